This design comes from an exercise in tuning for small area on the open sky130 flow, not from production work.
The RTL was checked by simulation tests, not by an equivalence proof against the original design.
Order is by start time. A run may have started before the one above it ended, and the first run may already hold edits.
The series may have gaps, and a smaller design here may also do less where the tests do not look.
No driver is modelled on the clock port, so clocking that relies on it looks cheaper here than on a real chip.
No activity file was given, so power comes from the tool's default toggle rates.

### flow/run.sh
#!/bin/bash
# synth_recipe.tcl (not shown) runs the flow's synth.tcl, then flattens the netlist and writes it again
# the make line also repeats each setting of config.mk as NAME=value (left out here)
make -C /OpenROAD-flow-scripts/flow DESIGN_CONFIG=/design/flow/config.mk WORK_HOME=/design/flow/orfs CLKGATE_MAP_FILE= SYNTH_SCRIPT=/design/flow/synth_recipe.tcl finish
### flow/config.mk
export PLATFORM = sky130hd
export DESIGN_NAME = split_cache_top
export DESIGN_NICKNAME = split_cache_top
export VERILOG_FILES = /design/flow/design.v
export SDC_FILE = /design/flow/constraint.sdc
export NUM_CORES = 4
export LEC_CHECK = 0
export CAP_MARGIN = 20
export CORE_MARGIN = 2
export CORE_UTILIZATION = 40
export PLACE_DENSITY = 0.55
export SLEW_MARGIN = 20
### flow/constraint.sdc
create_clock -name core_clock -period 12.0 [get_ports {clk_i}]
set_input_delay 2.4000 -clock core_clock [delete_from_list [all_inputs] [get_ports {clk_i}]]
set_output_delay 2.4000 -clock core_clock [all_outputs]
set_load 0.01 [all_outputs]
### flow/design.v
package cache_pkg;
    localparam int ADDR_W   = 32;
    localparam int OFFSET_W = 6;
    localparam int INDEX_W  = 4;
    localparam int NUM_SETS = 16;
    localparam int TAG_W    = ADDR_W - INDEX_W - OFFSET_W;
    localparam int D_WAYS = 8;
    localparam int I_WAYS = 4;
    localparam int WAY_W = 3;
    localparam int AGE_W = 3;
    localparam int LINE_W = TAG_W + 2 + AGE_W;
    localparam int CNT_W = 16;
    typedef enum logic [1:0] {I, S, E, M} mesi_e;
    typedef enum logic [2:0] {
        OP_READ      = 3'd0,
        OP_WRITE     = 3'd1,
        OP_FETCH     = 3'd2,
        OP_SNOOP_INV = 3'd3,
        OP_SNOOP_RD  = 3'd4
    } op_e;
    typedef struct packed {
        logic [TAG_W-1:0]    tag;
        logic [INDEX_W-1:0]  index;
        logic [OFFSET_W-1:0] offset;
    } address_t;
    typedef struct packed {
        logic [TAG_W-1:0] tag;
        mesi_e            mesi;
        logic [AGE_W-1:0] age;
    } cache_line_t;
    typedef cache_line_t [D_WAYS-1:0] d_set_t;
    typedef cache_line_t [I_WAYS-1:0] i_set_t;
    typedef struct packed {
        op_e      op;
        address_t address;
    } command_t;
    typedef struct packed {
        logic             hit;
        logic [WAY_W-1:0] way;
        mesi_e            mesi;
        logic             victim_dirty;
        logic             is_instr;
    } rsp_t;
    typedef struct packed {
        logic [CNT_W-1:0] hit_count;
        logic [CNT_W-1:0] miss_count;
    } stats_t;
endpackage
`timescale 1ns/100ps
module set_store #(
    parameter int SET_W = 216
) (
    input  logic                           clk_i,
    input  logic                           rst_n_i,
    input  logic                           rd_en_i,
    input  logic [cache_pkg::INDEX_W-1:0]  rd_index_i,
    output logic [SET_W-1:0]               rd_set_o,
    input  logic                           wr_en_i,
    input  logic [cache_pkg::INDEX_W-1:0]  wr_index_i,
    input  logic [SET_W-1:0]               wr_set_i
);
    localparam int LINE_W = cache_pkg::LINE_W;
    localparam int WAYS   = SET_W / LINE_W;
    function automatic [SET_W-1:0] cold_set(input integer ways);
        cold_set = '0;
        for (int w = 0; w < ways; w++) begin
            cold_set[w*LINE_W +: LINE_W] = LINE_W'(w);
        end
    endfunction
    localparam logic [SET_W-1:0] COLD_SET = cold_set(WAYS);
    logic [SET_W-1:0] sets_q [cache_pkg::NUM_SETS];
    always_ff @(posedge clk_i) begin
        if (!rst_n_i) begin
            for (int s = 0; s < cache_pkg::NUM_SETS; s++) begin
                sets_q[s] <= COLD_SET;
            end
        end else if (wr_en_i) begin
            sets_q[wr_index_i] <= wr_set_i;
        end
    end
    always_ff @(posedge clk_i) begin
        if (rd_en_i) begin
            if (wr_en_i && (wr_index_i == rd_index_i)) begin
                rd_set_o <= wr_set_i;
            end else begin
                rd_set_o <= sets_q[rd_index_i];
            end
        end
    end
endmodule
`timescale 1ns/100ps
module way_update #(
    parameter int  WAYS   = 8,
    parameter int  LINE_W = 27,
    parameter int  SET_W  = WAYS * LINE_W
) (
    input  logic                           lookup_en_i,
    input  cache_pkg::command_t            cmd_i,
    input  logic [SET_W-1:0]               set_i,
    output logic [SET_W-1:0]               set_o,
    output logic                           wr_en_o,
    output logic [cache_pkg::INDEX_W-1:0]  wr_index_o,
    output cache_pkg::rsp_t                rsp_o
);
    localparam int IDX_W = $clog2(WAYS);
    localparam int AGE_W = cache_pkg::AGE_W;
    localparam int TAG_W = cache_pkg::TAG_W;
    localparam int AGE_LSB  = 0;
    localparam int MESI_LSB = AGE_W;
    localparam int TAG_LSB  = AGE_W + 2;
    logic [WAYS-1:0]  hit_vec;
    logic             hit;
    logic [IDX_W-1:0] hit_way;
    logic [IDX_W-1:0] inv_way;
    logic             found_inv;
    logic [IDX_W-1:0] oldest_way;
    logic [AGE_W-1:0] oldest_age;
    logic [IDX_W-1:0] victim_way;
    logic [IDX_W-1:0] sel_way;
    logic [AGE_W-1:0] touched_age;
    logic [1:0]       sel_mesi;
    logic             is_snoop;
    logic [1:0]       new_mesi;
    logic [TAG_W-1:0] tag_in  [WAYS];
    logic [1:0]       mesi_in [WAYS];
    logic [AGE_W-1:0] age_in  [WAYS];
    always_comb begin
        for (int w = 0; w < WAYS; w++) begin
            tag_in[w]  = set_i[w*LINE_W + TAG_LSB  +: TAG_W];
            mesi_in[w] = set_i[w*LINE_W + MESI_LSB +: 2];
            age_in[w]  = set_i[w*LINE_W + AGE_LSB  +: AGE_W];
        end
    end
    always_comb begin
        for (int w = 0; w < WAYS; w++) begin
            hit_vec[w] = (mesi_in[w] != cache_pkg::I) && (tag_in[w] == cmd_i.address.tag);
        end
    end
    assign hit = |hit_vec;
    always_comb begin
        hit_way = '0;
        for (int w = 0; w < WAYS; w++) begin
            if (hit_vec[w]) begin
                hit_way = IDX_W'(w);
            end
        end
    end
    always_comb begin
        oldest_way = '0;
        oldest_age = age_in[0];
        for (int w = 1; w < WAYS; w++) begin
            if (age_in[w] > oldest_age) begin
                oldest_age = age_in[w];
                oldest_way = IDX_W'(w);
            end
        end
        inv_way   = '0;
        found_inv = 1'b0;
        for (int w = WAYS - 1; w >= 0; w--) begin
            if (mesi_in[w] == cache_pkg::I) begin
                inv_way   = IDX_W'(w);
                found_inv = 1'b1;
            end
        end
        victim_way = found_inv ? inv_way : oldest_way;
    end
    assign sel_way     = hit ? hit_way : victim_way;
    assign is_snoop    = (cmd_i.op == cache_pkg::OP_SNOOP_INV) || (cmd_i.op == cache_pkg::OP_SNOOP_RD);
    assign wr_index_o  = cmd_i.address.index;
    always_comb begin
        touched_age = age_in[0];
        sel_mesi    = mesi_in[0];
        for (int w = 1; w < WAYS; w++) begin
            if (sel_way == IDX_W'(w)) begin
                touched_age = age_in[w];
                sel_mesi    = mesi_in[w];
            end
        end
    end
    always_comb begin
        new_mesi = sel_mesi;
        case (cmd_i.op)
            cache_pkg::OP_SNOOP_INV: if (hit) new_mesi = cache_pkg::I;
            cache_pkg::OP_SNOOP_RD: begin
                if (hit && ((sel_mesi == cache_pkg::M) || (sel_mesi == cache_pkg::E))) begin
                    new_mesi = cache_pkg::S;
                end
            end
            cache_pkg::OP_WRITE: new_mesi = cache_pkg::M;
            default: if (!hit) new_mesi = cache_pkg::E;
        endcase
    end
    always_comb begin
        set_o   = set_i;
        wr_en_o = 1'b0;
        rsp_o   = '0;
        if (lookup_en_i) begin
            if (is_snoop) begin
                if (hit) begin
                    for (int w = 0; w < WAYS; w++) begin
                        if (sel_way == IDX_W'(w)) begin
                            set_o[w*LINE_W + MESI_LSB +: 2] = new_mesi;
                        end
                    end
                    wr_en_o = 1'b1;
                end
            end else begin
                for (int w = 0; w < WAYS; w++) begin
                    if (age_in[w] < touched_age) begin
                        set_o[w*LINE_W + AGE_LSB +: AGE_W] = age_in[w] + 1'b1;
                    end
                end
                for (int w = 0; w < WAYS; w++) begin
                    if (sel_way == IDX_W'(w)) begin
                        set_o[w*LINE_W + AGE_LSB  +: AGE_W] = '0;
                        set_o[w*LINE_W + TAG_LSB  +: TAG_W] = cmd_i.address.tag;
                        set_o[w*LINE_W + MESI_LSB +: 2]     = new_mesi;
                    end
                end
                wr_en_o = 1'b1;
            end
            rsp_o.hit          = hit;
            rsp_o.way          = (is_snoop && !hit) ? '0 : cache_pkg::WAY_W'(sel_way);
            rsp_o.mesi         = (is_snoop && !hit) ? cache_pkg::I : cache_pkg::mesi_e'(new_mesi);
            rsp_o.victim_dirty = !is_snoop && !hit && (sel_mesi == cache_pkg::M);
            rsp_o.is_instr     = (WAYS == cache_pkg::I_WAYS);
        end
    end
endmodule
`timescale 1ns/100ps
module command_router (
    input  logic                           clk_i,
    input  logic                           rst_n_i,
    input  logic                           cmd_valid_i,
    input  cache_pkg::command_t            cmd_i,
    output logic                           d_rd_en_o,
    output logic                           i_rd_en_o,
    output logic [cache_pkg::INDEX_W-1:0]  rd_index_o,
    output logic                           d_lookup_en_o,
    output logic                           i_lookup_en_o,
    output cache_pkg::command_t            stage_cmd_o,
    input  cache_pkg::rsp_t                d_rsp_i,
    input  cache_pkg::rsp_t                i_rsp_i,
    output logic                           rsp_valid_o,
    output cache_pkg::rsp_t                rsp_o,
    output cache_pkg::stats_t              stats_o
);
    logic     to_data;
    logic     to_instr;
    logic     s1_valid_q;
    logic     s1_d_en_q;
    logic     s1_i_en_q;
    cache_pkg::command_t s1_cmd_q;
    logic     s1_snoop;
    logic     s1_counted;
    cache_pkg::rsp_t     merged;
    always_comb begin
        to_data  = 1'b0;
        to_instr = 1'b0;
        case (cmd_i.op)
            cache_pkg::OP_READ, cache_pkg::OP_WRITE: to_data = 1'b1;
            cache_pkg::OP_FETCH: to_instr = 1'b1;
            cache_pkg::OP_SNOOP_INV, cache_pkg::OP_SNOOP_RD: begin
                to_data  = 1'b1;
                to_instr = 1'b1;
            end
            default: begin
                to_data  = 1'b0;
                to_instr = 1'b0;
            end
        endcase
    end
    assign d_rd_en_o  = cmd_valid_i && to_data;
    assign i_rd_en_o  = cmd_valid_i && to_instr;
    assign rd_index_o = cmd_i.address.index;
    always_ff @(posedge clk_i) begin
        if (!rst_n_i) begin
            s1_valid_q <= 1'b0;
            s1_d_en_q  <= 1'b0;
            s1_i_en_q  <= 1'b0;
        end else begin
            s1_valid_q <= cmd_valid_i;
            s1_d_en_q  <= d_rd_en_o;
            s1_i_en_q  <= i_rd_en_o;
        end
    end
    always_ff @(posedge clk_i) begin
        if (cmd_valid_i) begin
            s1_cmd_q <= cmd_i;
        end
    end
    assign d_lookup_en_o = s1_d_en_q;
    assign i_lookup_en_o = s1_i_en_q;
    assign stage_cmd_o   = s1_cmd_q;
    assign s1_snoop   = ((s1_cmd_q.op == cache_pkg::OP_SNOOP_INV) || (s1_cmd_q.op == cache_pkg::OP_SNOOP_RD));
    assign s1_counted = s1_valid_q && !s1_snoop;
    always_comb begin
        if (s1_snoop) begin
            merged              = d_rsp_i.hit ? d_rsp_i : i_rsp_i;
            merged.hit          = d_rsp_i.hit | i_rsp_i.hit;
            merged.victim_dirty = 1'b0;
        end else if (s1_i_en_q) begin
            merged = i_rsp_i;
        end else begin
            merged = d_rsp_i;
        end
    end
    always_ff @(posedge clk_i) begin
        if (!rst_n_i) begin
            rsp_valid_o <= 1'b0;
            stats_o     <= '0;
        end else begin
            rsp_valid_o <= s1_valid_q;
            if (s1_counted) begin
                if (merged.hit) begin
                    stats_o.hit_count <= stats_o.hit_count + 1'b1;
                end else begin
                    stats_o.miss_count <= stats_o.miss_count + 1'b1;
                end
            end
        end
    end
    always_ff @(posedge clk_i) begin
        if (s1_valid_q) begin
            rsp_o <= merged;
        end
    end
endmodule
`timescale 1ns/100ps
module split_cache_top (
    input  logic                 clk_i,
    input  logic                 rst_n_i,
    input  logic                 cmd_valid_i,
    input  logic [34:0]          cmd_i,
    output logic                 rsp_valid_o,
    output logic [7:0]           rsp_o,
    output logic [31:0]          stats_o
);
    localparam int D_SET_W = cache_pkg::D_WAYS * cache_pkg::LINE_W;
    localparam int I_SET_W = cache_pkg::I_WAYS * cache_pkg::LINE_W;
    cache_pkg::command_t cmd;
    cache_pkg::rsp_t     rsp;
    cache_pkg::stats_t   stats;
    assign cmd     = cmd_i;
    assign rsp_o   = rsp;
    assign stats_o = stats;
    logic               d_rd_en;
    logic               i_rd_en;
    logic [cache_pkg::INDEX_W-1:0] rd_index;
    logic [D_SET_W-1:0] d_rd_set;
    logic [I_SET_W-1:0] i_rd_set;
    logic     d_lookup_en;
    logic     i_lookup_en;
    cache_pkg::command_t stage_cmd;
    cache_pkg::rsp_t     d_rsp;
    cache_pkg::rsp_t     i_rsp;
    logic [D_SET_W-1:0] d_wr_set;
    logic [I_SET_W-1:0] i_wr_set;
    logic               d_wr_en;
    logic               i_wr_en;
    logic [cache_pkg::INDEX_W-1:0] d_wr_index;
    logic [cache_pkg::INDEX_W-1:0] i_wr_index;
    command_router u_router (
        .clk_i         (clk_i),
        .rst_n_i       (rst_n_i),
        .cmd_valid_i   (cmd_valid_i),
        .cmd_i         (cmd),
        .d_rd_en_o     (d_rd_en),
        .i_rd_en_o     (i_rd_en),
        .rd_index_o    (rd_index),
        .d_lookup_en_o (d_lookup_en),
        .i_lookup_en_o (i_lookup_en),
        .stage_cmd_o   (stage_cmd),
        .d_rsp_i       (d_rsp),
        .i_rsp_i       (i_rsp),
        .rsp_valid_o   (rsp_valid_o),
        .rsp_o         (rsp),
        .stats_o       (stats)
    );
    set_store #(.SET_W(D_SET_W)) u_d_store (
        .clk_i      (clk_i),
        .rst_n_i    (rst_n_i),
        .rd_en_i    (d_rd_en),
        .rd_index_i (rd_index),
        .rd_set_o   (d_rd_set),
        .wr_en_i    (d_wr_en),
        .wr_index_i (d_wr_index),
        .wr_set_i   (d_wr_set)
    );
    way_update #(.WAYS(cache_pkg::D_WAYS), .LINE_W(cache_pkg::LINE_W), .SET_W(D_SET_W)) u_d_update (
        .lookup_en_i (d_lookup_en),
        .cmd_i       (stage_cmd),
        .set_i       (d_rd_set),
        .set_o       (d_wr_set),
        .wr_en_o     (d_wr_en),
        .wr_index_o  (d_wr_index),
        .rsp_o       (d_rsp)
    );
    set_store #(.SET_W(I_SET_W)) u_i_store (
        .clk_i      (clk_i),
        .rst_n_i    (rst_n_i),
        .rd_en_i    (i_rd_en),
        .rd_index_i (rd_index),
        .rd_set_o   (i_rd_set),
        .wr_en_i    (i_wr_en),
        .wr_index_i (i_wr_index),
        .wr_set_i   (i_wr_set)
    );
    way_update #(.WAYS(cache_pkg::I_WAYS), .LINE_W(cache_pkg::LINE_W), .SET_W(I_SET_W)) u_i_update (
        .lookup_en_i (i_lookup_en),
        .cmd_i       (stage_cmd),
        .set_i       (i_rd_set),
        .set_o       (i_wr_set),
        .wr_en_o     (i_wr_en),
        .wr_index_o  (i_wr_index),
        .rsp_o       (i_rsp)
    );
endmodule
==> reports/metrics.yaml, run 1 <==
start_util_pct: 40.2
syn_to_final_growth_pct: 12.5
clockRootBuffer: "clkbuf_16"
cts_buffers: 599
worst_pin_slew_ns: 1.24
wirelength_um: 813000
first_global_vias: 147000
worstSetupStartpointType: "flop"
synth_cell_types: 97
antenna_left: 0
ys_ff_latch: 5581
ys_seq_area_share_pct: 68.5
rsz0062_at_grt: "no"
slowest_delay_ns: 0.38
p_switching_w: 0.0108
hold_path_class: "reg2reg"
outcome: "complete, no violations"
power_leakage_nw: 96.1
synth_compound_area_share_pct: 1.37
synth_comb_area_leader: "multiplexers"
netlist_area_um2: 244000
worst_r2r_startpoint: "u_d_store.rd_set_o[1]"
postSynthCellCount: 16100
ys_warn_count: 11
cts.sinks: 5581
drt_pass1_iterations: 6
maxCapViolations: 0
relSlewSlack_pct: 17.1
postPlaceCellArea_um2: 256000
maxSlewViolCount: 0
layout-drive-gt1-share_pct: 20.0
ys_async_sr_fraction_pct: 0
ys.flop_type: "edfxtp_1"
yosys.area.top_type: "edfxtp_1"
fp.coreArea_um2: 607000
p_clk_share_pct: 40.6
synthXorXnorAreaFrac_pct: 1.10
htreeDepth: 6
setup_viol: 0
fin_worst_skew_ns: 0.0685
reg2reg_to: "u_d_store.sets_q[7][110]"
cell_internal_pwr_w: 0.0334
synth-simple-area-share_pct: 9.88
final_cell_area_um2: 275000
die_area_um2: 616000
share_comb_of_total_power_pct: 8.8
setup_tns_ns: 0
die_x_um: 785
grt_overflow: 0
switching_share_pct: 24.5
die_h_um: 785
portBuffers: 72
hold_start: "u_router.stats_o[23]"
p_per_area_nw_per_um2: 161
ios: 79
clock_latency_ns: 1.13
drc: 0
gr-usage-all-layers_pct: 25.9
vias_per_cell: 6.01
seqPwrFrac_pct: 50.6
hold_viol: 0
endpoint_kind: "flop"
crit_top_cell: "ha_1"
min_path_cells: 2
grt_first_pass_wirelength_um: 1140000
crit_fanout: 17
synth_edf_count: 5545
synthTopCellsByArea: "edfxtp_1, mux4_2, nor2_1, clkbuf_1, mux2i_1"
required_ns: 12.80
num_rows: 286
cts_tree: "built"
reg2reg_depth: 50
whs_endpoint: "u_router.stats_o[23]"
cts_max_path_buffers: 4
crit_slowest_cell: "edfxtp_1"
gp_congestion: 0.851
synth_fa_ha_area_share_pct: 0.349
fmax_mhz: 89.8
synth_mux_area_share_pct: 16.3
path_clk_slew_ns: 0.06
critPathKind: "reg2reg"
avgSynthCellArea_um2: 15.2
dp_hpwl_um: 410000
cp.arrival_ns: 11.94
final_util_pct: 45.2
grt_max_degree: 129
grt_antenna_before_repair: 19
fill_cells: 52900
fin_crit_sh_pct: 92.8
synth_top_area_share_pct: 68.2
rrSetupSlack_ns: 0.86
syn_nets: 16200
fin_crit_ns: 11.14
drtIter0Drc: 20200
nNetsFinal: 16100
wl_per_cell_um: 33.2
irDropWorstVdd_mv: 0.130
vias: 147000
## metal layers
layer	part of all wire (%)	track usage, %	vias up
li1	-	-	59400
met1	40	36.8	78900
met2	47	41.4	7935
met3	9.6	4.63	1206
met4	3.1	7.04	2
met5	0.00098	0	-
## cell families after synthesis
group	after synthesis
AND/OR/NAND/NOR	6131
multiplexers	1946
buffers and inverters	1495
AO/OA/AOI/OAI	558
adder cells (fa/ha/maj)	68
flip-flops	5581
XOR/XNOR	304
## cells in the final DEF (no fill, tap or decap), types with 27 or more instances in the layout
cell	n
a21oi_1	41
and2_1	36
buf_12	85
buf_4	589
bufinv_16	27
clkbuf_1	165
clkbuf_16	606
clkdlybuf4s50_1	66
clkinv_1	127
clkinv_2	79
dfxtp_1	36
edfxtp_1	5545
ha_1	68
inv_1	45
mux2i_1	293
mux4_2	1621
nand2_1	652
nand2_4	64
nand3_1	38
nand4_1	49
nor2_1	4937
nor3_1	123
nor4_1	52
o21ai_0	363
xnor2_1	149
xor2_1	150
## flip-flops by register name, indices dropped and copies added, names as in the netlist
| register | count |
|---|---|
| u_router.s1_cmd_q | 29 |
| u_i_store.rd_set_o | 108 |
| u_i_store.sets_q | 1728 |
| u_router.rsp_valid_o | 1 |
| u_router.s1_valid_q | 1 |
| u_router.s1_d_en_q | 1 |
| u_d_store.sets_q | 3456 |
| u_router.rsp_o | 8 |
| u_d_store.rd_set_o | 216 |
| u_router.stats_o | 32 |
| u_router.s1_i_en_q | 1 |
## worst max-delay path, delay by kind of cell (launching register included)
| kind | cells | cell delay [ns] |
|---|---|---|
| AO/OA/AOI/OAI | 22 | 4.76 |
| adder cells (fa/ha/maj) | 8 | 2.09 |
| buffers and inverters | 5 | 0.70 |
| flip-flops | 1 | 0.38 |
| multiplexers | 4 | 1.30 |
| AND/OR/NAND/NOR | 11 | 1.59 |
## cell usage after synthesis, drive strengths merged, types with 45 or more instances
cell type,number
clkbuf,1182
mux4,1621
ha,68
buf,268
xor2,150
nand2,726
nor2,4964
nor3,125
edfxtp,5545
xnor2,154
mux2i,310
inv,45
o21ai,380
a21oi,45
nand4,49
nor4,54
## power groups by stage
stage / clock [W] / sequential (W) / combinational, W
after CTS: 0.0182 / 0.0224 / 0.00385
final: 0.0180 / 0.0224 / 0.00387
after global routing: 0.0189 / 0.0224 / 0.00407
after detailed placement: 0 / 0.0228 / 0.00384
after global placement: 0 / 0.0228 / 0.00385
after floorplan: 0 / 0.0228 / 0.00233
## cell type report
class,instances,area (um^2),area share (%)
antenna,19,47.5,0.0173
multi-input combinational,9007,71600,26.1
sequential,5581,167000,60.9
clock buffer,771,15800,5.75
tap,8064,10100,3.67
clock inverter,294,2760,1.00
timing repair buffer,746,6890,2.51
inverter,45,169,0.0615
## worst max path at each step
| stage | startpoint | endpoint | cells past startpoint |
|---|---|---|---|
| final | u_d_store.rd_set_o[1] | u_d_store.sets_q[7][110] | 50 |
| after global routing | u_d_store.rd_set_o[1] | u_d_store.rd_set_o[110] | 50 |
| after CTS | u_d_store.rd_set_o[1] | u_d_store.rd_set_o[56] | 47 |
| after detailed placement | u_d_store.rd_set_o[1] | u_d_store.rd_set_o[56] | 47 |
| after global placement | u_d_store.rd_set_o[1] | u_d_store.sets_q[4][56] | 47 |
| after floorplan | u_d_store.rd_set_o[28] | u_d_store.sets_q[10][135] | 47 |
## through the flow
stage                     setup WS, ns  total power (W)  hold WS, ns  instances
after floorplan                   1.34           0.0252        0.508      16100
after global placement           0.303           0.0266        0.491      23400
final                            0.860           0.0442        0.524      24500
after global routing            0.0644           0.0454        0.566      24500
after CTS                        0.529           0.0444        0.526      24500
after detailed placement         0.583           0.0266        0.501      23400
## repair_timing
action | in CTS | in global routing
endpoints found under the hold margin | 0 | 0
endpoints found under the setup margin | 0 | 309
resized for setup | 0 | 7
setup buffers | 0 | 0
hold buffers | 0 | 0
==> run 2: changes to the inputs <==
==> flow/design.v (replaced) <==
package cache_pkg;
    localparam int ADDR_W   = 32;
    localparam int OFFSET_W = 6;
    localparam int INDEX_W  = 4;
    localparam int NUM_SETS = 16;
    localparam int TAG_W    = ADDR_W - INDEX_W - OFFSET_W;
    localparam int D_WAYS = 8;
    localparam int I_WAYS = 4;
    localparam int WAY_W = 3;
    localparam int CNT_W = 16;
    localparam logic [1:0] MESI_I = 2'd0;
    localparam logic [1:0] MESI_S = 2'd1;
    localparam logic [1:0] MESI_E = 2'd2;
    localparam logic [1:0] MESI_M = 2'd3;
    localparam logic [2:0] OP_READ      = 3'd0;
    localparam logic [2:0] OP_WRITE     = 3'd1;
    localparam logic [2:0] OP_FETCH     = 3'd2;
    localparam logic [2:0] OP_SNOOP_INV = 3'd3;
    localparam logic [2:0] OP_SNOOP_RD  = 3'd4;
endpackage
`timescale 1ns/100ps
module set_store #(
    parameter int WAYS  = 8,
    parameter int AGE_W = 3
) (
    input  logic                                 clk_i,
    input  logic                                 rst_n_i,
    input  logic [cache_pkg::NUM_SETS-1:0]       set_sel_i,    
    output logic [WAYS*cache_pkg::TAG_W-1:0]     tag_o,
    output logic [WAYS*2-1:0]                    mesi_o,
    output logic [WAYS*AGE_W-1:0]                age_o,
    input  logic [WAYS-1:0]                      tag_we_i,
    input  logic [cache_pkg::TAG_W-1:0]          tag_i,
    input  logic [WAYS-1:0]                      mesi_we_i,
    input  logic [1:0]                           mesi_i,
    input  logic                                 age_we_i,
    input  logic [WAYS*AGE_W-1:0]                age_i
);
    localparam int TAG_W  = cache_pkg::TAG_W;
    localparam int SETS   = cache_pkg::NUM_SETS;
    localparam int TSET_W = WAYS * TAG_W;
    localparam int MSET_W = WAYS * 2;
    localparam int ASET_W = WAYS * AGE_W;
    function automatic [ASET_W-1:0] cold_ages();
        cold_ages = '0;
        for (int w = 0; w < WAYS; w++) begin
            cold_ages[w*AGE_W +: AGE_W] = AGE_W'(w);
        end
    endfunction
    localparam logic [ASET_W-1:0] COLD_AGES = cold_ages();
    logic [SETS*TSET_W-1:0] tag_q;
    logic [SETS*MSET_W-1:0] mesi_q;
    logic [SETS*ASET_W-1:0] age_q;
    logic [1:0]        mesi_d;
    logic [ASET_W-1:0] age_d;
    assign mesi_d = rst_n_i ? mesi_i : cache_pkg::MESI_I;
    assign age_d  = rst_n_i ? age_i  : COLD_AGES;
    always_ff @(posedge clk_i) begin
        for (int s = 0; s < SETS; s++) begin
            for (int w = 0; w < WAYS; w++) begin
                if (tag_we_i[w] && set_sel_i[s]) begin
                    tag_q[(s*WAYS + w)*TAG_W +: TAG_W] <= tag_i;
                end
                if (!rst_n_i || (mesi_we_i[w] && set_sel_i[s])) begin
                    mesi_q[(s*WAYS + w)*2 +: 2] <= mesi_d;
                end
            end
            if (!rst_n_i || (age_we_i && set_sel_i[s])) begin
                age_q[s*ASET_W +: ASET_W] <= age_d;
            end
        end
    end
    always_comb begin
        tag_o  = '0;
        mesi_o = '0;
        age_o  = '0;
        for (int s = 0; s < SETS; s++) begin
            tag_o  = tag_o  | ({TSET_W{set_sel_i[s]}} & tag_q[s*TSET_W +: TSET_W]);
            mesi_o = mesi_o | ({MSET_W{set_sel_i[s]}} & mesi_q[s*MSET_W +: MSET_W]);
            age_o  = age_o  | ({ASET_W{set_sel_i[s]}} & age_q[s*ASET_W +: ASET_W]);
        end
    end
endmodule
`timescale 1ns/100ps
module way_update #(
    parameter int WAYS  = 8,
    parameter int AGE_W = 3
) (
    input  logic                                 lookup_en_i,
    input  logic [2:0]                           op_i,
    input  logic [cache_pkg::TAG_W-1:0]          tag_i,
    input  logic [WAYS*cache_pkg::TAG_W-1:0]     tag_set_i,
    input  logic [WAYS*2-1:0]                    mesi_set_i,
    input  logic [WAYS*AGE_W-1:0]                age_set_i,
    output logic [WAYS-1:0]                      tag_we_o,
    output logic [WAYS-1:0]                      mesi_we_o,
    output logic [1:0]                           mesi_o,
    output logic                                 age_we_o,
    output logic [WAYS*AGE_W-1:0]                age_o,
    output logic                                 hit_o,
    output logic [cache_pkg::WAY_W-1:0]          way_o,
    output logic [1:0]                           rsp_mesi_o,
    output logic                                 victim_dirty_o
);
    localparam int TAG_W = cache_pkg::TAG_W;
    localparam int IDX_W = $clog2(WAYS);
    logic [TAG_W-1:0] tag_in  [WAYS];
    logic [1:0]       mesi_in [WAYS];
    logic [AGE_W-1:0] age_in  [WAYS];
    logic [WAYS-1:0]  valid_vec;
    logic [WAYS-1:0]  hit_vec;
    logic [WAYS-1:0]  inv_vec;
    logic [WAYS-1:0]  old_vec;
    logic [WAYS-1:0]  sel_vec;
    logic             hit;
    logic             any_inv;
    logic [AGE_W-1:0] touched_age;
    logic [1:0]       sel_mesi;
    logic [IDX_W-1:0] sel_way;
    logic [1:0]       new_mesi;
    logic             is_snoop;
    always_comb begin
        for (int w = 0; w < WAYS; w++) begin
            tag_in[w]  = tag_set_i[w*TAG_W +: TAG_W];
            mesi_in[w] = mesi_set_i[w*2 +: 2];
            age_in[w]  = age_set_i[w*AGE_W +: AGE_W];
        end
    end
    always_comb begin
        for (int w = 0; w < WAYS; w++) begin
            valid_vec[w] = (mesi_in[w] != cache_pkg::MESI_I);
            hit_vec[w]   = valid_vec[w] && (tag_in[w] == tag_i);
            old_vec[w]   = (age_in[w] == AGE_W'(WAYS - 1));
        end
    end
    assign hit     = |hit_vec;
    assign any_inv = ~&valid_vec;
    always_comb begin
        for (int w = 0; w < WAYS; w++) begin
            inv_vec[w] = !valid_vec[w];
            for (int v = 0; v < w; v++) begin
                if (!valid_vec[v]) inv_vec[w] = 1'b0;
            end
        end
    end
    assign sel_vec = hit ? hit_vec : (any_inv ? inv_vec : old_vec);
    always_comb begin
        touched_age = '0;
        sel_mesi    = '0;
        sel_way     = '0;
        for (int w = 0; w < WAYS; w++) begin
            touched_age = touched_age | ({AGE_W{sel_vec[w]}} & age_in[w]);
            sel_mesi    = sel_mesi    | ({2{sel_vec[w]}} & mesi_in[w]);
            sel_way     = sel_way     | ({IDX_W{sel_vec[w]}} & IDX_W'(w));
        end
    end
    assign is_snoop = (op_i == cache_pkg::OP_SNOOP_INV) || (op_i == cache_pkg::OP_SNOOP_RD);
    always_comb begin
        new_mesi = sel_mesi;
        case (op_i)
            cache_pkg::OP_SNOOP_INV: if (hit) new_mesi = cache_pkg::MESI_I;
            cache_pkg::OP_SNOOP_RD: begin
                if (hit && sel_mesi[1]) new_mesi = cache_pkg::MESI_S;
            end
            cache_pkg::OP_WRITE: new_mesi = cache_pkg::MESI_M;
            default: if (!hit) new_mesi = cache_pkg::MESI_E;
        endcase
    end
    always_comb begin
        for (int w = 0; w < WAYS; w++) begin
            if (sel_vec[w]) begin
                age_o[w*AGE_W +: AGE_W] = '0;
            end else if (age_in[w] < touched_age) begin
                age_o[w*AGE_W +: AGE_W] = age_in[w] + 1'b1;
            end else begin
                age_o[w*AGE_W +: AGE_W] = age_in[w];
            end
        end
    end
    assign tag_we_o  = {WAYS{lookup_en_i && !is_snoop && !hit}} & sel_vec;
    assign mesi_we_o = {WAYS{lookup_en_i && (!is_snoop || hit)}} & sel_vec;
    assign mesi_o    = new_mesi;
    assign age_we_o  = lookup_en_i && !is_snoop;
    assign hit_o          = lookup_en_i && hit;
    assign way_o          = (lookup_en_i && !(is_snoop && !hit)) ? cache_pkg::WAY_W'(sel_way) : '0;
    assign rsp_mesi_o     = (lookup_en_i && !(is_snoop && !hit)) ? new_mesi : cache_pkg::MESI_I;
    assign victim_dirty_o = lookup_en_i && !is_snoop && !hit && (sel_mesi == cache_pkg::MESI_M);
endmodule
`timescale 1ns/100ps
module command_router (
    input  logic                           clk_i,
    input  logic                           rst_n_i,
    input  logic                           cmd_valid_i,
    input  logic [34:0]                    cmd_i,
    output logic                           d_lookup_en_o,
    output logic                           i_lookup_en_o,
    output logic [2:0]                     op_o,
    output logic [cache_pkg::TAG_W-1:0]    tag_o,
    output logic [cache_pkg::NUM_SETS-1:0] set_sel_o,
    input  logic                           d_hit_i,
    input  logic [cache_pkg::WAY_W-1:0]    d_way_i,
    input  logic [1:0]                     d_mesi_i,
    input  logic                           d_victim_dirty_i,
    input  logic                           i_hit_i,
    input  logic [cache_pkg::WAY_W-1:0]    i_way_i,
    input  logic [1:0]                     i_mesi_i,
    input  logic                           i_victim_dirty_i,
    output logic                           rsp_valid_o,
    output logic [7:0]                     rsp_o,
    output logic [31:0]                    stats_o
);
    logic                          s1_valid_q;
    logic [2:0]                    s1_op_q;
    logic [cache_pkg::TAG_W-1:0]   s1_tag_q;
    logic [cache_pkg::NUM_SETS-1:0] s1_set_q;
    logic                          s1_snoop;
    logic                          s1_fetch;
    logic                          s1_data;
    logic [7:0]                    merged;
    logic [cache_pkg::CNT_W-1:0]   hit_count_q;
    logic [cache_pkg::CNT_W-1:0]   miss_count_q;
    always_ff @(posedge clk_i) begin
        if (!rst_n_i) begin
            s1_valid_q <= 1'b0;
        end else begin
            s1_valid_q <= cmd_valid_i;
        end
    end
    always_ff @(posedge clk_i) begin
        s1_op_q    <= cmd_i[34:32];
        s1_tag_q   <= cmd_i[31:10];
        for (int s = 0; s < cache_pkg::NUM_SETS; s++) begin
            s1_set_q[s] <= (cmd_i[9:6] == cache_pkg::INDEX_W'(s));
        end
    end
    assign s1_snoop = (s1_op_q == cache_pkg::OP_SNOOP_INV) || (s1_op_q == cache_pkg::OP_SNOOP_RD);
    assign s1_fetch = (s1_op_q == cache_pkg::OP_FETCH);
    assign s1_data  = (s1_op_q == cache_pkg::OP_READ) || (s1_op_q == cache_pkg::OP_WRITE);
    assign d_lookup_en_o = s1_valid_q && (s1_data || s1_snoop);
    assign i_lookup_en_o = s1_valid_q && (s1_fetch || s1_snoop);
    assign op_o          = s1_op_q;
    assign tag_o         = s1_tag_q;
    assign set_sel_o     = s1_set_q;
    always_comb begin
        if (s1_snoop) begin
            if (d_hit_i) merged = {1'b1, d_way_i, d_mesi_i, 1'b0, 1'b0};
            else         merged = {i_hit_i, i_way_i, i_mesi_i, 1'b0, 1'b1};
        end else if (s1_fetch) begin
            merged = {i_hit_i, i_way_i, i_mesi_i, i_victim_dirty_i, 1'b1};
        end else begin
            merged = {d_hit_i, d_way_i, d_mesi_i, d_victim_dirty_i, 1'b0};
        end
    end
    always_ff @(posedge clk_i) begin
        if (!rst_n_i) begin
            rsp_valid_o  <= 1'b0;
            hit_count_q  <= '0;
            miss_count_q <= '0;
        end else begin
            rsp_valid_o <= s1_valid_q;
            if (s1_valid_q && !s1_snoop) begin
                if (merged[7]) begin
                    hit_count_q <= hit_count_q + 1'b1;
                end else begin
                    miss_count_q <= miss_count_q + 1'b1;
                end
            end
        end
    end
    assign stats_o = {hit_count_q, miss_count_q};
    always_ff @(posedge clk_i) begin
        if (s1_valid_q) begin
            rsp_o <= merged;
        end
    end
endmodule
`timescale 1ns/100ps
module split_cache_top (
    input  logic                 clk_i,
    input  logic                 rst_n_i,
    input  logic                 cmd_valid_i,
    input  logic [34:0]          cmd_i,
    output logic                 rsp_valid_o,
    output logic [7:0]           rsp_o,
    output logic [31:0]          stats_o
);
    localparam int TAG_W   = cache_pkg::TAG_W;
    localparam int D_WAYS  = cache_pkg::D_WAYS;
    localparam int I_WAYS  = cache_pkg::I_WAYS;
    localparam int D_AGE_W = $clog2(D_WAYS);
    localparam int I_AGE_W = $clog2(I_WAYS);
    logic                          d_lookup_en;
    logic                          i_lookup_en;
    logic [2:0]                    op;
    logic [TAG_W-1:0]              tag;
    logic [cache_pkg::NUM_SETS-1:0] set_sel;
    logic [D_WAYS*TAG_W-1:0]       d_tag_set;
    logic [D_WAYS*2-1:0]           d_mesi_set;
    logic [D_WAYS*D_AGE_W-1:0]     d_age_set;
    logic [D_WAYS-1:0]             d_tag_we;
    logic [D_WAYS-1:0]             d_mesi_we;
    logic [1:0]                    d_mesi_wr;
    logic                          d_age_we;
    logic [D_WAYS*D_AGE_W-1:0]     d_age_wr;
    logic                          d_hit;
    logic [cache_pkg::WAY_W-1:0]   d_way;
    logic [1:0]                    d_mesi;
    logic                          d_victim_dirty;
    logic [I_WAYS*TAG_W-1:0]       i_tag_set;
    logic [I_WAYS*2-1:0]           i_mesi_set;
    logic [I_WAYS*I_AGE_W-1:0]     i_age_set;
    logic [I_WAYS-1:0]             i_tag_we;
    logic [I_WAYS-1:0]             i_mesi_we;
    logic [1:0]                    i_mesi_wr;
    logic                          i_age_we;
    logic [I_WAYS*I_AGE_W-1:0]     i_age_wr;
    logic                          i_hit;
    logic [cache_pkg::WAY_W-1:0]   i_way;
    logic [1:0]                    i_mesi;
    logic                          i_victim_dirty;
    command_router u_router (
        .clk_i            (clk_i),
        .rst_n_i          (rst_n_i),
        .cmd_valid_i      (cmd_valid_i),
        .cmd_i            (cmd_i),
        .d_lookup_en_o    (d_lookup_en),
        .i_lookup_en_o    (i_lookup_en),
        .op_o             (op),
        .tag_o            (tag),
        .set_sel_o        (set_sel),
        .d_hit_i          (d_hit),
        .d_way_i          (d_way),
        .d_mesi_i         (d_mesi),
        .d_victim_dirty_i (d_victim_dirty),
        .i_hit_i          (i_hit),
        .i_way_i          (i_way),
        .i_mesi_i         (i_mesi),
        .i_victim_dirty_i (i_victim_dirty),
        .rsp_valid_o      (rsp_valid_o),
        .rsp_o            (rsp_o),
        .stats_o          (stats_o)
    );
    set_store #(.WAYS(D_WAYS), .AGE_W(D_AGE_W)) u_d_store (
        .clk_i     (clk_i),
        .rst_n_i   (rst_n_i),
        .set_sel_i (set_sel),
        .tag_o     (d_tag_set),
        .mesi_o    (d_mesi_set),
        .age_o     (d_age_set),
        .tag_we_i  (d_tag_we),
        .tag_i     (tag),
        .mesi_we_i (d_mesi_we),
        .mesi_i    (d_mesi_wr),
        .age_we_i  (d_age_we),
        .age_i     (d_age_wr)
    );
    way_update #(.WAYS(D_WAYS), .AGE_W(D_AGE_W)) u_d_update (
        .lookup_en_i    (d_lookup_en),
        .op_i           (op),
        .tag_i          (tag),
        .tag_set_i      (d_tag_set),
        .mesi_set_i     (d_mesi_set),
        .age_set_i      (d_age_set),
        .tag_we_o       (d_tag_we),
        .mesi_we_o      (d_mesi_we),
        .mesi_o         (d_mesi_wr),
        .age_we_o       (d_age_we),
        .age_o          (d_age_wr),
        .hit_o          (d_hit),
        .way_o          (d_way),
        .rsp_mesi_o     (d_mesi),
        .victim_dirty_o (d_victim_dirty)
    );
    set_store #(.WAYS(I_WAYS), .AGE_W(I_AGE_W)) u_i_store (
        .clk_i     (clk_i),
        .rst_n_i   (rst_n_i),
        .set_sel_i (set_sel),
        .tag_o     (i_tag_set),
        .mesi_o    (i_mesi_set),
        .age_o     (i_age_set),
        .tag_we_i  (i_tag_we),
        .tag_i     (tag),
        .mesi_we_i (i_mesi_we),
        .mesi_i    (i_mesi_wr),
        .age_we_i  (i_age_we),
        .age_i     (i_age_wr)
    );
    way_update #(.WAYS(I_WAYS), .AGE_W(I_AGE_W)) u_i_update (
        .lookup_en_i    (i_lookup_en),
        .op_i           (op),
        .tag_i          (tag),
        .tag_set_i      (i_tag_set),
        .mesi_set_i     (i_mesi_set),
        .age_set_i      (i_age_set),
        .tag_we_o       (i_tag_we),
        .mesi_we_o      (i_mesi_we),
        .mesi_o         (i_mesi_wr),
        .age_we_o       (i_age_we),
        .age_o          (i_age_wr),
        .hit_o          (i_hit),
        .way_o          (i_way),
        .rsp_mesi_o     (i_mesi),
        .victim_dirty_o (i_victim_dirty)
    );
endmodule
==> run 2 against run 1 <==
Die area is 20% lower; sequential power is 5% lower; clock power is about 10% lower; flip-flop and latch count is 378 lower; utilization is 0.35 points higher; critical path type unchanged; still clean on timing, DRC and antenna; critical endpoint is now u_d_store.age_q[278].
==> reports/metrics.yaml, run 2 <==
outcome: "complete, no violations"
setup_viol: 0
cts_max_path_buffers: 4
fp.coreArea_um2: 485000
syn_nets: 10500
power_leakage_nw: 68.8
required_ns: 12.70
top_register: "u_d_store.tag_q"
final_util_pct: 45.6
maxSlewViolCount: 0
gp_congestion: 0.822
hold_path_class: "reg2reg"
final_common_cell: "edfxtp_1"
critical_path.top_delay_family: "compound AO/OA/AOI/OAI gates"
die_x_um: 701
vias: 112000
drc: 0
synth_cell_types: 73
post_cts_buffers: 0
setup_tns_ns: 0
fin_crit_sh_pct: 70.9
hold_start: "u_router.hit_count_q[15]"
critPathKind: "reg2reg"
ys_async_sr_fraction_pct: 0
fin_crit_ns: 8.51
relSlewSlack_pct: 21.7
grt_overflow: 0
synth_common_cells: "edfxtp_1, a22o_1, a221oi_1"
synth_edf_count: 5128
num_rows: 256
drt_pass1_iterations: 7
ios: 79
placedCellCount: 16700
ys_ff_latch: 5203
wirelength_um: 631000
p_per_area_nw_per_um2: 180
worst_r2r_startpoint: "u_router.s1_set_q[1]"
cts_buffers: 545
final_cell_mix: "edfxtp_1, a22o_1, a221oi_1"
fmax_mhz: 117
slowest_delay_ns: 1.06
path_clk_slew_ns: 0.06
postCtsHoldBufs: 0
yosysMostFrequentCell: "edfxtp_1"
hold_viol: 0
vias_per_cell: 6.38
cp.arrival_ns: 9.21
netlist_area_um2: 194000
ys_warn_count: 11
dp_hpwl_um: 314000
finalPower_w: 0.0399
synth_top_area_share_pct: 79.2
worst_pin_slew_ns: 1.17
cts_tree: "built"
ctsResizeCount: 0
layout-drive-gt1-share_pct: 13.6
die_area_um2: 492000
worst-path-buf-inv: 4
rrSetupSlack_ns: 3.49
htreeDepth: 6
worstSetupStartpointType: "flop"
crit_slowest_cell: "dfxtp_4"
fin_worst_skew_ns: 0.0571
die_h_um: 701
drtIter0Drc: 15400
final_cells: 17600
grt_max_degree: 129
wl_per_cell_um: 35.8
crit_fanout: 81
synthTopCellsByArea: "edfxtp_1, a22o_1, a221oi_1, xor2_1, buf_6"
cp-startpoint: "u_router.s1_set_q[1]"
portBuffers: 72
cts.sinks: 5203
top_regs: "u_d_store.tag_q (2816), u_i_store.tag_q (1408), u_d_store.age_q (384)"
gr-usage-all-layers_pct: 24.8
maxCapViolations: 0
grt_antenna_before_repair: 19
ys_seq_area_share_pct: 80.0
largest_reg_flops: 2816
syn_to_final_growth_pct: 13.6
path_cells: "buf_12 -> a22o_1 -> a221oi_1 -> nand4_1 -> xor2_1 -> nor4_1 -> nand4_1 -> o22ai_1 -> nor4_1 -> a21oi_4 -> buf_4 -> inv_1 -> a222oi_1 -> o2111ai_1 -> a211oi_1 -> buf_4 -> ha_1 -> nor3_1 -> a311oi_4 -> and2_1 -> o21ai_1"
clock_latency_ns: 1.07
yosys.area.top_type: "edfxtp_1"
antenna_left: 0
timing.hold.ws_ns: 0.503
avgSynthCellArea_um2: 18.7
irDropWorstVdd_mv: 0.173
nNetsFinal: 10800
first_global_vias: 112000
rsz0062_at_grt: "no"
clockRootBuffer: "clkbuf_16"
grt_first_pass_wirelength_um: 871000
postSynthCellCount: 10400
endpoint_kind: "flop"
ys.flop_type: "edfxtp_1"
start_util_pct: 40.1
==> run 2: cell type report <==
cell class	instances	area [um^2]
antenna	9	22.5
clock inverter	283	2420
multi-input combinational	4426	35300
fill	41100	264000
clock buffer	682	14400
inverter	58	218
timing repair buffer	533	4850
tap	6450	8070
sequential	5203	156000
==> run 2: cells by family (layout without fill, tap and decap cells) <==
kind of cell,count (synthesis),count (layout),synth area share [%]
buffers and inverters,778,1556,2.43
AO/OA/AOI/OAI,2903,2903,12.6
AND/OR/NAND/NOR,1166,1166,3.25
multiplexers,16,16,0.0824
XOR/XNOR,299,299,1.35
adder cells (fa/ha/maj),42,42,0.270
flip-flops,5203,5203,80.0
other,0,9,0
==> run 2: power breakdown <==
| group | leakage, nW | total, W | switching, W | internal [W] |
|---|---|---|---|---|
| Sequential | 47.5 | 0.0212 | 0.000274 | 0.0209 |
| Combinational | 13.1 | 0.00253 | 0.00182 | 0.000711 |
| Clock | 8.21 | 0.0162 | 0.00710 | 0.00906 |
==> run 2: path summary, 6_finish.rpt <==
path                                                 end  depth (start not counted)
worst max register to register      u_d_store.age_q[278]                         21
worst min-delay path            u_router.hit_count_q[15]                          2
worst max-delay path                u_d_store.age_q[278]                         21
worst min register to register  u_router.hit_count_q[15]                          2
==> run 2: metal layers <==
layer	GRT usage, %	wire length (um)
met3	3.46	52500
met5	0	82
met4	8.18	22400
met2	41.0	302000
met1	34.1	254000
==> run 2: per-stage QoR <==
step | setup WS (ns) | area (um^2)
finish | 3.49 | 221000
global route | 3.11 | 221000
CTS | 3.39 | 221000
detailed placement | 3.38 | 204000
global placement | 3.35 | 204000
floorplan | 2.93 | 194000
==> run 2: worst register-to-register path, delay by kind of cell, from the launching register on <==
family | cells | cell delay (ns)
AO/OA/AOI/OAI | 9 | 3.18
AND/OR/NAND/NOR | 6 | 2.01
buffers and inverters | 4 | 1.53
flip-flops | 1 | 1.06
adder cells (fa/ha/maj) | 1 | 0.25
XOR/XNOR | 1 | 0.17
==> run 3: changes to the inputs <==
--- a/flow/design.v
+++ b/flow/design.v
@@ -28,22 +28,21 @@
     input  logic [cache_pkg::NUM_SETS-1:0]       set_sel_i,    
     output logic [WAYS*cache_pkg::TAG_W-1:0]     tag_o,
     output logic [WAYS*2-1:0]                    mesi_o,
-    output logic [WAYS*AGE_W-1:0]                age_o,
+    output logic [(WAYS-2)*AGE_W:0]              age_o,
     input  logic [WAYS-1:0]                      tag_we_i,
     input  logic [cache_pkg::TAG_W-1:0]          tag_i,
-    input  logic [WAYS-1:0]                      mesi_we_i,
-    input  logic [1:0]                           mesi_i,
-    input  logic                                 age_we_i,
-    input  logic [WAYS*AGE_W-1:0]                age_i
+    input  logic                                 state_we_i,
+    input  logic [WAYS*2-1:0]                    mesi_i,
+    input  logic [(WAYS-2)*AGE_W:0]              age_i
 );
     localparam int TAG_W  = cache_pkg::TAG_W;
     localparam int SETS   = cache_pkg::NUM_SETS;
     localparam int TSET_W = WAYS * TAG_W;
     localparam int MSET_W = WAYS * 2;
-    localparam int ASET_W = WAYS * AGE_W;
+    localparam int ASET_W = (WAYS - 2) * AGE_W + 1;
     function automatic [ASET_W-1:0] cold_ages();
         cold_ages = '0;
-        for (int w = 0; w < WAYS; w++) begin
+        for (int w = 0; w < WAYS - 2; w++) begin
             cold_ages[w*AGE_W +: AGE_W] = AGE_W'(w);
         end
     endfunction
@@ -51,9 +50,9 @@
     logic [SETS*TSET_W-1:0] tag_q;
     logic [SETS*MSET_W-1:0] mesi_q;
     logic [SETS*ASET_W-1:0] age_q;
-    logic [1:0]        mesi_d;
+    logic [MSET_W-1:0] mesi_d;
     logic [ASET_W-1:0] age_d;
-    assign mesi_d = rst_n_i ? mesi_i : cache_pkg::MESI_I;
+    assign mesi_d = rst_n_i ? mesi_i : '0;
     assign age_d  = rst_n_i ? age_i  : COLD_AGES;
     always_ff @(posedge clk_i) begin
         for (int s = 0; s < SETS; s++) begin
@@ -61,26 +60,51 @@
                 if (tag_we_i[w] && set_sel_i[s]) begin
                     tag_q[(s*WAYS + w)*TAG_W +: TAG_W] <= tag_i;
                 end
-                if (!rst_n_i || (mesi_we_i[w] && set_sel_i[s])) begin
-                    mesi_q[(s*WAYS + w)*2 +: 2] <= mesi_d;
-                end
             end
-            if (!rst_n_i || (age_we_i && set_sel_i[s])) begin
-                age_q[s*ASET_W +: ASET_W] <= age_d;
+            if (!rst_n_i || (state_we_i && set_sel_i[s])) begin
+                mesi_q[s*MSET_W +: MSET_W] <= mesi_d;
+                age_q[s*ASET_W +: ASET_W]  <= age_d;
             end
         end
     end
-    always_comb begin
-        tag_o  = '0;
-        mesi_o = '0;
-        age_o  = '0;
-        for (int s = 0; s < SETS; s++) begin
-            tag_o  = tag_o  | ({TSET_W{set_sel_i[s]}} & tag_q[s*TSET_W +: TSET_W]);
-            mesi_o = mesi_o | ({MSET_W{set_sel_i[s]}} & mesi_q[s*MSET_W +: MSET_W]);
-            age_o  = age_o  | ({ASET_W{set_sel_i[s]}} & age_q[s*ASET_W +: ASET_W]);
+    for (genvar b = 0; b < TSET_W; b++) begin : g_tag_rd
+        logic [SETS-1:0] col;
+        for (genvar s = 0; s < SETS; s++) begin : g_col
+            assign col[s] = tag_q[s*TSET_W + b];
+        end
+        rd_mux16 u_mux (.sel_i(set_sel_i), .d_i(col), .q_o(tag_o[b]));
+    end
+    for (genvar b = 0; b < MSET_W; b++) begin : g_mesi_rd
+        logic [SETS-1:0] col;
+        for (genvar s = 0; s < SETS; s++) begin : g_col
+            assign col[s] = mesi_q[s*MSET_W + b];
+        end
+        rd_mux16 u_mux (.sel_i(set_sel_i), .d_i(col), .q_o(mesi_o[b]));
+    end
+    for (genvar b = 0; b < ASET_W; b++) begin : g_age_rd
+        logic [SETS-1:0] col;
+        for (genvar s = 0; s < SETS; s++) begin : g_col
+            assign col[s] = age_q[s*ASET_W + b];
         end
+        rd_mux16 u_mux (.sel_i(set_sel_i), .d_i(col), .q_o(age_o[b]));
     end
 endmodule
+module rd_mux16 (
+    input  logic [15:0] sel_i,
+    input  logic [15:0] d_i,
+    output logic        q_o
+);
+    logic [15:0] p;
+    logic [5:0]  g;
+    assign p = sel_i & d_i;
+    assign g[0] = p[0]  | p[1]  | p[2];
+    assign g[1] = p[3]  | p[4]  | p[5];
+    assign g[2] = p[6]  | p[7]  | p[8];
+    assign g[3] = p[9]  | p[10] | p[11];
+    assign g[4] = p[12] | p[13] | p[14];
+    assign g[5] = p[15];
+    assign q_o  = (g[0] | g[1] | g[2]) | (g[3] | g[4] | g[5]);
+endmodule
 `timescale 1ns/100ps
 module way_update #(
     parameter int WAYS  = 8,
@@ -91,12 +115,11 @@
     input  logic [cache_pkg::TAG_W-1:0]          tag_i,
     input  logic [WAYS*cache_pkg::TAG_W-1:0]     tag_set_i,
     input  logic [WAYS*2-1:0]                    mesi_set_i,
-    input  logic [WAYS*AGE_W-1:0]                age_set_i,
+    input  logic [(WAYS-2)*AGE_W:0]              age_set_i,
     output logic [WAYS-1:0]                      tag_we_o,
-    output logic [WAYS-1:0]                      mesi_we_o,
-    output logic [1:0]                           mesi_o,
-    output logic                                 age_we_o,
-    output logic [WAYS*AGE_W-1:0]                age_o,
+    output logic                                 state_we_o,
+    output logic [WAYS*2-1:0]                    mesi_o,
+    output logic [(WAYS-2)*AGE_W:0]              age_o,
     output logic                                 hit_o,
     output logic [cache_pkg::WAY_W-1:0]          way_o,
     output logic [1:0]                           rsp_mesi_o,
@@ -112,6 +135,7 @@
     logic [WAYS-1:0]  inv_vec;
     logic [WAYS-1:0]  old_vec;
     logic [WAYS-1:0]  sel_vec;
+    logic [WAYS-1:0]  upd_vec;
     logic             hit;
     logic             any_inv;
     logic [AGE_W-1:0] touched_age;
@@ -123,9 +147,33 @@
         for (int w = 0; w < WAYS; w++) begin
             tag_in[w]  = tag_set_i[w*TAG_W +: TAG_W];
             mesi_in[w] = mesi_set_i[w*2 +: 2];
-            age_in[w]  = age_set_i[w*AGE_W +: AGE_W];
         end
     end
+    logic [WAYS-1:0]  age_used;
+    logic [AGE_W-1:0] free_lo;
+    logic [AGE_W-1:0] free_hi;
+    logic             last_older;
+    logic [AGE_W-1:0] new_age [WAYS];
+    always_comb begin
+        age_used = '0;
+        for (int w = 0; w < WAYS - 2; w++) begin
+            age_in[w] = age_set_i[w*AGE_W +: AGE_W];
+            for (int a = 0; a < WAYS; a++) begin
+                if (age_in[w] == AGE_W'(a)) age_used[a] = 1'b1;
+            end
+        end
+        free_lo = '0;
+        for (int a = WAYS - 1; a >= 0; a--) begin
+            if (!age_used[a]) free_lo = AGE_W'(a);
+        end
+        free_hi = '0;
+        for (int a = 0; a < WAYS; a++) begin
+            if (!age_used[a]) free_hi = AGE_W'(a);
+        end
+        last_older       = age_set_i[(WAYS-2)*AGE_W];
+        age_in[WAYS - 2] = last_older ? free_hi : free_lo;
+        age_in[WAYS - 1] = last_older ? free_lo : free_hi;
+    end
     always_comb begin
         for (int w = 0; w < WAYS; w++) begin
             valid_vec[w] = (mesi_in[w] != cache_pkg::MESI_I);
@@ -144,17 +192,18 @@
         end
     end
     assign sel_vec = hit ? hit_vec : (any_inv ? inv_vec : old_vec);
+    assign is_snoop = (op_i == cache_pkg::OP_SNOOP_INV) || (op_i == cache_pkg::OP_SNOOP_RD);
+    assign upd_vec = is_snoop ? '0 : sel_vec;
     always_comb begin
         touched_age = '0;
         sel_mesi    = '0;
         sel_way     = '0;
         for (int w = 0; w < WAYS; w++) begin
-            touched_age = touched_age | ({AGE_W{sel_vec[w]}} & age_in[w]);
+            touched_age = touched_age | ({AGE_W{upd_vec[w]}} & age_in[w]);
             sel_mesi    = sel_mesi    | ({2{sel_vec[w]}} & mesi_in[w]);
             sel_way     = sel_way     | ({IDX_W{sel_vec[w]}} & IDX_W'(w));
         end
     end
-    assign is_snoop = (op_i == cache_pkg::OP_SNOOP_INV) || (op_i == cache_pkg::OP_SNOOP_RD);
     always_comb begin
         new_mesi = sel_mesi;
         case (op_i)
@@ -168,19 +217,22 @@
     end
     always_comb begin
         for (int w = 0; w < WAYS; w++) begin
-            if (sel_vec[w]) begin
-                age_o[w*AGE_W +: AGE_W] = '0;
+            mesi_o[w*2 +: 2] = sel_vec[w] ? new_mesi : mesi_in[w];
+            if (upd_vec[w]) begin
+                new_age[w] = '0;
             end else if (age_in[w] < touched_age) begin
-                age_o[w*AGE_W +: AGE_W] = age_in[w] + 1'b1;
+                new_age[w] = age_in[w] + 1'b1;
             end else begin
-                age_o[w*AGE_W +: AGE_W] = age_in[w];
+                new_age[w] = age_in[w];
             end
         end
+        for (int w = 0; w < WAYS - 2; w++) begin
+            age_o[w*AGE_W +: AGE_W] = new_age[w];
+        end
+        age_o[(WAYS-2)*AGE_W] = upd_vec[WAYS-1] || (!upd_vec[WAYS-2] && last_older);
     end
     assign tag_we_o  = {WAYS{lookup_en_i && !is_snoop && !hit}} & sel_vec;
-    assign mesi_we_o = {WAYS{lookup_en_i && (!is_snoop || hit)}} & sel_vec;
-    assign mesi_o    = new_mesi;
-    assign age_we_o  = lookup_en_i && !is_snoop;
+    assign state_we_o = lookup_en_i && (!is_snoop || hit);
     assign hit_o          = lookup_en_i && hit;
     assign way_o          = (lookup_en_i && !(is_snoop && !hit)) ? cache_pkg::WAY_W'(sel_way) : '0;
     assign rsp_mesi_o     = (lookup_en_i && !(is_snoop && !hit)) ? new_mesi : cache_pkg::MESI_I;
@@ -212,7 +264,7 @@
     logic                          s1_valid_q;
     logic [2:0]                    s1_op_q;
     logic [cache_pkg::TAG_W-1:0]   s1_tag_q;
-    logic [cache_pkg::NUM_SETS-1:0] s1_set_q;
+    logic [cache_pkg::INDEX_W-1:0] s1_index_q;
     logic                          s1_snoop;
     logic                          s1_fetch;
     logic                          s1_data;
@@ -229,9 +281,7 @@
     always_ff @(posedge clk_i) begin
         s1_op_q    <= cmd_i[34:32];
         s1_tag_q   <= cmd_i[31:10];
-        for (int s = 0; s < cache_pkg::NUM_SETS; s++) begin
-            s1_set_q[s] <= (cmd_i[9:6] == cache_pkg::INDEX_W'(s));
-        end
+        s1_index_q <= cmd_i[9:6];
     end
     assign s1_snoop = (s1_op_q == cache_pkg::OP_SNOOP_INV) || (s1_op_q == cache_pkg::OP_SNOOP_RD);
     assign s1_fetch = (s1_op_q == cache_pkg::OP_FETCH);
@@ -240,7 +290,11 @@
     assign i_lookup_en_o = s1_valid_q && (s1_fetch || s1_snoop);
     assign op_o          = s1_op_q;
     assign tag_o         = s1_tag_q;
-    assign set_sel_o     = s1_set_q;
+    always_comb begin
+        for (int s = 0; s < cache_pkg::NUM_SETS; s++) begin
+            set_sel_o[s] = (s1_index_q == cache_pkg::INDEX_W'(s));
+        end
+    end
     always_comb begin
         if (s1_snoop) begin
             if (d_hit_i) merged = {1'b1, d_way_i, d_mesi_i, 1'b0, 1'b0};
@@ -269,9 +323,7 @@
     end
     assign stats_o = {hit_count_q, miss_count_q};
     always_ff @(posedge clk_i) begin
-        if (s1_valid_q) begin
-            rsp_o <= merged;
-        end
+        rsp_o <= merged;
     end
 endmodule
 `timescale 1ns/100ps
@@ -296,24 +348,22 @@
     logic [cache_pkg::NUM_SETS-1:0] set_sel;
     logic [D_WAYS*TAG_W-1:0]       d_tag_set;
     logic [D_WAYS*2-1:0]           d_mesi_set;
-    logic [D_WAYS*D_AGE_W-1:0]     d_age_set;
+    logic [(D_WAYS-2)*D_AGE_W:0]   d_age_set;
     logic [D_WAYS-1:0]             d_tag_we;
-    logic [D_WAYS-1:0]             d_mesi_we;
-    logic [1:0]                    d_mesi_wr;
-    logic                          d_age_we;
-    logic [D_WAYS*D_AGE_W-1:0]     d_age_wr;
+    logic                          d_state_we;
+    logic [D_WAYS*2-1:0]           d_mesi_wr;
+    logic [(D_WAYS-2)*D_AGE_W:0]   d_age_wr;
     logic                          d_hit;
     logic [cache_pkg::WAY_W-1:0]   d_way;
     logic [1:0]                    d_mesi;
     logic                          d_victim_dirty;
     logic [I_WAYS*TAG_W-1:0]       i_tag_set;
     logic [I_WAYS*2-1:0]           i_mesi_set;
-    logic [I_WAYS*I_AGE_W-1:0]     i_age_set;
+    logic [(I_WAYS-2)*I_AGE_W:0]   i_age_set;
     logic [I_WAYS-1:0]             i_tag_we;
-    logic [I_WAYS-1:0]             i_mesi_we;
-    logic [1:0]                    i_mesi_wr;
-    logic                          i_age_we;
-    logic [I_WAYS*I_AGE_W-1:0]     i_age_wr;
+    logic                          i_state_we;
+    logic [I_WAYS*2-1:0]           i_mesi_wr;
+    logic [(I_WAYS-2)*I_AGE_W:0]   i_age_wr;
     logic                          i_hit;
     logic [cache_pkg::WAY_W-1:0]   i_way;
     logic [1:0]                    i_mesi;
@@ -349,9 +399,8 @@
         .age_o     (d_age_set),
         .tag_we_i  (d_tag_we),
         .tag_i     (tag),
-        .mesi_we_i (d_mesi_we),
+        .state_we_i (d_state_we),
         .mesi_i    (d_mesi_wr),
-        .age_we_i  (d_age_we),
         .age_i     (d_age_wr)
     );
     way_update #(.WAYS(D_WAYS), .AGE_W(D_AGE_W)) u_d_update (
@@ -362,9 +411,8 @@
         .mesi_set_i     (d_mesi_set),
         .age_set_i      (d_age_set),
         .tag_we_o       (d_tag_we),
-        .mesi_we_o      (d_mesi_we),
+        .state_we_o     (d_state_we),
         .mesi_o         (d_mesi_wr),
-        .age_we_o       (d_age_we),
         .age_o          (d_age_wr),
         .hit_o          (d_hit),
         .way_o          (d_way),
@@ -380,9 +428,8 @@
         .age_o     (i_age_set),
         .tag_we_i  (i_tag_we),
         .tag_i     (tag),
-        .mesi_we_i (i_mesi_we),
+        .state_we_i (i_state_we),
         .mesi_i    (i_mesi_wr),
-        .age_we_i  (i_age_we),
         .age_i     (i_age_wr)
     );
     way_update #(.WAYS(I_WAYS), .AGE_W(I_AGE_W)) u_i_update (
@@ -393,9 +440,8 @@
         .mesi_set_i     (i_mesi_set),
         .age_set_i      (i_age_set),
         .tag_we_o       (i_tag_we),
-        .mesi_we_o      (i_mesi_we),
+        .state_we_o     (i_state_we),
         .mesi_o         (i_mesi_wr),
-        .age_we_o       (i_age_we),
         .age_o          (i_age_wr),
         .hit_o          (i_hit),
         .way_o          (i_way),
==> flow/flow/run.sh (new file) <==
#!/bin/bash
# Standard layout with three changes:
#  - synthesis maps the logic with an area-oriented ABC script (flow/abc_speed.script
#    replaces ORFS's); registers are mapped exactly as in the standard synthesis;
#  - clock tree synthesis uses clkbuf_8 in clusters of at most 20 sinks and no dummy loads;
#  - after clock tree synthesis, flow/post_cts.tcl upsizes the clock buffers whose
#    flip-flop clock pins have a slow slew.
set -euo pipefail
rm -rf orfs_scripts
cp -r "$FLOW_HOME/scripts" orfs_scripts
cp flow/abc_speed.script orfs_scripts/abc_speed.script
export SCRIPTS_DIR="$PWD/orfs_scripts"
export CTS_ARGS="-sink_clustering_enable -repair_clock_nets -dont_use_dummy_load -buf_list sky130_fd_sc_hd__clkbuf_8 -sink_clustering_size 20 -sink_clustering_max_diameter 50"
export POST_CTS_TCL="$PWD/flow/post_cts.tcl"
bash standard.sh finish > standard.log 2>&1
==> flow/flow/abc_speed.script (new file) <==
&get -n
&st
&dch -f
&nf -R 1000 -a -A 8 -F 8
&put
==> flow/flow/post_cts.tcl (new file) <==
# Upsize the clock buffers that drive flip-flop clock pins with a slow slew,
# then legalize the placement again.
proc my_slow_clk_drivers { limit } {
  set drivers [dict create]
  foreach pin [get_pins -hierarchical */CLK] {
    set s [get_property $pin slew_max]
    if { $s > $limit } {
      set net [get_nets -of_objects $pin]
      foreach d [get_pins -of_objects $net -filter "direction==output"] {
        dict set drivers [get_full_name [get_cells -of_objects $d]] 1
      }
    }
  }
  return [dict keys $drivers]
}
set my_clk_slew_target 0.100
for { set i 0 } { $i < 3 } { incr i } {
  estimate_parasitics -placement
  set slow [my_slow_clk_drivers $my_clk_slew_target]
  puts "post-CTS clock slew pass $i: [llength $slow] slow drivers"
  if { [llength $slow] == 0 } { break }
  foreach inst $slow {
    set master [get_property [get_cells $inst] ref_name]
    set bigger ""
    if { $master eq "sky130_fd_sc_hd__clkbuf_4" } { set bigger sky130_fd_sc_hd__clkbuf_8 }
    if { $master eq "sky130_fd_sc_hd__clkbuf_8" } { set bigger sky130_fd_sc_hd__clkbuf_16 }
    if { $bigger ne "" } {
      puts "  $inst $master -> $bigger"
      replace_cell $inst $bigger
    }
  }
  detailed_placement
}
estimate_parasitics -placement
==> flow/standard.sh (new file) <==
#!/bin/bash
# synth_recipe.tcl (not shown) runs the flow's synth.tcl, then flattens the netlist and writes it again
# the make line also repeats each setting of config.mk as NAME=value (left out here)
make -C /OpenROAD-flow-scripts/flow DESIGN_CONFIG=/design/flow/config.mk WORK_HOME=/design/flow/orfs CLKGATE_MAP_FILE= SYNTH_SCRIPT=/design/flow/synth_recipe.tcl "${@:-finish}"
==> flow/config.mk (replaced) <==
export PLATFORM = sky130hd
export DESIGN_NAME = split_cache_top
export DESIGN_NICKNAME = split_cache_top
export VERILOG_FILES = /design/flow/design.v
export SDC_FILE = /design/flow/constraint.sdc
export NUM_CORES = 4
export LEC_CHECK = 0
export CAP_MARGIN = 10
export CORE_MARGIN = 2
export CORE_UTILIZATION = 65
export PLACE_DENSITY = 0.75
export SLEW_MARGIN = 10
removed: flow/run.sh
==> run 3 against run 2 <==
Clock skew grew 0.11 ns; first-iteration DRC count grew 61%; highest routed layer unchanged; critical path type unchanged; utilization up 26 points; register-to-register slack got worse by 1.5 ns; maximum frequency fell by 15%; flip-flop and latch count fell by 140.
==> reports/metrics.yaml, run 3 <==
outcome: "complete, no violations"
top_register: "u_d_store.tag_q"
syn_to_final_growth_pct: 9.18
fp.coreArea_um2: 276000
critPathKind: "reg2reg"
vias: 104000
hold_viol: 0
crit_fanout: 19
yosysMostFrequentCell: "edfxtp_1"
layout-drive-gt1-share_pct: 11.2
worst_pin_slew_ns: 1.31
grt_first_pass_wirelength_um: 670000
worst-path-buf-inv: 3
relSlewSlack_pct: 12.6
synthXorXnorAreaFrac_pct: 0.608
die_area_um2: 281000
ys_ff_latch: 5063
drc: 0
ys_warn_count: 13
syn_nets: 9079
portBuffers: 72
cp.arrival_ns: 10.74
grt_max_degree: 143
synth_compound_area_share_pct: 11.3
setup_viol: 0
postPlaceCellArea_um2: 190000
worstSetupStartpointType: "flop"
irDropWorstVdd_mv: 0.130
fin_worst_skew_ns: 0.163
multi_input_area_um2: 29800
drt_pass1_iterations: 13
final_cell_mix: "edfxtp_1, a222oi_1, nand2_1"
first_global_vias: 99900
ios: 79
nNetsFinal: 9953
synth-simple-area-share_pct: 3.56
ys_async_sr_fraction_pct: 0
die_x_um: 530
synth_cell_types: 57
rsz0062_at_grt: "no"
die_h_um: 530
wl_per_cell_um: 34.7
power_leakage_nw: 61.1
num_rows: 193
synth_top_area_share_pct: 83.2
crit_slowest_cell: "nor4b_4"
yosys.area.top_type: "edfxtp_1"
hold_path_class: "reg2reg"
postSynthCellCount: 8987
final_common_cell: "edfxtp_1"
largest_reg_flops: 2816
synth_fa_ha_area_share_pct: 0.375
fill_cells: 16200
start_util_pct: 65.3
fin_crit_ns: 9.99
critical_path.top_delay_family: "simple AND/OR/NAND/NOR gates"
fmax_mhz: 100
synth_edf_count: 4992
netlist_area_um2: 180000
wirelength_um: 471000
finalPower_w: 0.0313
clock_latency_ns: 1.17
gr-usage-all-layers_pct: 32.9
synth_mux_area_share_pct: 0.0847
gp_congestion: 0.905
slowest_delay_ns: 1.03
final_util_pct: 71.2
antenna_left: 0
final_cell_area_um2: 197000
endpoint_kind: "flop"
ys.flop_type: "edfxtp_1"
grt_antenna_before_repair: 12
maxCapViolations: 0
maxSlewViolCount: 0
p_per_area_nw_per_um2: 159
top_regs: "u_d_store.tag_q (2816), u_i_store.tag_q (1408), u_d_store.age_q (304)"
path_clk_slew_ns: 0.08
synthTopCellsByArea: "edfxtp_1, a222oi_1, a211oi_1, nand2_1, dfxtp_1"
seqCellArea_um2: 151000
path_cells: "nand2b_1 -> nor2_4 -> buf_4 -> a222oi_1 -> nand2_1 -> a211oi_1 -> nand2_1 -> nand2_1 -> or4_1 -> nor4_1 -> nand4_1 -> nand4_1 -> nor4b_4 -> clkinv_1 -> o31a_1 -> o221ai_1 -> a21oi_1 -> nor2_1 -> nor2_1 -> nor2_1 -> clkinv_1 -> a21oi_1"
grt_overflow: 0
synth_comb_area_leader: "compound AO/OA/AOI/OAI gates"
ys_seq_area_share_pct: 84.0
synth_common_cells: "edfxtp_1, a222oi_1, nand2_1"
cts_tree: "built"
dp_hpwl_um: 253000
setup_tns_ns: 0
vias_per_cell: 7.63
avgSynthCellArea_um2: 20.0
cts.sinks: 5063
drtIter0Drc: 24700
required_ns: 12.76
fin_crit_sh_pct: 83.2
## run 3: changes by cell type after synthesis, moves of 214 or more
cell,delta
a222oi_1,+1550
a22o_1,-1180
a221oi_1,-1127
nand2_1,+309
a211oi_1,+247
nand3_1,+235
nand4_1,-227
buf_2,-222
xor2_1,-214
## run 3: layout make-up
class / count / share of cell area [%]
flip-flops and latches: 5063 / 77.0
multi-input cells: 3882 / 15.1
clock buffers: 396 / 3.29
well taps: 3705 / 2.36
repair buffers: 476 / 2.12
inverters: 42 / 0.0802
diodes: 8 / 0.0102
## run 3: path summary, 6_finish.rpt
check	from	cells past startpoint	endpoint	slack, ns
max reg2reg	u_router.s1_index_q[2]	22	u_d_store.mesi_q[40]	2.01
min	u_router.hit_count_q[15]	1	u_router.hit_count_q[15]	0.46
max	u_router.s1_index_q[2]	22	u_d_store.mesi_q[40]	2.01
min reg2reg	u_router.hit_count_q[15]	1	u_router.hit_count_q[15]	0.46
## run 3: cell families (layout without fill, tap and decap cells)
family,after synthesis,after routing
DFF,5063,5063
xor gates and xnor gates,125,125
and+or+nand+nor,1415,1415
buffers and inverters,42,914
AOI/OAI and AO/OA,2273,2273
adders and majority gates,54,54
muxes,15,15
other,0,8
## run 3: stage by stage
stage	hold slack, ns	setup WS (ns)	std cells
after global placement	0.437	2.75	13200
after floorplan	0.472	-0.427	8987
final	0.455	2.01	13600
after global routing	0.467	1.71	13600
after detailed placement	0.446	2.42	13200
## run 3: where the power goes
| group | internal [W] | total (W) | switching (W) |
|---|---|---|---|
| registers | 0.0202 | 0.0204 | 0.000219 |
| clock network | 0.00358 | 0.00866 | 0.00508 |
| logic | 0.000616 | 0.00224 | 0.00162 |
| total | 0.0244 | 0.0313 | 0.00692 |
## run 3: worst reg2reg max path, cell delays in order, from the launching register on
cell and delay [ns]:
dfxtp_1 0.83, nand2b_1 0.46, nor2_4 0.26, buf_4 0.33
a222oi_1 0.39, nand2_1 0.11, a211oi_1 0.46, nand2_1 0.67
nand2_1 0.20, or4_1 0.23, nor4_1 0.10, nand4_1 0.63
nand4_1 0.32, nor4b_4 1.03, clkinv_1 0.38, o31a_1 0.53
o221ai_1 0.37, a21oi_1 0.13, nor2_1 0.11, nor2_1 0.06
nor2_1 0.74, clkinv_1 0.44, a21oi_1 0.92
## run 3: routing by layer
metal	global-route usage, %	share of wire [%]	wire length (um)	vias to the layer above
met5	0.103	0.014	65	-
met4	11.6	3.8	17800	6
met3	7.39	15	71100	1088
met2	51.1	46	219000	9032
met1	46.8	35	164000	51500
li1	-	-	-	42000
==> run 4: changes to the inputs <==
==> flow/flow/run.sh (replaced) <==
#!/bin/bash
# Standard layout with four changes:
#  - synthesis maps the logic with an area-oriented ABC script (flow/abc_speed.script
#    replaces ORFS's); registers are mapped exactly as in the standard synthesis;
#  - the ports are buffered with buf_1;
#  - clock tree synthesis uses clkbuf_4 in clusters of at most 10 sinks (clkbuf_8 higher
#    up the tree) and no dummy loads;
#  - after clock tree synthesis, flow/post_cts.tcl upsizes the clock buffers whose
#    flip-flop clock pins have a slow slew.
set -euo pipefail
rm -rf orfs_scripts
cp -r "$FLOW_HOME/scripts" orfs_scripts
cp flow/abc_speed.script orfs_scripts/abc_speed.script
export SCRIPTS_DIR="$PWD/orfs_scripts"
export BUFFER_PORTS_ARGS="-buffer_cell sky130_fd_sc_hd__buf_1"
export CTS_ARGS="-sink_clustering_enable -repair_clock_nets -dont_use_dummy_load -buf_list {sky130_fd_sc_hd__clkbuf_4 sky130_fd_sc_hd__clkbuf_8} -sink_clustering_buffer sky130_fd_sc_hd__clkbuf_4 -sink_clustering_size 10 -sink_clustering_max_diameter 30"
export POST_CTS_TCL="$PWD/flow/post_cts.tcl"
bash standard.sh finish > standard.log 2>&1
==> run 4 against run 3 <==
Global-route usage rose by 0.57 points; die area is the same; first-iteration DRC count decreased by 0.83%; clock-buffer cell count grew 338; synthesized cell count unchanged; worst hold slack gained 0.0036 ns; via count increased by 1.3%.
==> reports/metrics.yaml, run 4 <==
required_ns: 12.80
cts.sinks: 5063
num_rows: 193
ys_async_sr_fraction_pct: 0
synth_edf_count: 4992
path_clk_slew_ns: 0.10
final_cell_mix: "edfxtp_1, a222oi_1, clkbuf_4"
maxCapViolations: 0
worst-path-stages: 21
rsz0062_at_grt: "no"
cp.arrival_ns: 10.82
grt_antenna_before_repair: 10
synth_cell_types: 57
wl_per_cell_um: 34.4
yosysMostFrequentCell: "edfxtp_1"
layout-drive-gt1-share_pct: 14.1
yosys.area.top_type: "edfxtp_1"
share_comb_of_total_power_pct: 7.3
fin_worst_skew_ns: 0.146
drt_pass1_iterations: 14
grt_max_degree: 138
min_path_cells: 2
cts_tree: "built"
path_cells: "nand2b_1 -> nor2_4 -> buf_12 -> a222oi_1 -> nand2_1 -> a211oi_1 -> and2_0 -> a2111oi_0 -> nand4_1 -> or4_1 -> nand4_1 -> nor4b_4 -> clkinv_1 -> o31a_1 -> o221ai_1 -> a21oi_1 -> nor2_1 -> nor2_1 -> nor2_1 -> clkinv_1 -> a21oi_1"
ys.flop_type: "edfxtp_1"
final_cells: 13900
relSlewSlack_pct: 11.0
worstSetupStartpointType: "flop"
die_area_um2: 281000
ys_ff_latch: 5063
crit_slowest_cell: "nor4b_4"
synthTopCellsByArea: "edfxtp_1, a222oi_1, a211oi_1, nand2_1, dfxtp_1"
synth_top_area_share_pct: 83.2
ios: 79
dp_hpwl_um: 254000
p_switching_w: 0.00707
clock_latency_ns: 1.26
top_register: "u_d_store.tag_q"
irDropWorstVdd_mv: 0.108
cp-startpoint: "u_router.s1_index_q[2]"
rrSetupSlack_ns: 1.98
outcome: "complete, no violations"
portBuffers: 72
netlist_area_um2: 180000
gr-usage-all-layers_pct: 33.5
critPathCapture: "u_d_store.mesi_q[168]"
critPathKind: "reg2reg"
crit_top_cell: "nor2_1"
reg2reg_to: "u_d_store.mesi_q[168]"
syn_nets: 9079
worst_r2r_startpoint: "u_router.s1_index_q[2]"
wirelength_um: 479000
vias_per_cell: 7.55
first_global_vias: 103000
seqPwrFrac_pct: 65.8
fin_crit_sh_pct: 83.5
hold_path_class: "reg2reg"
fmax_mhz: 99.8
gp_congestion: 0.877
ys_warn_count: 13
grt_first_pass_wirelength_um: 681000
fp.coreArea_um2: 276000
setup_tns_ns: 0
drtIter0Drc: 24500
worst_pin_slew_ns: 1.33
grt_overflow: 0
die_x_um: 530
syn_to_final_growth_pct: 8.73
largest_reg_flops: 2816
die_h_um: 530
reg2reg_depth: 21
avgSynthCellArea_um2: 20.0
antenna_left: 0
hold_viol: 0
slowest_delay_ns: 1.04
ys_seq_area_share_pct: 84.0
setup_viol: 0
critical_path.top_delay_family: "simple AND/OR/NAND/NOR gates"
endpoint_kind: "flop"
placedCellCount: 13200
worst-path-buf-inv: 3
crit_fanout: 76
top_regs: "u_d_store.tag_q (2816), u_i_store.tag_q (1408), u_d_store.age_q (304)"
p_clk_share_pct: 26.9
power_leakage_nw: 61.2
synth_common_cells: "edfxtp_1, a222oi_1, nand2_1"
drc: 0
final_common_cell: "edfxtp_1"
switching_share_pct: 22.8
postSynthCellCount: 8987
maxSlewViolCount: 0
nNetsFinal: 10300
fill_cells: 16400
vias: 105000
cell_internal_pwr_w: 0.0239
fin_crit_ns: 10.02
p_per_area_nw_per_um2: 158
start_util_pct: 65.3
## run 4: kinds of logic after synthesis
kind of cell,count (synthesis),share of synthesized area (%)
mux,15,0.0847
buf+inv,42,0.0875
compound gates,2273,11.3
simple gates,1415,3.56
flops,5063,84.0
fa+ha+maj,54,0.375
xor+xnor,125,0.608
## run 4: worst register-to-register path: cells and delay by family, from the launching register on
family,cells,cell delay (ns)
AO/OA/AOI/OAI,7,3.25
buffers and inverters,3,1.05
flip-flops,1,0.86
AND/OR/NAND/NOR,11,4.48
## run 4: how the worst min path moves through the flow
stage | start | endpoint | slack, ns
2_1_floorplan | u_router.miss_count_q[15] | u_router.miss_count_q[15] | 0.47
3_3_place_gp | u_router.hit_count_q[15] | u_router.hit_count_q[15] | 0.44
3_5_place_dp | u_router.miss_count_q[15] | u_router.miss_count_q[15] | 0.45
5_1_grt | u_router.miss_count_q[15] | u_router.miss_count_q[15] | 0.50
6_report | u_router.miss_count_q[15] | u_router.miss_count_q[15] | 0.46
## run 4: stage by stage
| stage | area (um^2) | util [%] | hold WS [ns] | setup slack, ns | power, W |
|---|---|---|---|---|---|
| after global placement | 190000 | 68.8 | 0.440 | 2.77 | 0.0229 |
| after floorplan | 180000 | - | 0.472 | -0.427 | 0.0221 |
| after detailed placement | 190000 | 68.8 | 0.450 | 2.58 | 0.0230 |
| final | 196000 | 71.0 | 0.459 | 1.98 | 0.0310 |
| after global routing | 196000 | 71.0 | 0.500 | 1.90 | 0.0319 |
## run 4: metal layers
metal	up-vias	wire length [um]	GRT usage, %
met5	-	92	0
met4	4	18600	12.9
met3	1099	74400	8.58
met2	9065	219000	51.1
met1	51900	167000	47.3
li1	42900	-	-
## run 4: area by class of cell
type                            instances  area [um^2]  share of cell area (%)
Sequential cell                      5063       151000                    77.3
Multi-Input combinational cell       3882        29800                    15.2
Clock buffer                          734         6040                    3.09
Tap cell                             3705         4640                    2.37
Timing Repair Buffer                  481         3780                    1.93
Inverter                               42          158                  0.0805
Antenna cell                            4         10.0                 0.00511
## run 4: power groups by stage
stage / clock network, W / logic (W) / registers, W
final: 0.00834 / 0.00225 / 0.0204
after global routing: 0.00909 / 0.00238 / 0.0205
after detailed placement: 0 / 0.00218 / 0.0208
after global placement: 0 / 0.00210 / 0.0208
after floorplan: 0 / 0.00126 / 0.0209
==> run 5: changes to the inputs <==
--- a/flow/design.v
+++ b/flow/design.v
@@ -31,8 +31,9 @@
     output logic [(WAYS-2)*AGE_W:0]              age_o,
     input  logic [WAYS-1:0]                      tag_we_i,
     input  logic [cache_pkg::TAG_W-1:0]          tag_i,
-    input  logic                                 state_we_i,
-    input  logic [WAYS*2-1:0]                    mesi_i,
+    input  logic [WAYS-1:0]                      mesi_we_i,
+    input  logic [1:0]                           mesi_i,
+    input  logic                                 age_we_i,
     input  logic [(WAYS-2)*AGE_W:0]              age_i
 );
     localparam int TAG_W  = cache_pkg::TAG_W;
@@ -50,9 +51,9 @@
     logic [SETS*TSET_W-1:0] tag_q;
     logic [SETS*MSET_W-1:0] mesi_q;
     logic [SETS*ASET_W-1:0] age_q;
-    logic [MSET_W-1:0] mesi_d;
+    logic [1:0]        mesi_d;
     logic [ASET_W-1:0] age_d;
-    assign mesi_d = rst_n_i ? mesi_i : '0;
+    assign mesi_d = rst_n_i ? mesi_i : cache_pkg::MESI_I;
     assign age_d  = rst_n_i ? age_i  : COLD_AGES;
     always_ff @(posedge clk_i) begin
         for (int s = 0; s < SETS; s++) begin
@@ -60,51 +61,26 @@
                 if (tag_we_i[w] && set_sel_i[s]) begin
                     tag_q[(s*WAYS + w)*TAG_W +: TAG_W] <= tag_i;
                 end
+                if (!rst_n_i || (mesi_we_i[w] && set_sel_i[s])) begin
+                    mesi_q[(s*WAYS + w)*2 +: 2] <= mesi_d;
+                end
             end
-            if (!rst_n_i || (state_we_i && set_sel_i[s])) begin
-                mesi_q[s*MSET_W +: MSET_W] <= mesi_d;
-                age_q[s*ASET_W +: ASET_W]  <= age_d;
+            if (!rst_n_i || (age_we_i && set_sel_i[s])) begin
+                age_q[s*ASET_W +: ASET_W] <= age_d;
             end
         end
     end
-    for (genvar b = 0; b < TSET_W; b++) begin : g_tag_rd
-        logic [SETS-1:0] col;
-        for (genvar s = 0; s < SETS; s++) begin : g_col
-            assign col[s] = tag_q[s*TSET_W + b];
-        end
-        rd_mux16 u_mux (.sel_i(set_sel_i), .d_i(col), .q_o(tag_o[b]));
-    end
-    for (genvar b = 0; b < MSET_W; b++) begin : g_mesi_rd
-        logic [SETS-1:0] col;
-        for (genvar s = 0; s < SETS; s++) begin : g_col
-            assign col[s] = mesi_q[s*MSET_W + b];
-        end
-        rd_mux16 u_mux (.sel_i(set_sel_i), .d_i(col), .q_o(mesi_o[b]));
-    end
-    for (genvar b = 0; b < ASET_W; b++) begin : g_age_rd
-        logic [SETS-1:0] col;
-        for (genvar s = 0; s < SETS; s++) begin : g_col
-            assign col[s] = age_q[s*ASET_W + b];
+    always_comb begin
+        tag_o  = '0;
+        mesi_o = '0;
+        age_o  = '0;
+        for (int s = 0; s < SETS; s++) begin
+            tag_o  = tag_o  | ({TSET_W{set_sel_i[s]}} & tag_q[s*TSET_W +: TSET_W]);
+            mesi_o = mesi_o | ({MSET_W{set_sel_i[s]}} & mesi_q[s*MSET_W +: MSET_W]);
+            age_o  = age_o  | ({ASET_W{set_sel_i[s]}} & age_q[s*ASET_W +: ASET_W]);
         end
-        rd_mux16 u_mux (.sel_i(set_sel_i), .d_i(col), .q_o(age_o[b]));
     end
 endmodule
-module rd_mux16 (
-    input  logic [15:0] sel_i,
-    input  logic [15:0] d_i,
-    output logic        q_o
-);
-    logic [15:0] p;
-    logic [5:0]  g;
-    assign p = sel_i & d_i;
-    assign g[0] = p[0]  | p[1]  | p[2];
-    assign g[1] = p[3]  | p[4]  | p[5];
-    assign g[2] = p[6]  | p[7]  | p[8];
-    assign g[3] = p[9]  | p[10] | p[11];
-    assign g[4] = p[12] | p[13] | p[14];
-    assign g[5] = p[15];
-    assign q_o  = (g[0] | g[1] | g[2]) | (g[3] | g[4] | g[5]);
-endmodule
 `timescale 1ns/100ps
 module way_update #(
     parameter int WAYS  = 8,
@@ -117,8 +93,9 @@
     input  logic [WAYS*2-1:0]                    mesi_set_i,
     input  logic [(WAYS-2)*AGE_W:0]              age_set_i,
     output logic [WAYS-1:0]                      tag_we_o,
-    output logic                                 state_we_o,
-    output logic [WAYS*2-1:0]                    mesi_o,
+    output logic [WAYS-1:0]                      mesi_we_o,
+    output logic [1:0]                           mesi_o,
+    output logic                                 age_we_o,
     output logic [(WAYS-2)*AGE_W:0]              age_o,
     output logic                                 hit_o,
     output logic [cache_pkg::WAY_W-1:0]          way_o,
@@ -135,7 +112,6 @@
     logic [WAYS-1:0]  inv_vec;
     logic [WAYS-1:0]  old_vec;
     logic [WAYS-1:0]  sel_vec;
-    logic [WAYS-1:0]  upd_vec;
     logic             hit;
     logic             any_inv;
     logic [AGE_W-1:0] touched_age;
@@ -192,18 +168,17 @@
         end
     end
     assign sel_vec = hit ? hit_vec : (any_inv ? inv_vec : old_vec);
-    assign is_snoop = (op_i == cache_pkg::OP_SNOOP_INV) || (op_i == cache_pkg::OP_SNOOP_RD);
-    assign upd_vec = is_snoop ? '0 : sel_vec;
     always_comb begin
         touched_age = '0;
         sel_mesi    = '0;
         sel_way     = '0;
         for (int w = 0; w < WAYS; w++) begin
-            touched_age = touched_age | ({AGE_W{upd_vec[w]}} & age_in[w]);
+            touched_age = touched_age | ({AGE_W{sel_vec[w]}} & age_in[w]);
             sel_mesi    = sel_mesi    | ({2{sel_vec[w]}} & mesi_in[w]);
             sel_way     = sel_way     | ({IDX_W{sel_vec[w]}} & IDX_W'(w));
         end
     end
+    assign is_snoop = (op_i == cache_pkg::OP_SNOOP_INV) || (op_i == cache_pkg::OP_SNOOP_RD);
     always_comb begin
         new_mesi = sel_mesi;
         case (op_i)
@@ -217,8 +192,7 @@
     end
     always_comb begin
         for (int w = 0; w < WAYS; w++) begin
-            mesi_o[w*2 +: 2] = sel_vec[w] ? new_mesi : mesi_in[w];
-            if (upd_vec[w]) begin
+            if (sel_vec[w]) begin
                 new_age[w] = '0;
             end else if (age_in[w] < touched_age) begin
                 new_age[w] = age_in[w] + 1'b1;
@@ -229,10 +203,12 @@
         for (int w = 0; w < WAYS - 2; w++) begin
             age_o[w*AGE_W +: AGE_W] = new_age[w];
         end
-        age_o[(WAYS-2)*AGE_W] = upd_vec[WAYS-1] || (!upd_vec[WAYS-2] && last_older);
+        age_o[(WAYS-2)*AGE_W] = sel_vec[WAYS-1] || (!sel_vec[WAYS-2] && last_older);
     end
     assign tag_we_o  = {WAYS{lookup_en_i && !is_snoop && !hit}} & sel_vec;
-    assign state_we_o = lookup_en_i && (!is_snoop || hit);
+    assign mesi_we_o = {WAYS{lookup_en_i && (!is_snoop || hit)}} & sel_vec;
+    assign mesi_o    = new_mesi;
+    assign age_we_o  = lookup_en_i && !is_snoop;
     assign hit_o          = lookup_en_i && hit;
     assign way_o          = (lookup_en_i && !(is_snoop && !hit)) ? cache_pkg::WAY_W'(sel_way) : '0;
     assign rsp_mesi_o     = (lookup_en_i && !(is_snoop && !hit)) ? new_mesi : cache_pkg::MESI_I;
@@ -264,7 +240,7 @@
     logic                          s1_valid_q;
     logic [2:0]                    s1_op_q;
     logic [cache_pkg::TAG_W-1:0]   s1_tag_q;
-    logic [cache_pkg::INDEX_W-1:0] s1_index_q;
+    logic [cache_pkg::NUM_SETS-1:0] s1_set_q;
     logic                          s1_snoop;
     logic                          s1_fetch;
     logic                          s1_data;
@@ -281,7 +257,9 @@
     always_ff @(posedge clk_i) begin
         s1_op_q    <= cmd_i[34:32];
         s1_tag_q   <= cmd_i[31:10];
-        s1_index_q <= cmd_i[9:6];
+        for (int s = 0; s < cache_pkg::NUM_SETS; s++) begin
+            s1_set_q[s] <= (cmd_i[9:6] == cache_pkg::INDEX_W'(s));
+        end
     end
     assign s1_snoop = (s1_op_q == cache_pkg::OP_SNOOP_INV) || (s1_op_q == cache_pkg::OP_SNOOP_RD);
     assign s1_fetch = (s1_op_q == cache_pkg::OP_FETCH);
@@ -290,11 +268,7 @@
     assign i_lookup_en_o = s1_valid_q && (s1_fetch || s1_snoop);
     assign op_o          = s1_op_q;
     assign tag_o         = s1_tag_q;
-    always_comb begin
-        for (int s = 0; s < cache_pkg::NUM_SETS; s++) begin
-            set_sel_o[s] = (s1_index_q == cache_pkg::INDEX_W'(s));
-        end
-    end
+    assign set_sel_o     = s1_set_q;
     always_comb begin
         if (s1_snoop) begin
             if (d_hit_i) merged = {1'b1, d_way_i, d_mesi_i, 1'b0, 1'b0};
@@ -323,7 +297,9 @@
     end
     assign stats_o = {hit_count_q, miss_count_q};
     always_ff @(posedge clk_i) begin
-        rsp_o <= merged;
+        if (s1_valid_q) begin
+            rsp_o <= merged;
+        end
     end
 endmodule
 `timescale 1ns/100ps
@@ -350,8 +326,9 @@
     logic [D_WAYS*2-1:0]           d_mesi_set;
     logic [(D_WAYS-2)*D_AGE_W:0]   d_age_set;
     logic [D_WAYS-1:0]             d_tag_we;
-    logic                          d_state_we;
-    logic [D_WAYS*2-1:0]           d_mesi_wr;
+    logic [D_WAYS-1:0]             d_mesi_we;
+    logic [1:0]                    d_mesi_wr;
+    logic                          d_age_we;
     logic [(D_WAYS-2)*D_AGE_W:0]   d_age_wr;
     logic                          d_hit;
     logic [cache_pkg::WAY_W-1:0]   d_way;
@@ -361,8 +338,9 @@
     logic [I_WAYS*2-1:0]           i_mesi_set;
     logic [(I_WAYS-2)*I_AGE_W:0]   i_age_set;
     logic [I_WAYS-1:0]             i_tag_we;
-    logic                          i_state_we;
-    logic [I_WAYS*2-1:0]           i_mesi_wr;
+    logic [I_WAYS-1:0]             i_mesi_we;
+    logic [1:0]                    i_mesi_wr;
+    logic                          i_age_we;
     logic [(I_WAYS-2)*I_AGE_W:0]   i_age_wr;
     logic                          i_hit;
     logic [cache_pkg::WAY_W-1:0]   i_way;
@@ -399,8 +377,9 @@
         .age_o     (d_age_set),
         .tag_we_i  (d_tag_we),
         .tag_i     (tag),
-        .state_we_i (d_state_we),
+        .mesi_we_i (d_mesi_we),
         .mesi_i    (d_mesi_wr),
+        .age_we_i  (d_age_we),
         .age_i     (d_age_wr)
     );
     way_update #(.WAYS(D_WAYS), .AGE_W(D_AGE_W)) u_d_update (
@@ -411,8 +390,9 @@
         .mesi_set_i     (d_mesi_set),
         .age_set_i      (d_age_set),
         .tag_we_o       (d_tag_we),
-        .state_we_o     (d_state_we),
+        .mesi_we_o      (d_mesi_we),
         .mesi_o         (d_mesi_wr),
+        .age_we_o       (d_age_we),
         .age_o          (d_age_wr),
         .hit_o          (d_hit),
         .way_o          (d_way),
@@ -428,8 +408,9 @@
         .age_o     (i_age_set),
         .tag_we_i  (i_tag_we),
         .tag_i     (tag),
-        .state_we_i (i_state_we),
+        .mesi_we_i (i_mesi_we),
         .mesi_i    (i_mesi_wr),
+        .age_we_i  (i_age_we),
         .age_i     (i_age_wr)
     );
     way_update #(.WAYS(I_WAYS), .AGE_W(I_AGE_W)) u_i_update (
@@ -440,8 +421,9 @@
         .mesi_set_i     (i_mesi_set),
         .age_set_i      (i_age_set),
         .tag_we_o       (i_tag_we),
-        .state_we_o     (i_state_we),
+        .mesi_we_o      (i_mesi_we),
         .mesi_o         (i_mesi_wr),
+        .age_we_o       (i_age_we),
         .age_o          (i_age_wr),
         .hit_o          (i_hit),
         .way_o          (i_way),
==> flow/run.sh (new file) <==
#!/bin/bash
# synth_recipe.tcl (not shown) runs the flow's synth.tcl, then flattens the netlist and writes it again
# the make line also repeats each setting of config.mk as NAME=value (left out here)
make -C /OpenROAD-flow-scripts/flow DESIGN_CONFIG=/design/flow/config.mk WORK_HOME=/design/flow/orfs CLKGATE_MAP_FILE= SYNTH_SCRIPT=/design/flow/synth_recipe.tcl finish
--- a/flow/config.mk
+++ b/flow/config.mk
@@ -8,5 +8,8 @@
 export CAP_MARGIN = 10
 export CORE_MARGIN = 2
 export CORE_UTILIZATION = 65
+export CTS_BUF_LIST = sky130_fd_sc_hd__clkbuf_8
+export CTS_CLUSTER_DIAMETER = 40
+export CTS_CLUSTER_SIZE = 16
 export PLACE_DENSITY = 0.75
 export SLEW_MARGIN = 10
removed: flow/flow/run.sh
removed: flow/flow/abc_speed.script
removed: flow/flow/post_cts.tcl
removed: flow/standard.sh
==> run 5 against run 4 <==
Non-clock buffer count increased by 34; cell area rose by 6.1%; maximum frequency rose by 9.7%; highest routed layer unchanged.
==> reports/metrics.yaml, run 5 <==
outcome: "complete, no violations"
die_area_um2: 295000
hold_path_class: "reg2reg"
num_rows: 197
clock_latency_ns: 1.25
setup_viol: 0
rrSetupSlack_ns: 2.87
htreeDepth: 6
synth_edf_count: 5000
ys_ff_latch: 5075
required_ns: 12.87
top_register: "u_d_store.tag_q"
power_leakage_nw: 65.4
irDropWorstVdd_mv: 0.146
cts_max_path_buffers: 4
hold_viol: 0
cp-startpoint: "u_router.s1_set_q[4]"
grt_first_pass_wirelength_um: 776000
yosysMostFrequentCell: "edfxtp_1"
worstSetupStartpointType: "flop"
vias: 114000
final_cell_mix: "edfxtp_1, a22o_1, a221oi_1"
grt_max_degree: 129
grt_antenna_before_repair: 21
wirelength_um: 554000
gr-usage-all-layers_pct: 37.0
nNetsFinal: 10800
p_per_area_nw_per_um2: 167
avgSynthCellArea_um2: 18.3
wl_per_cell_um: 37.0
fin_worst_skew_ns: 0.0787
syn_nets: 10400
cts.sinks: 5075
synth_top_area_share_pct: 79.5
ys_async_sr_fraction_pct: 0
synthTopCellsByArea: "edfxtp_1, a22o_1, a221oi_1, xor2_1, nand4_1"
final_util_pct: 72.0
endpoint_kind: "flop"
seqCellArea_um2: 152000
syn_to_final_growth_pct: 9.95
critPathKind: "reg2reg"
grt_overflow: 0
vias_per_cell: 7.58
yosys.area.top_type: "edfxtp_1"
reg2reg_to: "u_d_store.age_q[222]"
reg2reg_depth: 24
top_regs: "u_d_store.tag_q (2816), u_i_store.tag_q (1408), u_d_store.age_q (304)"
crit_fanout: 87
netlist_area_um2: 189000
gp_congestion: 0.922
ctsResizeCount: 0
dp_hpwl_um: 288000
portBuffers: 72
maxSlewViolCount: 0
multi_input_area_um2: 34700
hold_start: "u_router.hit_count_q[9]"
fp.coreArea_um2: 289000
drt_pass1_iterations: 8
fmax_mhz: 109
worst_pin_slew_ns: 1.32
min_path_cells: 2
drtIter0Drc: 20100
worst_r2r_startpoint: "u_router.s1_set_q[4]"
path_clk_slew_ns: 0.09
fin_crit_ns: 9.13
die_x_um: 543
final_common_cell: "edfxtp_1"
relSlewSlack_pct: 11.9
ios: 79
ys_warn_count: 13
antenna_left: 0
synth_cell_types: 77
postSynthCellCount: 10300
layout-drive-gt1-share_pct: 14.4
largest_reg_flops: 2816
post_cts_buffers: 0
rsz0062_at_grt: "no"
synth_common_cells: "edfxtp_1, a22o_1, a221oi_1"
start_util_pct: 65.5
clockRootBuffer: "clkbuf_8"
die_h_um: 543
cts_buffers: 534
ys.flop_type: "edfxtp_1"
ys_seq_area_share_pct: 80.3
first_global_vias: 110000
postCtsHoldBufs: 0
drc: 0
fin_crit_sh_pct: 76.1
fill_cells: 16500
maxCapViolations: 0
cp.arrival_ns: 10.01
cts_tree: "built"
whs_endpoint: "u_router.hit_count_q[9]"
setup_tns_ns: 0
[run 5: cell count changes after synthesis, moves of 156 or more]
cell | before | now
a22o_1 | 5 | 1162
buf_2 | 0 | 236
buf_1 | 0 | 172
nand2_1 | 496 | 291
clkbuf_1 | 0 | 244
a22oi_1 | 37 | 193
a221oi_1 | 12 | 1160
nand3_1 | 277 | 37
a211oi_1 | 260 | 4
nand4_1 | 99 | 308
a222oi_1 | 1551 | 2
xor2_1 | 52 | 265
[run 5: logic make-up after synthesis]
group	after synthesis	share of synthesized area, %
xor+xnor	279	1.29
buf+inv	762	1.87
simple gates	1291	3.53
mux	14	0.0768
compound gates	2836	12.6
flops	5075	80.3
fa+ha+maj	59	0.391
[run 5: cell type report]
| type | instances | area share [%] |
|---|---|---|
| timing repair buffer | 515 | 2.19 |
| inverter | 58 | 0.105 |
| clock inverter | 425 | 1.94 |
| antenna | 12 | 0.0145 |
| sequential | 5075 | 73.1 |
| tap | 3880 | 2.34 |
| clock buffer | 546 | 3.62 |
| multi-input combinational | 4479 | 16.7 |
[run 5: where the power goes]
group          leakage, nW  switching (W)  internal [W]  total, W
registers             46.3       0.000245        0.0202    0.0204
logic                 13.2        0.00173      0.000694   0.00242
clock network         5.88        0.00645       0.00550    0.0119
[run 5: worst max path at each step]
| stage | to | cells after the start |
|---|---|---|
| global placement | u_d_store.age_q[155] | 22 |
| finish | u_d_store.age_q[222] | 24 |
| detailed placement | u_d_store.age_q[22] | 22 |
| floorplan | u_d_store.age_q[103] | 17 |
| CTS | u_d_store.age_q[117] | 22 |
| global route | u_d_store.age_q[222] | 24 |
[run 5: per-layer routing]
metal / track usage (%) / part of all wire (%) / vias up
met5: 0 / 0.014 / -
met4: 16.6 / 5.3 / 10
met3: 7.98 / 15 / 1765
met2: 58.4 / 47 / 10600
met1: 50.2 / 33 / 56900
li1: - / - / 44400
[run 5: worst max-delay path, stage by stage, from the launching register on]
cell and delay (ns):
dfxtp_4 1.11, buf_12 0.61, a22o_1 0.26, a221oi_1 0.05
and4_1 0.27, and2_1 0.47, nor4_1 0.43, nand4_1 0.13
nor2_1 0.52, buf_4 0.35, nor4_1 0.10, buf_4 0.22
and2_1 0.43, a31oi_2 0.36, buf_4 0.38, nand2b_1 0.15
nand2_1 0.09, a21oi_1 0.08, nor4_1 0.56, buf_4 0.27
ha_1 0.20, nor2_1 0.08, a311oi_4 0.37, mux2_1 0.35
nor2_1 0.74
[run 5: through the flow]
stage	area [um^2]	cells	worst slack, ns	total power (W)	hold WS [ns]
6_report	208000	15000	2.87	0.0348	0.499
5_1_grt	208000	15000	2.72	0.0356	0.530
4_1_cts	208000	15000	3.08	0.0347	0.502
3_5_place_dp	196000	14000	3.14	0.0231	0.487
3_3_place_gp	196000	14000	3.33	0.0230	0.467
2_1_floorplan	189000	10300	4.27	0.0222	0.496
==> run 6: changes to the inputs <==
--- a/flow/design.v
+++ b/flow/design.v
@@ -31,9 +31,8 @@
     output logic [(WAYS-2)*AGE_W:0]              age_o,
     input  logic [WAYS-1:0]                      tag_we_i,
     input  logic [cache_pkg::TAG_W-1:0]          tag_i,
-    input  logic [WAYS-1:0]                      mesi_we_i,
-    input  logic [1:0]                           mesi_i,
-    input  logic                                 age_we_i,
+    input  logic                                 state_we_i,
+    input  logic [WAYS*2-1:0]                    mesi_i,
     input  logic [(WAYS-2)*AGE_W:0]              age_i
 );
     localparam int TAG_W  = cache_pkg::TAG_W;
@@ -51,9 +50,9 @@
     logic [SETS*TSET_W-1:0] tag_q;
     logic [SETS*MSET_W-1:0] mesi_q;
     logic [SETS*ASET_W-1:0] age_q;
-    logic [1:0]        mesi_d;
+    logic [MSET_W-1:0] mesi_d;
     logic [ASET_W-1:0] age_d;
-    assign mesi_d = rst_n_i ? mesi_i : cache_pkg::MESI_I;
+    assign mesi_d = rst_n_i ? mesi_i : '0;
     assign age_d  = rst_n_i ? age_i  : COLD_AGES;
     always_ff @(posedge clk_i) begin
         for (int s = 0; s < SETS; s++) begin
@@ -61,26 +60,51 @@
                 if (tag_we_i[w] && set_sel_i[s]) begin
                     tag_q[(s*WAYS + w)*TAG_W +: TAG_W] <= tag_i;
                 end
-                if (!rst_n_i || (mesi_we_i[w] && set_sel_i[s])) begin
-                    mesi_q[(s*WAYS + w)*2 +: 2] <= mesi_d;
-                end
             end
-            if (!rst_n_i || (age_we_i && set_sel_i[s])) begin
-                age_q[s*ASET_W +: ASET_W] <= age_d;
+            if (!rst_n_i || (state_we_i && set_sel_i[s])) begin
+                mesi_q[s*MSET_W +: MSET_W] <= mesi_d;
+                age_q[s*ASET_W +: ASET_W]  <= age_d;
             end
         end
     end
-    always_comb begin
-        tag_o  = '0;
-        mesi_o = '0;
-        age_o  = '0;
-        for (int s = 0; s < SETS; s++) begin
-            tag_o  = tag_o  | ({TSET_W{set_sel_i[s]}} & tag_q[s*TSET_W +: TSET_W]);
-            mesi_o = mesi_o | ({MSET_W{set_sel_i[s]}} & mesi_q[s*MSET_W +: MSET_W]);
-            age_o  = age_o  | ({ASET_W{set_sel_i[s]}} & age_q[s*ASET_W +: ASET_W]);
+    for (genvar b = 0; b < TSET_W; b++) begin : g_tag_rd
+        logic [SETS-1:0] col;
+        for (genvar s = 0; s < SETS; s++) begin : g_col
+            assign col[s] = tag_q[s*TSET_W + b];
+        end
+        rd_mux16 u_mux (.sel_i(set_sel_i), .d_i(col), .q_o(tag_o[b]));
+    end
+    for (genvar b = 0; b < MSET_W; b++) begin : g_mesi_rd
+        logic [SETS-1:0] col;
+        for (genvar s = 0; s < SETS; s++) begin : g_col
+            assign col[s] = mesi_q[s*MSET_W + b];
+        end
+        rd_mux16 u_mux (.sel_i(set_sel_i), .d_i(col), .q_o(mesi_o[b]));
+    end
+    for (genvar b = 0; b < ASET_W; b++) begin : g_age_rd
+        logic [SETS-1:0] col;
+        for (genvar s = 0; s < SETS; s++) begin : g_col
+            assign col[s] = age_q[s*ASET_W + b];
         end
+        rd_mux16 u_mux (.sel_i(set_sel_i), .d_i(col), .q_o(age_o[b]));
     end
 endmodule
+module rd_mux16 (
+    input  logic [15:0] sel_i,
+    input  logic [15:0] d_i,
+    output logic        q_o
+);
+    logic [15:0] p;
+    logic [5:0]  g;
+    assign p = sel_i & d_i;
+    assign g[0] = p[0]  | p[1]  | p[2];
+    assign g[1] = p[3]  | p[4]  | p[5];
+    assign g[2] = p[6]  | p[7]  | p[8];
+    assign g[3] = p[9]  | p[10] | p[11];
+    assign g[4] = p[12] | p[13] | p[14];
+    assign g[5] = p[15];
+    assign q_o  = (g[0] | g[1] | g[2]) | (g[3] | g[4] | g[5]);
+endmodule
 `timescale 1ns/100ps
 module way_update #(
     parameter int WAYS  = 8,
@@ -93,9 +117,8 @@
     input  logic [WAYS*2-1:0]                    mesi_set_i,
     input  logic [(WAYS-2)*AGE_W:0]              age_set_i,
     output logic [WAYS-1:0]                      tag_we_o,
-    output logic [WAYS-1:0]                      mesi_we_o,
-    output logic [1:0]                           mesi_o,
-    output logic                                 age_we_o,
+    output logic                                 state_we_o,
+    output logic [WAYS*2-1:0]                    mesi_o,
     output logic [(WAYS-2)*AGE_W:0]              age_o,
     output logic                                 hit_o,
     output logic [cache_pkg::WAY_W-1:0]          way_o,
@@ -112,6 +135,7 @@
     logic [WAYS-1:0]  inv_vec;
     logic [WAYS-1:0]  old_vec;
     logic [WAYS-1:0]  sel_vec;
+    logic [WAYS-1:0]  upd_vec;
     logic             hit;
     logic             any_inv;
     logic [AGE_W-1:0] touched_age;
@@ -168,17 +192,18 @@
         end
     end
     assign sel_vec = hit ? hit_vec : (any_inv ? inv_vec : old_vec);
+    assign is_snoop = (op_i == cache_pkg::OP_SNOOP_INV) || (op_i == cache_pkg::OP_SNOOP_RD);
+    assign upd_vec = is_snoop ? '0 : sel_vec;
     always_comb begin
         touched_age = '0;
         sel_mesi    = '0;
         sel_way     = '0;
         for (int w = 0; w < WAYS; w++) begin
-            touched_age = touched_age | ({AGE_W{sel_vec[w]}} & age_in[w]);
+            touched_age = touched_age | ({AGE_W{upd_vec[w]}} & age_in[w]);
             sel_mesi    = sel_mesi    | ({2{sel_vec[w]}} & mesi_in[w]);
             sel_way     = sel_way     | ({IDX_W{sel_vec[w]}} & IDX_W'(w));
         end
     end
-    assign is_snoop = (op_i == cache_pkg::OP_SNOOP_INV) || (op_i == cache_pkg::OP_SNOOP_RD);
     always_comb begin
         new_mesi = sel_mesi;
         case (op_i)
@@ -192,7 +217,8 @@
     end
     always_comb begin
         for (int w = 0; w < WAYS; w++) begin
-            if (sel_vec[w]) begin
+            mesi_o[w*2 +: 2] = sel_vec[w] ? new_mesi : mesi_in[w];
+            if (upd_vec[w]) begin
                 new_age[w] = '0;
             end else if (age_in[w] < touched_age) begin
                 new_age[w] = age_in[w] + 1'b1;
@@ -203,12 +229,10 @@
         for (int w = 0; w < WAYS - 2; w++) begin
             age_o[w*AGE_W +: AGE_W] = new_age[w];
         end
-        age_o[(WAYS-2)*AGE_W] = sel_vec[WAYS-1] || (!sel_vec[WAYS-2] && last_older);
+        age_o[(WAYS-2)*AGE_W] = upd_vec[WAYS-1] || (!upd_vec[WAYS-2] && last_older);
     end
     assign tag_we_o  = {WAYS{lookup_en_i && !is_snoop && !hit}} & sel_vec;
-    assign mesi_we_o = {WAYS{lookup_en_i && (!is_snoop || hit)}} & sel_vec;
-    assign mesi_o    = new_mesi;
-    assign age_we_o  = lookup_en_i && !is_snoop;
+    assign state_we_o = lookup_en_i && (!is_snoop || hit);
     assign hit_o          = lookup_en_i && hit;
     assign way_o          = (lookup_en_i && !(is_snoop && !hit)) ? cache_pkg::WAY_W'(sel_way) : '0;
     assign rsp_mesi_o     = (lookup_en_i && !(is_snoop && !hit)) ? new_mesi : cache_pkg::MESI_I;
@@ -240,7 +264,7 @@
     logic                          s1_valid_q;
     logic [2:0]                    s1_op_q;
     logic [cache_pkg::TAG_W-1:0]   s1_tag_q;
-    logic [cache_pkg::NUM_SETS-1:0] s1_set_q;
+    logic [cache_pkg::INDEX_W-1:0] s1_index_q;
     logic                          s1_snoop;
     logic                          s1_fetch;
     logic                          s1_data;
@@ -257,9 +281,7 @@
     always_ff @(posedge clk_i) begin
         s1_op_q    <= cmd_i[34:32];
         s1_tag_q   <= cmd_i[31:10];
-        for (int s = 0; s < cache_pkg::NUM_SETS; s++) begin
-            s1_set_q[s] <= (cmd_i[9:6] == cache_pkg::INDEX_W'(s));
-        end
+        s1_index_q <= cmd_i[9:6];
     end
     assign s1_snoop = (s1_op_q == cache_pkg::OP_SNOOP_INV) || (s1_op_q == cache_pkg::OP_SNOOP_RD);
     assign s1_fetch = (s1_op_q == cache_pkg::OP_FETCH);
@@ -268,13 +290,17 @@
     assign i_lookup_en_o = s1_valid_q && (s1_fetch || s1_snoop);
     assign op_o          = s1_op_q;
     assign tag_o         = s1_tag_q;
-    assign set_sel_o     = s1_set_q;
+    always_comb begin
+        for (int s = 0; s < cache_pkg::NUM_SETS; s++) begin
+            set_sel_o[s] = (s1_index_q == cache_pkg::INDEX_W'(s));
+        end
+    end
     always_comb begin
         if (s1_snoop) begin
             if (d_hit_i) merged = {1'b1, d_way_i, d_mesi_i, 1'b0, 1'b0};
             else         merged = {i_hit_i, i_way_i, i_mesi_i, 1'b0, 1'b1};
         end else if (s1_fetch) begin
-            merged = {i_hit_i, i_way_i, i_mesi_i, i_victim_dirty_i, 1'b1};
+            merged = {i_hit_i, i_way_i, i_mesi_i, 1'b0, 1'b1};
         end else begin
             merged = {d_hit_i, d_way_i, d_mesi_i, d_victim_dirty_i, 1'b0};
         end
@@ -297,9 +323,7 @@
     end
     assign stats_o = {hit_count_q, miss_count_q};
     always_ff @(posedge clk_i) begin
-        if (s1_valid_q) begin
-            rsp_o <= merged;
-        end
+        rsp_o <= merged;
     end
 endmodule
 `timescale 1ns/100ps
@@ -326,9 +350,8 @@
     logic [D_WAYS*2-1:0]           d_mesi_set;
     logic [(D_WAYS-2)*D_AGE_W:0]   d_age_set;
     logic [D_WAYS-1:0]             d_tag_we;
-    logic [D_WAYS-1:0]             d_mesi_we;
-    logic [1:0]                    d_mesi_wr;
-    logic                          d_age_we;
+    logic                          d_state_we;
+    logic [D_WAYS*2-1:0]           d_mesi_wr;
     logic [(D_WAYS-2)*D_AGE_W:0]   d_age_wr;
     logic                          d_hit;
     logic [cache_pkg::WAY_W-1:0]   d_way;
@@ -338,9 +361,8 @@
     logic [I_WAYS*2-1:0]           i_mesi_set;
     logic [(I_WAYS-2)*I_AGE_W:0]   i_age_set;
     logic [I_WAYS-1:0]             i_tag_we;
-    logic [I_WAYS-1:0]             i_mesi_we;
-    logic [1:0]                    i_mesi_wr;
-    logic                          i_age_we;
+    logic                          i_state_we;
+    logic [I_WAYS*2-1:0]           i_mesi_wr;
     logic [(I_WAYS-2)*I_AGE_W:0]   i_age_wr;
     logic                          i_hit;
     logic [cache_pkg::WAY_W-1:0]   i_way;
@@ -377,9 +399,8 @@
         .age_o     (d_age_set),
         .tag_we_i  (d_tag_we),
         .tag_i     (tag),
-        .mesi_we_i (d_mesi_we),
+        .state_we_i (d_state_we),
         .mesi_i    (d_mesi_wr),
-        .age_we_i  (d_age_we),
         .age_i     (d_age_wr)
     );
     way_update #(.WAYS(D_WAYS), .AGE_W(D_AGE_W)) u_d_update (
@@ -390,9 +411,8 @@
         .mesi_set_i     (d_mesi_set),
         .age_set_i      (d_age_set),
         .tag_we_o       (d_tag_we),
-        .mesi_we_o      (d_mesi_we),
+        .state_we_o     (d_state_we),
         .mesi_o         (d_mesi_wr),
-        .age_we_o       (d_age_we),
         .age_o          (d_age_wr),
         .hit_o          (d_hit),
         .way_o          (d_way),
@@ -408,9 +428,8 @@
         .age_o     (i_age_set),
         .tag_we_i  (i_tag_we),
         .tag_i     (tag),
-        .mesi_we_i (i_mesi_we),
+        .state_we_i (i_state_we),
         .mesi_i    (i_mesi_wr),
-        .age_we_i  (i_age_we),
         .age_i     (i_age_wr)
     );
     way_update #(.WAYS(I_WAYS), .AGE_W(I_AGE_W)) u_i_update (
@@ -421,9 +440,8 @@
         .mesi_set_i     (i_mesi_set),
         .age_set_i      (i_age_set),
         .tag_we_o       (i_tag_we),
-        .mesi_we_o      (i_mesi_we),
+        .state_we_o     (i_state_we),
         .mesi_o         (i_mesi_wr),
-        .age_we_o       (i_age_we),
         .age_o          (i_age_wr),
         .hit_o          (i_hit),
         .way_o          (i_way),
==> flow/flow/run.sh (new file) <==
#!/bin/bash
# Standard layout with four changes:
#  - synthesis maps the logic with an area-oriented ABC script (flow/abc_speed.script
#    replaces ORFS's); registers are mapped exactly as in the standard synthesis;
#  - the ports are buffered with buf_1;
#  - clock tree synthesis uses clkbuf_4 in clusters of at most 10 sinks (clkbuf_8 higher
#    up the tree) and no dummy loads;
#  - after clock tree synthesis, flow/post_cts.tcl upsizes the clock buffers whose
#    flip-flop clock pins have a slow slew.
set -euo pipefail
rm -rf orfs_scripts
cp -r "$FLOW_HOME/scripts" orfs_scripts
cp flow/abc_speed.script orfs_scripts/abc_speed.script
export SCRIPTS_DIR="$PWD/orfs_scripts"
export BUFFER_PORTS_ARGS="-buffer_cell sky130_fd_sc_hd__buf_1"
export CTS_ARGS="-sink_clustering_enable -repair_clock_nets -dont_use_dummy_load -buf_list {sky130_fd_sc_hd__clkbuf_4 sky130_fd_sc_hd__clkbuf_8} -sink_clustering_buffer sky130_fd_sc_hd__clkbuf_4 -sink_clustering_size 10 -sink_clustering_max_diameter 45"
export POST_CTS_TCL="$PWD/flow/post_cts.tcl"
bash standard.sh finish > standard.log 2>&1
==> flow/flow/abc_speed.script (new file) <==
&get -n
&st
&dch -f
&nf -R 1000 -a -A 8 -F 8
&put
==> flow/flow/post_cts.tcl (new file) <==
# Upsize the clock buffers that drive flip-flop clock pins with a slow slew,
# then legalize the placement again.
proc my_slow_clk_drivers { limit } {
  set drivers [dict create]
  foreach pin [get_pins -hierarchical */CLK] {
    set s [get_property $pin slew_max]
    if { $s > $limit } {
      set net [get_nets -of_objects $pin]
      foreach d [get_pins -of_objects $net -filter "direction==output"] {
        dict set drivers [get_full_name [get_cells -of_objects $d]] 1
      }
    }
  }
  return [dict keys $drivers]
}
set my_clk_slew_target 0.100
for { set i 0 } { $i < 3 } { incr i } {
  estimate_parasitics -placement
  set slow [my_slow_clk_drivers $my_clk_slew_target]
  puts "post-CTS clock slew pass $i: [llength $slow] slow drivers"
  if { [llength $slow] == 0 } { break }
  foreach inst $slow {
    set master [get_property [get_cells $inst] ref_name]
    set bigger ""
    if { $master eq "sky130_fd_sc_hd__clkbuf_4" } { set bigger sky130_fd_sc_hd__clkbuf_8 }
    if { $master eq "sky130_fd_sc_hd__clkbuf_8" } { set bigger sky130_fd_sc_hd__clkbuf_16 }
    if { $bigger ne "" } {
      puts "  $inst $master -> $bigger"
      replace_cell $inst $bigger
    }
  }
  detailed_placement
}
estimate_parasitics -placement
==> flow/standard.sh (new file) <==
#!/bin/bash
# synth_recipe.tcl (not shown) runs the flow's synth.tcl, then flattens the netlist and writes it again
# the make line also repeats each setting of config.mk as NAME=value (left out here)
make -C /OpenROAD-flow-scripts/flow DESIGN_CONFIG=/design/flow/config.mk WORK_HOME=/design/flow/orfs CLKGATE_MAP_FILE= SYNTH_SCRIPT=/design/flow/synth_recipe.tcl "${@:-finish}"
--- a/flow/config.mk
+++ b/flow/config.mk
@@ -8,8 +8,5 @@
 export CAP_MARGIN = 10
 export CORE_MARGIN = 2
 export CORE_UTILIZATION = 65
-export CTS_BUF_LIST = sky130_fd_sc_hd__clkbuf_8
-export CTS_CLUSTER_DIAMETER = 40
-export CTS_CLUSTER_SIZE = 16
 export PLACE_DENSITY = 0.75
 export SLEW_MARGIN = 10
removed: flow/run.sh
==> run 6 against run 5 <==
Largest power group unchanged; global-route usage shrank 3.4 points; critical path depth did not move; via count fell by 8.5%; die area is 4.9% lower; sequential power about the same; cell area shrank 6.2%; clock-buffer cell count grew 44.
==> reports/metrics.yaml, run 6 <==
endpoint_kind: "flop"
nNetsFinal: 10000
yosys.area.top_type: "edfxtp_1"
top_register: "u_d_store.tag_q"
maxCapViolations: 0
worst-path-buf-inv: 2
ys.flop_type: "edfxtp_1"
critical_path.top_delay_family: "simple AND/OR/NAND/NOR gates"
num_rows: 192
gr-usage-all-layers_pct: 33.6
cts_tree: "built"
dp_hpwl_um: 251000
portBuffers: 72
fin_crit_sh_pct: 80.8
outcome: "complete, no violations"
met3_usage_pct: 8.11
relSlewSlack_pct: 9.13
synthTopCellsByArea: "edfxtp_1, a222oi_1, a211oi_1, nand2_1, nand3_1"
start_util_pct: 65.5
drtIter0Drc: 23900
postPlaceCellArea_um2: 189000
worst_pin_slew_ns: 1.36
first_global_vias: 102000
crit_fanout: 46
critPathKind: "reg2reg"
p_per_area_nw_per_um2: 157
ys_seq_area_share_pct: 84.3
synth_top_area_share_pct: 83.5
power_leakage_nw: 60.6
die_x_um: 530
die_area_um2: 280000
irDropWorstVdd_mv: 0.128
ios: 79
cp.arrival_ns: 10.55
wirelength_um: 477000
gr-usage-met2_pct: 53.1
vias_per_cell: 7.62
hold_path_class: "reg2reg"
crit_slowest_cell: "nor4_2"
grt_max_degree: 132
drt_pass1_iterations: 13
layout-drive-gt1-share_pct: 13.2
ys_ff_latch: 5063
largest_reg_flops: 2816
ys_async_sr_fraction_pct: 0
cts.sinks: 5063
grt_first_pass_wirelength_um: 680000
rsz0062_at_grt: "no"
synth_cell_types: 57
gp_congestion: 0.896
gr-max-usage-layer: "met2"
grt_antenna_before_repair: 13
antenna_left: 0
syn_nets: 8966
final_common_cell: "edfxtp_1"
syn_to_final_growth_pct: 8.58
ys_warn_count: 13
final_util_pct: 71.1
avgSynthCellArea_um2: 20.2
worstSetupStartpointType: "flop"
setup_viol: 0
slowest_delay_ns: 0.97
fin_worst_skew_ns: 0.132
synth_common_cells: "edfxtp_1, a222oi_1, nand2_1"
timing.hold.ws_ns: 0.458
final_cell_area_um2: 195000
synth_edf_count: 4992
postSynthCellCount: 8874
wl_per_cell_um: 35.0
grt_use_met1_pct: 46.1
final_cell_mix: "edfxtp_1, a222oi_1, nand2_1"
fill_cells: 16200
vias: 104000
netlist_area_um2: 180000
hold_viol: 0
grt_overflow: 0
drc: 0
clock_latency_ns: 1.22
die_h_um: 530
fmax_mhz: 103
fin_crit_ns: 9.69
path_clk_slew_ns: 0.10
yosysMostFrequentCell: "edfxtp_1"
fp.coreArea_um2: 274000
top_regs: "u_d_store.tag_q (2816), u_i_store.tag_q (1408), u_d_store.age_q (304)"
maxSlewViolCount: 0
required_ns: 12.86
path_cells: "nand2b_1 -> nor3_4 -> buf_4 -> buf_4 -> a222oi_1 -> nand3_1 -> a211oi_1 -> nand2_1 -> o21ai_0 -> nor4_1 -> nand4_1 -> nor4_2 -> nand4b_1 -> nor4bb_4 -> a21boi_0 -> nand2b_1 -> o22ai_1 -> nor4_1 -> o31ai_2 -> a22o_1 -> o21ai_0 -> a21oi_1 -> mux2i_1 -> nor2_2"
[run 6: cell count changes after synthesis, moves of 172 or more]
cell / delta
a222oi_1: +1554
buf_2: -236
a22o_1: -1155
xor2_1: -226
a211oi_1: +255
clkbuf_1: -244
nand2_1: +190
buf_1: -172
nand3_1: +257
a221oi_1: -1146
nand4_1: -236
[run 6: path summary, 6_finish.rpt]
check | start | end | slack, ns | cells past startpoint
worst max-delay path | u_router.s1_index_q[0] | u_d_store.age_q[249] | 2.31 | 24
worst min register to register | u_router.miss_count_q[15] | u_router.miss_count_q[15] | 0.46 | 1
worst max register to register | u_router.s1_index_q[0] | u_d_store.age_q[249] | 2.31 | 24
worst min-delay path | u_router.miss_count_q[15] | u_router.miss_count_q[15] | 0.46 | 1
[run 6: cells by family after synthesis]
family / count (synthesis) / synth area share [%]
buf+inv: 39 / 0.0815
xor+xnor: 115 / 0.561
fa+ha+maj: 54 / 0.376
flops: 5063 / 84.3
simple gates: 1321 / 3.29
mux: 14 / 0.0795
compound gates: 2268 / 11.3
[run 6: worst reg2reg max path: stages (launching register included)]
cell	delay [ns]
dfxtp_1	0.55
nand2b_1	0.45
nor3_4	0.57
buf_4	0.63
buf_4	0.82
a222oi_1	0.27
nand3_1	0.13
a211oi_1	0.09
nand2_1	0.11
o21ai_0	0.12
nor4_1	0.64
nand4_1	0.18
nor4_2	0.98
nand4b_1	0.27
nor4bb_4	0.16
a21boi_0	0.92
nand2b_1	0.33
o22ai_1	0.12
nor4_1	0.54
o31ai_2	0.30
a22o_1	0.25
o21ai_0	0.07
a21oi_1	0.15
mux2i_1	0.17
nor2_2	0.55
[run 6: layout make-up]
cell class | instances | area (um^2) | share of cell area, %
sequential | 5063 | 151000 | 77.7
multi-input combinational | 3772 | 29300 | 15.0
timing repair buffer | 487 | 3900 | 2.00
inverter | 39 | 148 | 0.0757
tap | 3686 | 4610 | 2.37
antenna | 9 | 22.5 | 0.0116
clock buffer | 590 | 5570 | 2.86
[run 6: per-layer routing]
layer,vias to the layer above,wire (um)
met1,51800,163000
li1,42100,-
met4,6,18200
met5,-,33
met3,1127,71400
met2,8944,224000
[run 6: report_power, final]
group          switching (W)  internal, W  leakage (nW)  total (W)
logic                0.00159     0.000600          11.2    0.00219
clock network        0.00516      0.00293          3.19    0.00809
registers           0.000209       0.0202          46.2     0.0204
total                0.00697       0.0237          60.6     0.0307
[run 6: per-stage QoR]
stage                     setup TNS, ns  std cells  total power, W  worst slack, ns
after global routing                  0      13600          0.0316             2.12
final                                 0      13600          0.0307             2.31
after detailed placement              0      13000          0.0229             2.72
after floorplan                 -678.60       8874          0.0221           -0.396
after global placement                0      13000          0.0228             2.89

what the ideal ports hide:
The results above use ideal ports. As a check the final layouts listed here were re-extracted and re-timed, cells and wires unchanged.
Step 1 assumes that a clkbuf_16 drives the clock port and a buf_2 every other input.
Step 2 adds t to the input delays and takes it off the output delays; t is the mean of the earliest and latest rising clock arrival at the registers after step 1. Input paths then give back, and output paths get back, about the clock's delay inside the block.
Slacks: no drivers / after step 1 / after step 2; pairs: no drivers / after step 1.
run	t, ns	slack for setup (ns)	worst setup path after step 2	cell pins on the clock port's net
run 1	1.212	0.860 / 0.860 / 0.860	register to register	1
run 2	1.169	3.489 / 3.489 / 3.489	register to register	1
run 3	1.177	2.015 / 2.015 / 2.015	register to register	1
run 4	1.284	1.983 / 1.983 / 1.983	register to register	1
run 5	1.318	2.867 / 2.867 / 2.867	register to register	1
run 6	1.246	2.309 / 2.309 / 2.309	register to register	1
After both steps every run listed still meets setup and hold.
